Source: an optimization exercise on an open RTL-to-GDS flow (aim: small area and a short achievable clock period). Production flows keep margins and buffers that such runs may drop. Only simulation tests tie the RTL to the original design; equivalence was not proved. Order is by start time. A run may have started before the one above it ended, and the first run may already hold edits. Not every run is shown, and edits may drop behaviour that the tests do not exercise. The clock cells of runs 4 to 7 come from the design's own scripts or RTL, not from TritonCTS. The clock port is modelled as an ideal driver, which makes a skipped or thinned clock tree look cheaper than it is; a real chip needs a root buffer or a tree. Power and IR drop assume default switching activity.

$ cat flow/design.v
package fifo_async_pkg;
  localparam int unsigned GW = 32;
  function automatic int unsigned clog2(input int unsigned v);
    int unsigned r;
    r = 0;
    while ((32'd1 << r) < v) r = r + 1;
    clog2 = r;
  endfunction
  function automatic int unsigned min_w(input int unsigned a, input int unsigned b);
    min_w = (a < b) ? a : b;
  endfunction
  function automatic int unsigned max_w(input int unsigned a, input int unsigned b);
    max_w = (a > b) ? a : b;
  endfunction
  function automatic int unsigned depth_lanes(input int unsigned size_b, input int unsigned dw_n);
    depth_lanes = (size_b * 8) / dw_n;
  endfunction
  function automatic logic [GW-1:0] bin2gray(input logic [GW-1:0] b);
    bin2gray = b ^ (b >> 1);
  endfunction
  function automatic logic [GW-1:0] gray2bin(input logic [GW-1:0] g);
    logic [GW-1:0] b;
    b = g;
    for (int unsigned i = 1; i < GW; i = i + 1) b = b ^ (g >> i);
    gray2bin = b;
  endfunction
endpackage
module fifo_gray_sync #(
  parameter int unsigned W      = 4,
  parameter int unsigned STAGES = 2
) (
  input  logic         clk,
  input  logic         rst_n,
  input  logic [W-1:0] d_i,
  output logic [W-1:0] q_o
);
  logic [STAGES-1:0][W-1:0] sync_q;
  logic [STAGES-1:0][W-1:0] sync_d;
  always_comb begin
    sync_d = {sync_q[STAGES-2:0], d_i};
  end
  always_ff @(posedge clk) begin
    if (!rst_n) sync_q <= '0;
    else        sync_q <= sync_d;
  end
  assign q_o = sync_q[STAGES-1];
endmodule
module fifo_async_wc #(
  parameter int unsigned DW_W        = 64,
  parameter int unsigned DW_R        = 32,
  parameter int unsigned SIZE        = 2048,
  parameter int unsigned SYNC_STAGES = 2
) (
  input  logic                             clk_w,
  input  logic                             clk_r,
  input  logic                             rst_n,
  input  logic                             w_req,
  input  logic [DW_W-1:0]                  data_i,
  output logic                             full,
  input  logic                             r_req,
  output logic [DW_R-1:0]                  data_o,
  output logic                             empty,
  output logic [fifo_async_pkg::clog2(SIZE*8/DW_W):0] w_cnt,
  output logic [fifo_async_pkg::clog2(SIZE*8/DW_R):0] r_cnt
  ,
  output logic                             ovf,
  output logic                             udf
);
  localparam int unsigned DW_N    = fifo_async_pkg::min_w(DW_W, DW_R);
  localparam int unsigned RW      = DW_W / DW_N;
  localparam int unsigned RR      = DW_R / DW_N;
  localparam int unsigned LOG_RW  = fifo_async_pkg::clog2(RW);
  localparam int unsigned LOG_RR  = fifo_async_pkg::clog2(RR);
  localparam int unsigned LOG_C   = fifo_async_pkg::clog2(fifo_async_pkg::max_w(RW, RR));
  localparam int unsigned DEPTH_N = fifo_async_pkg::depth_lanes(SIZE, DW_N);
  localparam int unsigned AW      = fifo_async_pkg::clog2(DEPTH_N);
  localparam int unsigned PW      = AW + 1;
  localparam int unsigned CW      = PW - LOG_C;
  localparam int unsigned WCW     = PW - LOG_RW;
  localparam int unsigned RCW     = PW - LOG_RR;
  logic [PW-1:0]  wptr_q, wptr_d;
  logic [CW-1:0]  wgray_q, wgray_d;
  logic           full_q, full_d;
  logic [WCW-1:0] w_cnt_q, w_cnt_d;
  logic [CW-1:0]  rgray_sync;
  logic [PW-1:0]  rptr_sync_lanes;
  logic [PW-1:0]  w_used;
  logic           push_c;
  always_comb begin
    push_c          = w_req && !full_q;
    wptr_d          = push_c ? wptr_q + PW'(RW) : wptr_q;
    wgray_d         = CW'(fifo_async_pkg::bin2gray(fifo_async_pkg::GW'(wptr_d >> LOG_C)));
    rptr_sync_lanes = PW'(CW'(fifo_async_pkg::gray2bin(fifo_async_pkg::GW'(rgray_sync)))) << LOG_C;
    w_used          = wptr_d - rptr_sync_lanes;
    full_d          = (PW'(DEPTH_N) - w_used) < PW'(RW);
    w_cnt_d         = WCW'(w_used >> LOG_RW);
  end
  always_ff @(posedge clk_w) begin
    if (!rst_n) begin
      wptr_q  <= '0;
      wgray_q <= '0;
      full_q  <= 1'b0;
      w_cnt_q <= '0;
    end else begin
      wptr_q  <= wptr_d;
      wgray_q <= wgray_d;
      full_q  <= full_d;
      w_cnt_q <= w_cnt_d;
    end
  end
  logic [DW_N-1:0] lanes [DEPTH_N];
  for (genvar j = 0; j < DEPTH_N; j++) begin : g_lane
    localparam int unsigned OFF = (j % RW) * DW_N;
    logic [DW_N-1:0] lane_q;
    logic            lane_we_c;
    assign lane_we_c = rst_n && push_c &&
                       ((wptr_q[AW-1:0] >> LOG_RW) == AW'(j >> LOG_RW));
    always_ff @(posedge clk_w) begin
      if (lane_we_c) lane_q <= data_i[OFF +: DW_N];
    end
    assign lanes[j] = lane_q;
  end
  logic [PW-1:0]   rptr_q, rptr_d;
  logic [CW-1:0]   rgray_q, rgray_d;
  logic            empty_q, empty_d;
  logic [RCW-1:0]  r_cnt_q, r_cnt_d;
  logic [DW_R-1:0] data_o_q, data_o_d;
  logic [DW_R-1:0] rd_word_c;
  logic [CW-1:0]   wgray_sync;
  logic [PW-1:0]   wptr_sync_lanes;
  logic [PW-1:0]   r_avail;
  logic            pop_c;
  always_comb begin
    for (int unsigned i = 0; i < RR; i++) begin
      rd_word_c[i*DW_N +: DW_N] = lanes[rptr_q[AW-1:0] + AW'(i)];
    end
  end
  always_comb begin
    pop_c           = r_req && !empty_q;
    rptr_d          = pop_c ? rptr_q + PW'(RR) : rptr_q;
    rgray_d         = CW'(fifo_async_pkg::bin2gray(fifo_async_pkg::GW'(rptr_d >> LOG_C)));
    wptr_sync_lanes = PW'(CW'(fifo_async_pkg::gray2bin(fifo_async_pkg::GW'(wgray_sync)))) << LOG_C;
    r_avail         = wptr_sync_lanes - rptr_d;
    empty_d         = r_avail < PW'(RR);
    r_cnt_d         = RCW'(r_avail >> LOG_RR);
    data_o_d        = pop_c ? rd_word_c : data_o_q;
  end
  always_ff @(posedge clk_r) begin
    if (!rst_n) begin
      rptr_q   <= '0;
      rgray_q  <= '0;
      empty_q  <= 1'b1;
      r_cnt_q  <= '0;
      data_o_q <= '0;
    end else begin
      rptr_q   <= rptr_d;
      rgray_q  <= rgray_d;
      empty_q  <= empty_d;
      r_cnt_q  <= r_cnt_d;
      data_o_q <= data_o_d;
    end
  end
  fifo_gray_sync #(.W(CW), .STAGES(SYNC_STAGES)) u_sync_r2w (
    .clk   (clk_w),
    .rst_n (rst_n),
    .d_i   (rgray_q),
    .q_o   (rgray_sync)
  );
  fifo_gray_sync #(.W(CW), .STAGES(SYNC_STAGES)) u_sync_w2r (
    .clk   (clk_r),
    .rst_n (rst_n),
    .d_i   (wgray_q),
    .q_o   (wgray_sync)
  );
  assign full   = full_q;
  assign empty  = empty_q;
  assign w_cnt  = w_cnt_q;
  assign r_cnt  = r_cnt_q;
  assign data_o = data_o_q;
  logic ovf_q, ovf_d;
  logic udf_q, udf_d;
  always_comb begin
    ovf_d = ovf_q || (w_req && full_q);
    udf_d = udf_q || (r_req && empty_q);
  end
  always_ff @(posedge clk_w) begin
    if (!rst_n) ovf_q <= 1'b0;
    else        ovf_q <= ovf_d;
  end
  always_ff @(posedge clk_r) begin
    if (!rst_n) udf_q <= 1'b0;
    else        udf_q <= udf_d;
  end
  assign ovf = ovf_q;
  assign udf = udf_q;
endmodule
module fifo_wc_sync (
  input  logic        clk,
  input  logic        rst_n,
  input  logic        w_req,
  input  logic [63:0] data_i,
  output logic        full,
  input  logic        r_req,
  output logic [31:0] data_o,
  output logic        empty,
  output logic [5:0]  w_cnt,
  output logic [6:0]  r_cnt,
  output logic        ovf,
  output logic        udf
);
  fifo_async_wc #(.DW_W(64), .DW_R(32), .SIZE(256), .SYNC_STAGES(2)) u_fifo (
    .clk_w  (clk),
    .clk_r  (clk),
    .rst_n  (rst_n),
    .w_req  (w_req),
    .data_i (data_i),
    .full   (full),
    .r_req  (r_req),
    .data_o (data_o),
    .empty  (empty),
    .w_cnt  (w_cnt),
    .r_cnt  (r_cnt),
    .ovf    (ovf),
    .udf    (udf)
  );
endmodule
$ cat flow/constraint.sdc
create_clock -name core_clock -period 5.0 [get_ports {clk}]
set_input_delay 1.0000 -clock core_clock [delete_from_list [all_inputs] [get_ports {clk}]]
set_output_delay 1.0000 -clock core_clock [all_outputs]
set_load 0.01 [all_outputs]
$ cat flow/run.sh
#!/bin/bash
# synth_recipe.tcl (not shown) runs the flow's synth.tcl, then flattens the netlist and writes it again
# the make line also repeats each setting of config.mk as NAME=value (left out here)
make -C /OpenROAD-flow-scripts/flow DESIGN_CONFIG=/design/flow/config.mk WORK_HOME=/design/flow/orfs CLKGATE_MAP_FILE= SYNTH_SCRIPT=/design/flow/synth_recipe.tcl finish
$ cat flow/config.mk
export PLATFORM = sky130hd
export DESIGN_NAME = fifo_wc_sync
export DESIGN_NICKNAME = fifo_wc_sync
export VERILOG_FILES = /design/flow/design.v
export SDC_FILE = /design/flow/constraint.sdc
export NUM_CORES = 4
export LEC_CHECK = 0
export CAP_MARGIN = 20
export CORE_MARGIN = 2
export CORE_UTILIZATION = 35
export SLEW_MARGIN = 20
==> results.sh, run 1 <==
export IMPL_result_of_the_run="timing/DRC/antenna clean"
export IMPL_finalCriticalPeriod_ps=4590
export IMPL_cts_root_buffer_cell="sky130_fd_sc_hd__clkbuf_16"
export IMPL_place_worst_setup_slack_ps=450
export IMPL_synth_enable_flop_cells=2048
export IMPL_ir_drop_v=0.000425
export IMPL_finish_instance_area_um2=93100
export IMPL_cts_buffer_depth=3
export IMPL_finalHoldWorstSlack_ps=435
export IMPL_die_area_um2=229000
export IMPL_yosysUniqueCellTypes=81
export IMPL_path_buf_inv=2
export IMPL_detailedRoute_firstIterationViolations=11400
export IMPL_die_y_um=479
export IMPL_cp_required_ps=5760
export IMPL_pin_count=117
export IMPL_final_cell_mix="2,048 x sky130_fd_sc_hd__edfxtp_1, 726 x sky130_fd_sc_hd__a22oi_1, 216 x sky130_fd_sc_hd__buf_4, 208 x sky130_fd_sc_hd__clkbuf_16, 205 x sky130_fd_sc_hd__and3_1"
export IMPL_hold_path_class="flip-flop to flip-flop"
export IMPL_synth_ff_latch_count=2143
export IMPL_via_count_of_the_first_global_routing_pass=48100
export IMPL_reg2reg_setup_slack_ps=410
export IMPL_share_of_flip_flops_with_an_asynchronous_set_or_reset=0
export IMPL_power_density_nw_per_um2=391
export IMPL_critPathMaxFanout=18
export IMPL_layout_worst_path_cycle_share=0.917
export IMPL_synthCells=4485
export IMPL_tritoncts_buffers=204
export IMPL_cap_viol_max_count=0
export IMPL_clock_skew_final_ps=54.5
export IMPL_finalSetupViolCount=0
export IMPL_grt_ovfl_total=0
export IMPL_finalNetCount=4929
export IMPL_criticalPathCategory="flip-flop to flip-flop"
export IMPL_worst_setup_hold_path_clk_slew_ps=70
export IMPL_floorplan_core_area_um2=224000
export IMPL_chipWidth_um=479
export IMPL_drc_errors=0
export IMPL_hold_path_end="u_fifo.u_sync_w2r.sync_q[1]"
export IMPL_post_dp_cell_area_um2=86500
export IMPL_antenna_left=0
export IMPL_worst_pin_slew_ps=1350
export IMPL_area_growth_synth_to_finish_pct=17.9
export IMPL_largest_net_degree_at_the_start_of_global_routing=65
export IMPL_slew_violations=0
export IMPL_fmax_mhz=218
export IMPL_most_common_cell_after_layout_fill_and_taps_aside="sky130_fd_sc_hd__edfxtp_1"
export IMPL_rsz_0062_raised_after_global_routing="false"
export IMPL_crit_family="simple AND/OR/NAND/NOR gates"
export IMPL_cts_hold_repair_buffers=0
export IMPL_number_of_antenna_violations_at_the_first_check_in_global_routing=25
export IMPL_r2r_end="u_fifo.data_o_q[30]"
export IMPL_synth_yosys_warnings=3
export IMPL_setup_worst_path_start_class="flip-flop"
export IMPL_totalWireLength_um=327000
export IMPL_net_count_after_synthesis=4575
export IMPL_grt_first_pass_wirelength_um=432000
export IMPL_finalSetupTns_ps=0
export IMPL_synth_cell_area_um2=78900
export IMPL_max_slew_margin=0.0965
export IMPL_viasPerCell=6.54
export IMPL_cts_tree="done"
export IMPL_drive_above_1_share=0.151
export IMPL_initial_standard_cell_utilization_of_the_core=0.352
export IMPL_gpl_congestion=0.881
export IMPL_routed_len_inst_um=40.8
export IMPL_cts_htree_levels=4
export IMPL_worstHoldStart="u_fifo.wgray_q[1]"
export IMPL_ys_dominant_reg_cell="sky130_fd_sc_hd__edfxtp_1"
export IMPL_worstSetupEndpointType="flip-flop"
export IMPL_setup_slack_ps=413
export IMPL_std_cell_rows=174
export IMPL_timing_critical_path_arrival_ps=5350
export IMPL_critical_path_depth=10
export IMPL_worst_path_max_delay_cell="sky130_fd_sc_hd__a2111oi_0"
export IMPL_hpwl_detailed_um=185000
export IMPL_cts_resized=0
export IMPL_synth_yosys_seq_area_share=0.803
export IMPL_hold_depth=1
export IMPL_cts_repair_timing_setup_buffer_count=0
export IMPL_report_final_hold_viol_count=0
export IMPL_tritoncts_num_sinks=2143
export IMPL_grt_total_usage=0.276
export IMPL_critical_path_max_stage_delay_ps=990
export IMPL_detailroute_via_count=52400
export IMPL_ff2ff_path_depth=10
export IMPL_clock_latency_ps=880
export IMPL_rr_startpoint="u_fifo.rptr_q[1]"
export IMPL_buffer_ports_inserted=116
export IMPL_synth_avg_cell_area_um2=17.6
export IMPL_critical_path_cell_chain="inv_1, ha_2, buf_4, and3b_2, and3_1, a2111oi_0, nand3_1, nor4_1, a21boi_0, a221o_1"
export IMPL_leakagePower_nw=30.0
export IMPL_dr_pass1_iters=9
worst max path at each step:
stage                                start                     endpoint  slack, ps
after global routing      u_fifo.rptr_q[2]          u_fifo.data_o_q[13]        460
after floorplan                      w_req  u_fifo.g_lane[10].lane_q[0]         30
after detailed placement  u_fifo.rptr_q[2]          u_fifo.data_o_q[13]        450
final                     u_fifo.rptr_q[1]          u_fifo.data_o_q[30]        410
after global placement    u_fifo.rptr_q[2]          u_fifo.data_o_q[13]        440
after CTS                 u_fifo.rptr_q[2]          u_fifo.data_o_q[13]        420
cell families after synthesis:
group	after synthesis	share of synthesized area
buf+inv	287	0.0158
fa+ha+maj	22	0.00368
xor+xnor	43	0.00477
compound gates	1038	0.102
flops	2143	0.803
mux	42	0.00569
simple gates	910	0.0648
cell type report:
| cell class | instances | area, um^2 |
|---|---|---|
| clock buffer | 269 | 5530 |
| timing repair buffer | 408 | 4190 |
| sequential | 2143 | 63400 |
| multi-input combinational | 2055 | 15000 |
| clock inverter | 106 | 1010 |
| antenna | 22 | 55.1 |
| inverter | 27 | 101 |
| tap | 2992 | 3740 |
| fill | 19700 | 131000 |
metal layers:
metal / track usage / vias up / share of wire
met1: 0.369 / 26700 / 0.35
met3: 0.0870 / 991 / 0.16
li1: - / 19300 / -
met4: 0.137 / 10 / 0.059
met5: 0 / - / 0.00034
met2: 0.406 / 5427 / 0.43
report_power, final:
| group | internal, mW | total (mW) | switching, mW | leakage [nW] |
|---|---|---|---|---|
| Sequential | 19.8 | 19.8 | 0.0612 | 19.2 |
| Combinational | 0.303 | 1.11 | 0.803 | 7.61 |
| Clock | 8.52 | 15.4 | 6.92 | 3.18 |
| Total | 28.6 | 36.4 | 7.78 | 30.0 |
registers in the layout, indices dropped and copies added (netlist names), 6 cells and up:
register,count
u_fifo.u_sync_r2w.sync_q,12
u_fifo.data_o_q,32
u_fifo.rptr_q,7
u_fifo.wptr_q,6
u_fifo.u_sync_w2r.sync_q,12
u_fifo.w_cnt_q,6
u_fifo.g_lane.lane_q,2048
u_fifo.r_cnt_q,6
per-stage QoR:
stage	util	power (mW)	cells
global placement	0.385	21.3	7615
global route	0.414	37.0	8001
floorplan	-	20.6	4485
CTS	0.414	36.3	7997
detailed placement	0.385	21.3	7622
finish	0.415	36.4	8022
worst register-to-register path, delay by kind of cell, from the launching register on:
family / cells / cell delay, ps
AO/OA/AOI/OAI: 3 / 1450
adder cells (fa/ha/maj): 1 / 420
buffers and inverters: 2 / 540
flip-flops: 1 / 500
AND/OR/NAND/NOR: 4 / 1620
cell usage after synthesis (28+ instances only):
master | count | area share
sky130_fd_sc_hd__a22o_1 | 39 | 0.0043
sky130_fd_sc_hd__a221o_1 | 29 | 0.0037
sky130_fd_sc_hd__nor2b_1 | 29 | 0.0023
sky130_fd_sc_hd__a21oi_1 | 37 | 0.0023
sky130_fd_sc_hd__a2111oi_0 | 66 | 0.0073
sky130_fd_sc_hd__nand3_1 | 126 | 0.0080
sky130_fd_sc_hd__clkbuf_1 | 169 | 0.0080
sky130_fd_sc_hd__nand2_1 | 99 | 0.0047
sky130_fd_sc_hd__nor3_1 | 31 | 0.0020
sky130_fd_sc_hd__nor2_1 | 106 | 0.0050
sky130_fd_sc_hd__and3_1 | 207 | 0.016
sky130_fd_sc_hd__and2_1 | 71 | 0.0056
sky130_fd_sc_hd__dfxtp_1 | 95 | 0.024
sky130_fd_sc_hd__edfxtp_1 | 2048 | 0.78
sky130_fd_sc_hd__mux2i_1 | 28 | 0.0036
sky130_fd_sc_hd__a22oi_1 | 726 | 0.069
sky130_fd_sc_hd__nand4_1 | 124 | 0.0098
sky130_fd_sc_hd__buf_2 | 57 | 0.0036
sky130_fd_sc_hd__nor4_1 | 38 | 0.0030
==> run 2, diff against run 1 <==
==> flow/design.v (replaced) <==
package fifo_async_pkg;
  localparam int unsigned GW = 32;
endpackage
module fifo_wc_sync (
  input  logic        clk,
  input  logic        rst_n,
  input  logic        w_req,
  input  logic [63:0] data_i,
  output logic        full,
  input  logic        r_req,
  output logic [31:0] data_o,
  output logic        empty,
  output logic [5:0]  w_cnt,
  output logic [6:0]  r_cnt,
  output logic        ovf,
  output logic        udf
);
  logic [5:0] wp_q, w1_q, ws_q, r1_q, rs_q;
  logic [6:0] rp_q;
  logic       full_q, empty_q, ovf_q, udf_q;
  logic [5:0] w_cnt_q;
  logic [6:0] r_cnt_q;
  logic [31:0] data_o_q;
  logic push, pop;
  logic [5:0] wp_d;
  logic [6:0] rp_d;
  logic [5:0] used_d;
  logic [6:0] avail_d;
  assign push    = w_req && !full_q;
  assign pop     = r_req && !empty_q;
  assign wp_d    = wp_q + {5'd0, push};
  assign rp_d    = rp_q + {6'd0, pop};
  assign used_d  = wp_d - rs_q;
  assign avail_d = {ws_q, 1'b0} - rp_d;
  always_ff @(posedge clk) begin
    if (!rst_n) begin
      wp_q     <= '0;
      rp_q     <= '0;
      w1_q     <= '0;
      ws_q     <= '0;
      r1_q     <= '0;
      rs_q     <= '0;
      full_q   <= 1'b0;
      empty_q  <= 1'b1;
      w_cnt_q  <= '0;
      r_cnt_q  <= '0;
      ovf_q    <= 1'b0;
      udf_q    <= 1'b0;
      data_o_q <= '0;
    end else begin
      wp_q     <= wp_d;
      rp_q     <= rp_d;
      w1_q     <= wp_q;
      ws_q     <= w1_q;
      r1_q     <= rp_q[6:1];
      rs_q     <= r1_q;
      full_q   <= (used_d == 6'd32);
      empty_q  <= (avail_d == 7'd0);
      w_cnt_q  <= used_d;
      r_cnt_q  <= avail_d;
      ovf_q    <= ovf_q || (w_req && full_q);
      udf_q    <= udf_q || (r_req && empty_q);
      if (pop) data_o_q <= rd_word;
    end
  end
  logic [31:0] lane_q [64];
  logic [31:0] rd_word;
  for (genvar j = 0; j < 32; j++) begin : g_row
    logic row_we;
    assign row_we = !full_q && (wp_q[4:0] == 5'(j));
    always_ff @(posedge clk) begin
      if (row_we) begin
        lane_q[2*j]   <= data_i[31:0];
        lane_q[2*j+1] <= data_i[63:32];
      end
    end
  end
  always_comb begin
    rd_word = '0;
    for (int i = 0; i < 64; i++)
      rd_word = rd_word | (lane_q[i] & {32{rp_q[5:0] == 6'(i)}});
  end
  assign full   = full_q;
  assign empty  = empty_q;
  assign w_cnt  = w_cnt_q;
  assign r_cnt  = r_cnt_q;
  assign data_o = data_o_q;
  assign ovf    = ovf_q;
  assign udf    = udf_q;
endmodule
==> run 2 against run 1 <==
Critical path depth fell by 3. First-iteration DRC count fell by 2.4%. Sequential share of layout area rose by 1.2 points. Total power rose by 4.2%. Cell count fell by 2.7%. Non-clock buffer count fell by 33. Via count fell by 2.8%. Still clean on timing, DRC and antenna. Worst hold slack got worse by 25 ps.
==> results.sh, run 2 <==
export IMPL_result_of_the_run="timing/DRC/antenna clean"
export IMPL_drc_errors=0
export IMPL_synth_cell_area_um2=77500
export IMPL_dr_pass1_iters=6
export IMPL_gpl_congestion=0.866
export IMPL_largest_register_ffs=2048
export IMPL_detailroute_via_count=51000
export IMPL_detailedRoute_firstIterationViolations=11100
export IMPL_cap_viol_max_count=0
export IMPL_die_area_um2=225000
export IMPL_area_growth_synth_to_finish_pct=17.7
export IMPL_cts_hold_repair_buffers=0
export IMPL_fmax_mhz=238
export IMPL_synth_cells_most_frequent="2,048 x sky130_fd_sc_hd__edfxtp_1, 749 x sky130_fd_sc_hd__a22oi_1, 242 x sky130_fd_sc_hd__and3_1, 125 x sky130_fd_sc_hd__clkbuf_1, 121 x sky130_fd_sc_hd__nand2_1"
export IMPL_finalSetupViolCount=0
export IMPL_initial_standard_cell_utilization_of_the_core=0.352
export IMPL_synth_avg_cell_area_um2=17.9
export IMPL_critPathMaxFanout=29
export IMPL_report_final_hold_viol_count=0
export IMPL_top_register="lane_q"
export IMPL_grt_first_pass_wirelength_um=423000
export IMPL_synth_yosys_seq_area_share=0.816
export IMPL_cts_repair_timing_setup_buffer_count=0
export IMPL_tritoncts_num_sinks=2133
export IMPL_dp_cells=7416
export IMPL_worst_path_max_delay_cell="sky130_fd_sc_hd__dfxtp_1"
export IMPL_hpwl_detailed_um=178000
export IMPL_worstSetupEndpointType="flip-flop"
export IMPL_share_of_flip_flops_with_an_asynchronous_set_or_reset=0
export IMPL_finalCriticalPeriod_ps=4210
export IMPL_netlist_top_cells_area="sky130_fd_sc_hd__edfxtp_1 79%, sky130_fd_sc_hd__a22oi_1 7.3%, sky130_fd_sc_hd__dfxtp_1 2.2%, sky130_fd_sc_hd__and3_1 2.0%, sky130_fd_sc_hd__a2111oi_0 0.83%"
export IMPL_cts_buffer_depth=3
export IMPL_cts_resized=0
export IMPL_cts_tree="done"
export IMPL_viasPerCell=6.53
export IMPL_totalWireLength_um=319000
export IMPL_most_common_cell_after_layout_fill_and_taps_aside="sky130_fd_sc_hd__edfxtp_1"
export IMPL_synth_ff_latch_count=2133
export IMPL_worst_pin_slew_ps=1240
export IMPL_grt_total_usage=0.277
export IMPL_finalNetCount=4752
export IMPL_power_density_nw_per_um2=416
export IMPL_power_sequential_fraction=0.530
export IMPL_hold_path_class="flip-flop to flip-flop"
export IMPL_ys_dominant_reg_cell="sky130_fd_sc_hd__edfxtp_1"
export IMPL_worst_setup_hold_path_clk_slew_ps=60
export IMPL_largest_net_degree_at_the_start_of_global_routing=66
export IMPL_ir_drop_v=0.000344
export IMPL_pin_count=117
export IMPL_reg_largest_list="lane_q: 2048 flops, data_o_q: 32 flops, r_cnt_q: 7 flops"
export IMPL_synth_enable_flop_cells=2048
export IMPL_grt_ovfl_total=0
export IMPL_path_buf_inv=1
export IMPL_synthCells=4338
export IMPL_clock_latency_ps=890
export IMPL_cts_root_buffer_cell="sky130_fd_sc_hd__clkbuf_16"
export IMPL_tritoncts_buffers=202
export IMPL_yosysUniqueCellTypes=67
export IMPL_rsz_0062_raised_after_global_routing="false"
export IMPL_net_count_after_synthesis=4423
export IMPL_synth_yosys_warnings=2
export IMPL_floorplan_core_area_um2=220000
export IMPL_chipWidth_um=474
export IMPL_criticalPathCategory="flip-flop to flip-flop"
export IMPL_final_cell_mix="2,048 x sky130_fd_sc_hd__edfxtp_1, 749 x sky130_fd_sc_hd__a22oi_1, 242 x sky130_fd_sc_hd__and3_1, 210 x sky130_fd_sc_hd__buf_4, 204 x sky130_fd_sc_hd__clkbuf_16"
export IMPL_finalSetupTns_ps=0
export IMPL_p_sw_frac=0.230
export IMPL_fin_cells=7809
export IMPL_buffer_ports_inserted=116
export IMPL_cts_htree_levels=4
export IMPL_slew_violations=0
export IMPL_layout_worst_path_cycle_share=0.841
export IMPL_drive_above_1_share=0.146
export IMPL_cp_required_ps=5710
export IMPL_gate_power_share=0.059
export IMPL_critical_path_cell_chain="nand4bb_1, nor2_4, buf_4, a22oi_1, nand3_1, nor4_1, a41oi_1"
export IMPL_die_y_um=474
export IMPL_crit_family="simple AND/OR/NAND/NOR gates"
export IMPL_leakagePower_nw=29.3
export IMPL_power_share_clock=0.411
export IMPL_antenna_left=0
export IMPL_filler_cell_count=19600
export IMPL_std_cell_rows=172
export IMPL_setup_worst_path_start_class="flip-flop"
export IMPL_timing_critical_path_arrival_ps=4920
export IMPL_p_int_mw=29.2
export IMPL_critical_path_max_stage_delay_ps=1090
export IMPL_max_slew_margin=0.176
export IMPL_routed_len_inst_um=40.9
export IMPL_synth_largest_area_cell="sky130_fd_sc_hd__edfxtp_1"
export IMPL_netSwitchingPower_mw=8.71
export IMPL_via_count_of_the_first_global_routing_pass=46700
export IMPL_number_of_antenna_violations_at_the_first_check_in_global_routing=27
export IMPL_yosysMostFrequentCell="sky130_fd_sc_hd__edfxtp_1"
export IMPL_netlist_area_leader_share=0.794
export IMPL_clock_skew_final_ps=98.5
run 2: cell count changes after synthesis, sizes merged, moves of 26 or more:
cell    delta
mux2i     -27
and3      +33
a221o     -27
buf       +33
clkbuf    -43
and2      -29
nand4     -26
run 2: per-layer routing:
| layer | global-route usage | vias up | wire (um) |
|---|---|---|---|
| met2 | 0.400 | 5226 | 135000 |
| li1 | - | 18700 | - |
| met4 | 0.128 | 18 | 17700 |
| met1 | 0.379 | 26000 | 113000 |
| met5 | 0.000649 | - | 115 |
| met3 | 0.0906 | 989 | 53100 |
run 2: path summary, 6_finish.rpt:
check,start,end,slack [ps],cells past startpoint
hold reg to reg,w1_q[0],ws_q[0],410,1
setup reg to reg,rp_q[1],data_o_q[30],790,7
setup / recovery,rp_q[1],data_o_q[30],790,7
hold / removal,w1_q[0],ws_q[0],410,1
run 2: cells by family after synthesis:
logic type | synth area share
simple gates | 0.0633
mux | 0.000129
fa+ha+maj | 0.00294
compound gates | 0.101
flops | 0.816
buf+inv | 0.0151
xor+xnor | 0.00204
run 2: stage by stage:
stage / cell area (um^2) / hold WS [ps] / setup WS (ps) / total power [mW] / util
final: 91200 / 410 / 794 / 37.9 / 0.415
after floorplan: 77500 / 412 / 995 / 21.2 / -
after global placement: 84400 / 415 / 990 / 22.6 / 0.384
after global routing: 91200 / 437 / 830 / 38.6 / 0.414
after CTS: 91200 / 431 / 1050 / 37.8 / 0.414
after detailed placement: 84500 / 420 / 1040 / 22.6 / 0.384
run 2: cell type report:
type,instances,area (um^2),share of cell area
antenna,15,37.5,0.000412
clock buffer,274,5530,0.0606
clock inverter,99,1130,0.0124
inverter,14,52.6,0.000576
multi-input combinational,1941,14000,0.153
sequential,2133,63200,0.693
tap,2958,3700,0.0406
timing repair buffer,375,3600,0.0394
run 2: power groups by stage:
| stage | Sequential [mW] | Combinational, mW | Clock (mW) |
|---|---|---|---|
| final | 20.1 | 2.24 | 15.6 |
| after global routing | 20.1 | 2.27 | 16.2 |
| after CTS | 20.1 | 2.16 | 15.5 |
| after detailed placement | 20.5 | 2.15 | 0 |
| after global placement | 20.5 | 2.13 | 0 |
| after floorplan | 20.4 | 0.776 | 0 |
run 2: worst register-to-register path, cell delays in order (launching register included):
cell,delay (ps)
sky130_fd_sc_hd__dfxtp_1,1090
sky130_fd_sc_hd__nand4bb_1,650
sky130_fd_sc_hd__nor2_4,1010
sky130_fd_sc_hd__buf_4,610
sky130_fd_sc_hd__a22oi_1,150
sky130_fd_sc_hd__nand3_1,210
sky130_fd_sc_hd__nor4_1,160
sky130_fd_sc_hd__a41oi_1,180
==> run 3, diff against run 2 <==
==> flow/design.v (replaced) <==
package fifo_async_pkg;
  localparam int unsigned GW = 32;
endpackage
module fifo_wc_sync (
  input  logic        clk,
  input  logic        rst_n,
  input  logic        w_req,
  input  logic [63:0] data_i,
  output logic        full,
  input  logic        r_req,
  output logic [31:0] data_o,
  output logic        empty,
  output logic [5:0]  w_cnt,
  output logic [6:0]  r_cnt,
  output logic        ovf,
  output logic        udf
);
  logic [5:0]  wp_q, w1_q, ws_q, r1_q, rs_q;
  logic [6:0]  rp_q;
  logic        full_q, empty_q, ovf_q, udf_q;
  logic [5:0]  w_cnt_q;
  logic [6:0]  r_cnt_q;
  logic [31:0] data_o_q;
  logic        rs_step_q, ws_step_q;
  logic push, pop;
  assign push = w_req && !full_q;
  assign pop  = r_req && !empty_q;
  logic [5:0] used0, used1;
  assign used0 = w_cnt_q - {5'd0, rs_step_q};
  assign used1 = used0 + 6'd1;
  logic [6:0] avail0, avail1;
  assign avail0 = r_cnt_q + {5'd0, ws_step_q, 1'b0};
  assign avail1 = avail0 - 7'd1;
  logic [31:0] rd_word;
  always_ff @(posedge clk) begin
    if (!rst_n) begin
      wp_q      <= '0;
      rp_q      <= '0;
      w1_q      <= '0;
      ws_q      <= '0;
      r1_q      <= '0;
      rs_q      <= '0;
      rs_step_q <= 1'b0;
      ws_step_q <= 1'b0;
      full_q    <= 1'b0;
      empty_q   <= 1'b1;
      w_cnt_q   <= '0;
      r_cnt_q   <= '0;
      ovf_q     <= 1'b0;
      udf_q     <= 1'b0;
      data_o_q  <= '0;
    end else begin
      wp_q      <= wp_q + {5'd0, push};
      rp_q      <= rp_q + {6'd0, pop};
      w1_q      <= wp_q;
      ws_q      <= w1_q;
      r1_q      <= rp_q[6:1];
      rs_q      <= r1_q;
      rs_step_q <= r1_q[0] ^ rs_q[0];
      ws_step_q <= w1_q[0] ^ ws_q[0];
      full_q    <= push ? (used0 == 6'd31) : (used0 == 6'd32);
      w_cnt_q   <= push ? used1 : used0;
      empty_q   <= pop ? (avail0 == 7'd1) : (avail0 == 7'd0);
      r_cnt_q   <= pop ? avail1 : avail0;
      ovf_q     <= ovf_q || (w_req && full_q);
      udf_q     <= udf_q || (r_req && empty_q);
      if (pop) data_o_q <= rd_word;
    end
  end
  logic [31:0] lane_q [64];
  for (genvar j = 0; j < 32; j++) begin : g_row
    logic row_we;
    assign row_we = !full_q && (wp_q[4:0] == 5'(j));
    always_ff @(posedge clk) begin
      if (row_we) begin
        lane_q[2*j]   <= data_i[31:0];
        lane_q[2*j+1] <= data_i[63:32];
      end
    end
  end
  logic [63:0] rsel_q;
  always_ff @(posedge clk) begin
    if (!rst_n)   rsel_q <= 64'd1;
    else if (pop) rsel_q <= {rsel_q[62:0], rsel_q[63]};
  end
  always_comb begin
    rd_word = '0;
    for (int i = 0; i < 64; i++)
      rd_word = rd_word | (lane_q[i] & {32{rsel_q[i]}});
  end
  assign full   = full_q;
  assign empty  = empty_q;
  assign w_cnt  = w_cnt_q;
  assign r_cnt  = r_cnt_q;
  assign data_o = data_o_q;
  assign ovf    = ovf_q;
  assign udf    = udf_q;
endmodule
==> flow/flow/run.sh (new file) <==
#!/bin/bash
# The standard layout, with port buffers of a fixed strong cell and free cell resizing
# (resizing may change a cell's footprint, so the delay-cell port buffers can be replaced).
set -euo pipefail
bash standard.sh MATCH_CELL_FOOTPRINT=0 \
  "BUFFER_PORTS_ARGS=-buffer_cell sky130_fd_sc_hd__buf_4" finish > standard.log 2>&1
==> flow/standard.sh (new file) <==
#!/bin/bash
# synth_recipe.tcl (not shown) runs the flow's synth.tcl, then flattens the netlist and writes it again
# the make line also repeats each setting of config.mk as NAME=value (left out here)
make -C /OpenROAD-flow-scripts/flow DESIGN_CONFIG=/design/flow/config.mk WORK_HOME=/design/flow/orfs CLKGATE_MAP_FILE= SYNTH_SCRIPT=/design/flow/synth_recipe.tcl "${@:-finish}"
--- a/flow/config.mk
+++ b/flow/config.mk
@@ -9,3 +9,6 @@
 export CORE_MARGIN = 2
-export CORE_UTILIZATION = 35
+export CORE_UTILIZATION = 65
+export CTS_CLUSTER_DIAMETER = 80
+export CTS_CLUSTER_SIZE = 30
+export SETUP_SLACK_MARGIN = 3.0
 export SLEW_MARGIN = 20
removed: flow/run.sh
==> run 3 against run 2 <==
Still clean on timing, DRC and antenna. Critical path depth shrank 6. Fmax rose by 78%. Clock power fell by 41%. Worst hold slack better by 79 ps. Register-to-register slack better by 2000 ps. Via count up 1.3%. Setup slack gained 1800 ps. Sequential share of layout area grew 4.0 points. Global-route usage is 23 points higher. Combinational power decreased by 12%. Area after synthesis hardly changed. Largest cell class unchanged.
==> results.sh, run 3 <==
export IMPL_result_of_the_run="timing/DRC/antenna clean"
export IMPL_critical_path_max_stage_delay_ps=490
export IMPL_number_of_antenna_violations_at_the_first_check_in_global_routing=22
export IMPL_netlist_top_cells_area="sky130_fd_sc_hd__edfxtp_1 79%, sky130_fd_sc_hd__a22oi_1 7.7%, sky130_fd_sc_hd__dfxtp_1 3.3%, sky130_fd_sc_hd__nand4_1 1.6%, sky130_fd_sc_hd__a22o_1 0.96%"
export IMPL_hold_path_class="flip-flop to flip-flop"
export IMPL_dr_pass1_iters=9
export IMPL_worstSetupEndpointType="output pin"
export IMPL_layout_core_utilization=0.744
export IMPL_timing_critical_path_arrival_ps=1370
export IMPL_cap_viol_max_count=0
export IMPL_grt_total_usage=0.503
export IMPL_grt_ovfl_total=0
export IMPL_filler_cell_count=6893
export IMPL_critPathMaxFanout=2
export IMPL_ff2ff_path_depth=5
export IMPL_netlist_area_leader_share=0.794
export IMPL_criticalPathCategory="flip-flop to output pin"
export IMPL_synth_yosys_seq_area_share=0.826
export IMPL_worst_pin_slew_ps=1110
export IMPL_detailedRoute_firstIterationViolations=11800
export IMPL_floorplan_core_area_um2=118000
export IMPL_most_common_cell_after_layout_fill_and_taps_aside="sky130_fd_sc_hd__edfxtp_1"
export IMPL_finalSetupViolCount=0
export IMPL_yosysUniqueCellTypes=50
export IMPL_leakagePower_nw=27.1
export IMPL_r2r_end="lane_q[59][12]"
export IMPL_largest_net_degree_at_the_start_of_global_routing=84
export IMPL_synth_cell_area_um2=77500
export IMPL_clock_latency_ps=740
export IMPL_finalSetupTns_ps=0
export IMPL_gpl_congestion=0.834
export IMPL_crit_family="flip-flops"
export IMPL_ir_drop_v=0.000331
export IMPL_reg2reg_setup_slack_ps=2840
export IMPL_net_count_after_synthesis=4314
export IMPL_power_density_nw_per_um2=358
export IMPL_cts_tree="done"
export IMPL_hold_path_end="ovf_q"
export IMPL_cts_htree_levels=3
export IMPL_die_area_um2=122000
export IMPL_path_buf_inv=1
export IMPL_final_cell_mix="2,048 x sky130_fd_sc_hd__edfxtp_1, 788 x sky130_fd_sc_hd__a22oi_1, 298 x sky130_fd_sc_hd__buf_4, 204 x sky130_fd_sc_hd__nand4_1"
export IMPL_drc_errors=0
export IMPL_cts_root_buffer_cell="sky130_fd_sc_hd__clkbuf_16"
export IMPL_largest_register_ffs=2048
export IMPL_cts_hold_repair_buffers=0
export IMPL_setup_slack_ps=2630
export IMPL_clock_skew_final_ps=25.8
export IMPL_synth_largest_area_cell="sky130_fd_sc_hd__edfxtp_1"
export IMPL_tritoncts_num_sinks=2174
export IMPL_worst_path_max_delay_cell="sky130_fd_sc_hd__dfxtp_4"
export IMPL_synth_avg_cell_area_um2=18.3
export IMPL_hold_depth=2
export IMPL_share_of_flip_flops_with_an_asynchronous_set_or_reset=0
export IMPL_via_count_of_the_first_global_routing_pass=45800
export IMPL_slew_violations=0
export IMPL_detailroute_via_count=51600
export IMPL_area_growth_synth_to_finish_pct=13.4
export IMPL_totalWireLength_um=312000
export IMPL_ys_dominant_reg_cell="sky130_fd_sc_hd__edfxtp_1"
export IMPL_finalNetCount=4622
export IMPL_die_y_um=349
export IMPL_rr_startpoint="full_q"
export IMPL_layout_worst_path_cycle_share=0.474
export IMPL_synth_cells_most_frequent="2,048 x sky130_fd_sc_hd__edfxtp_1, 790 x sky130_fd_sc_hd__a22oi_1, 204 x sky130_fd_sc_hd__nand4_1, 167 x sky130_fd_sc_hd__clkbuf_1, 140 x sky130_fd_sc_hd__nand2_1"
export IMPL_initial_standard_cell_utilization_of_the_core=0.656
export IMPL_buffer_ports_inserted=116
export IMPL_setup_worst_path_start_class="flip-flop"
export IMPL_cts_buffer_depth=3
export IMPL_rsz_0062_raised_after_global_routing="true"
export IMPL_pin_count=117
export IMPL_top_register="lane_q"
export IMPL_report_final_hold_viol_count=0
export IMPL_routed_len_inst_um=50.3
export IMPL_grt_first_pass_wirelength_um=403000
export IMPL_synth_yosys_warnings=2
export IMPL_drive_above_1_share=0.187
export IMPL_fmax_mhz=422
export IMPL_worstHoldStart="ovf_q"
export IMPL_std_cell_rows=126
export IMPL_synth_ff_latch_count=2174
export IMPL_antenna_left=0
export IMPL_tritoncts_buffers=86
export IMPL_critical_path_cell_chain="buf_6"
export IMPL_hpwl_detailed_um=142000
export IMPL_critPathLaunch="data_o_q[3]"
export IMPL_max_slew_margin=0.263
export IMPL_synthCells=4236
export IMPL_viasPerCell=8.33
export IMPL_synth_enable_flop_cells=2048
export IMPL_finalCriticalPeriod_ps=2370
export IMPL_cp_required_ps=4000
export IMPL_worst_setup_hold_path_clk_slew_ps=120
export IMPL_chipWidth_um=349
export IMPL_place_worst_setup_slack_ps=2110
export IMPL_critical_path_depth=1
export IMPL_yosysMostFrequentCell="sky130_fd_sc_hd__edfxtp_1"
export IMPL_reg_largest_list="lane_q: 2048 flops, rsel_q: 64 flops, data_o_q: 32 flops"
[run 3: cell count changes in the layout (fill, tap and decap cells not counted), moves of 49 or more]
| cell | delta |
|---|---|
| sky130_fd_sc_hd__and3_1 | -209 |
| sky130_fd_sc_hd__nand4_1 | +106 |
| sky130_fd_sc_hd__clkbuf_16 | -102 |
| sky130_fd_sc_hd__a21oi_1 | +90 |
| sky130_fd_sc_hd__nand3_1 | -90 |
| sky130_fd_sc_hd__dfxtp_4 | +89 |
| sky130_fd_sc_hd__buf_4 | +88 |
| sky130_fd_sc_hd__buf_6 | +85 |
| sky130_fd_sc_hd__clkdlybuf4s50_1 | -77 |
| sky130_fd_sc_hd__dfxtp_1 | -74 |
| sky130_fd_sc_hd__a2111oi_0 | -68 |
| sky130_fd_sc_hd__nor2_4 | -62 |
| sky130_fd_sc_hd__a22o_1 | +50 |
| sky130_fd_sc_hd__buf_12 | +49 |
[run 3: per-stage QoR]
step	cell area [um^2]	hold WS, ps	power [mW]	std cells
floorplan	77900	451	21.3	4236
global placement	80600	453	22.2	5709
detailed placement	80600	466	22.2	5710
CTS	86400	492	31.1	6067
global route	87800	513	32.0	6156
finish	87900	488	31.5	6198
[run 3: how the worst max path moves through the flow]
stage                     slack, ps             to
after global placement         2110   data_o_q[19]
after detailed placement       2110   data_o_q[19]
after global routing           2650      data_o[3]
after CTS                      2670           full
after floorplan                2770  lane_q[56][0]
final                          2630      data_o[3]
[run 3: power by group]
part	total [mW]	leakage (nW)	internal, mW	switching, mW
logic	1.96	6.17	0.653	1.31
clock network	9.16	1.29	3.59	5.57
registers	20.4	19.6	20.1	0.228
[run 3: logic make-up after synthesis]
family,share of synthesized area
simple gates,0.0383
flops,0.826
mux,0.000388
xor+xnor,0.00224
compound gates,0.113
fa+ha+maj,0.00161
buf+inv,0.0184
[run 3: worst register-to-register path, delay by kind of cell, from the launching register on]
family                 cells  cell delay, ps
DFF                        1             380
buffers and inverters      2             600
and+or+nand+nor            3             780
[run 3: final cells by class]
| type | count | area (um^2) | share of cell area |
|---|---|---|---|
| diodes | 46 | 115 | 0.00131 |
| clock buffers | 138 | 2440 | 0.0278 |
| clock inverters | 22 | 251 | 0.00286 |
| inverters | 10 | 50.0 | 0.000570 |
| multi-input cells | 1757 | 12800 | 0.145 |
| flip-flops and latches | 2174 | 64400 | 0.733 |
| well taps | 1536 | 1920 | 0.0219 |
| repair buffers | 515 | 5930 | 0.0674 |
[run 3: per-layer routing]
layer | global-route usage | part of all wire | vias to the layer above
li1 | - | - | 18300
met1 | 0.679 | 0.31 | 25700
met2 | 0.701 | 0.42 | 6247
met3 | 0.184 | 0.19 | 1400
met4 | 0.312 | 0.075 | 10
met5 | 0.00800 | 0.00021 | -
[run 3: timing repair]
action                     4_1_cts  5_1_grt
pin swaps                       28       23
gates cloned                     6       12
hold endpoints to repair         0        0
setup endpoints to repair     1847      570
resized for setup              314       81
setup buffers                  191       73
==> run 4, diff against run 3 <==
==> flow/design.v (replaced) <==
package fifo_async_pkg;
  localparam int unsigned GW = 32;
endpackage
module fifo_wc_sync (
  input  logic        clk,
  input  logic        rst_n,
  input  logic        w_req,
  input  logic [63:0] data_i,
  output logic        full,
  input  logic        r_req,
  output logic [31:0] data_o,
  output logic        empty,
  output logic [5:0]  w_cnt,
  output logic [6:0]  r_cnt,
  output logic        ovf,
  output logic        udf
);
  logic [5:0]  wp_q, w1_q, ws_q, r1_q, rs_q;
  logic [6:0]  rp_q;
  logic        full_q, empty_q, ovf_q, udf_q;
  logic [5:0]  w_cnt_q;
  logic [6:0]  r_cnt_q;
  logic [31:0] data_o_q;
  logic        can_push_q, can_pop_q;
  logic [5:0]  wdiff_q;
  logic [6:0]  rdiff_q;
  logic push, pop;
  assign push = w_req && can_push_q;
  assign pop  = r_req && can_pop_q;
  logic rs_step, ws_step;
  assign rs_step = r1_q[0] ^ rs_q[0];
  assign ws_step = w1_q[0] ^ ws_q[0];
  logic [5:0] wdiff_inc;
  logic [6:0] rdiff_dec;
  assign wdiff_inc = wdiff_q + 6'd1;
  assign rdiff_dec = rdiff_q - 7'd1;
  logic [5:0] wdiff_n0, wdiff_n1;
  logic [6:0] rdiff_n0, rdiff_n1;
  assign wdiff_n0 = wdiff_q   - {5'd0, rs_step};
  assign wdiff_n1 = wdiff_inc - {5'd0, rs_step};
  assign rdiff_n0 = rdiff_q   + {5'd0, ws_step, 1'b0};
  assign rdiff_n1 = rdiff_dec + {5'd0, ws_step, 1'b0};
  logic full_n0, full_n1, empty_n0, empty_n1;
  assign full_n0  = (wdiff_q == 6'd32);
  assign full_n1  = (wdiff_q == 6'd31);
  assign empty_n0 = (rdiff_q == 7'd0);
  assign empty_n1 = (rdiff_q == 7'd1);
  logic [31:0] rd_word;
  always_ff @(posedge clk) begin
    if (!rst_n) begin
      wp_q       <= '0;
      rp_q       <= '0;
      w1_q       <= '0;
      ws_q       <= '0;
      r1_q       <= '0;
      rs_q       <= '0;
      wdiff_q    <= '0;
      rdiff_q    <= '0;
      can_push_q <= 1'b1;
      can_pop_q  <= 1'b0;
      full_q     <= 1'b0;
      empty_q    <= 1'b1;
      w_cnt_q    <= '0;
      r_cnt_q    <= '0;
      ovf_q      <= 1'b0;
      udf_q      <= 1'b0;
      data_o_q   <= '0;
    end else begin
      wp_q       <= wp_q + {5'd0, push};
      rp_q       <= rp_q + {6'd0, pop};
      w1_q       <= wp_q;
      ws_q       <= w1_q;
      r1_q       <= rp_q[6:1];
      rs_q       <= r1_q;
      wdiff_q    <= push ? wdiff_n1 : wdiff_n0;
      rdiff_q    <= pop ? rdiff_n1 : rdiff_n0;
      can_push_q <= push ? !full_n1 : !full_n0;
      can_pop_q  <= pop ? !empty_n1 : !empty_n0;
      full_q     <= push ? full_n1 : full_n0;
      empty_q    <= pop ? empty_n1 : empty_n0;
      w_cnt_q    <= push ? wdiff_inc : wdiff_q;
      r_cnt_q    <= pop ? rdiff_dec : rdiff_q;
      ovf_q      <= ovf_q || (w_req && !can_push_q);
      udf_q      <= udf_q || (r_req && !can_pop_q);
      if (pop) data_o_q <= rd_word;
    end
  end
  logic [31:0] row_we_q;
  logic [4:0]  wrow_inc;
  assign wrow_inc = wp_q[4:0] + 5'd1;
  always_ff @(posedge clk) begin
    if (!rst_n) row_we_q <= 32'd1;
    else if (push) row_we_q <= full_n1 ? 32'd0 : (32'd1 << wrow_inc);
    else           row_we_q <= full_n0 ? 32'd0 : (32'd1 << wp_q[4:0]);
  end
  logic [31:0] lane_q [64];
  for (genvar j = 0; j < 32; j++) begin : g_row
    always_ff @(posedge clk) begin
      if (row_we_q[j]) begin
        lane_q[2*j]   <= data_i[31:0];
        lane_q[2*j+1] <= data_i[63:32];
      end
    end
  end
  logic [63:0] rsel_q;
  always_ff @(posedge clk) begin
    if (!rst_n)   rsel_q <= 64'd1;
    else if (pop) rsel_q <= {rsel_q[62:0], rsel_q[63]};
  end
  always_comb begin
    rd_word = '0;
    for (int i = 0; i < 64; i++)
      rd_word = rd_word | (lane_q[i] & {32{rsel_q[i]}});
  end
  assign full   = full_q;
  assign empty  = empty_q;
  assign w_cnt  = w_cnt_q;
  assign r_cnt  = r_cnt_q;
  assign data_o = data_o_q;
  assign ovf    = ovf_q;
  assign udf    = udf_q;
endmodule
==> flow/flow/run.sh (replaced) <==
#!/bin/bash
# The standard layout, with three changes: port buffers of a fixed strong cell, free cell
# resizing (sizing may change a cell's footprint), and a hand-built two-level clock tree
# (flow/cts_tree.tcl, 4 roots, 20 leaves each, all clkbuf_16) in place of TritonCTS.
set -euo pipefail
export CTS_TREE_ROOT=sky130_fd_sc_hd__clkbuf_16
export CTS_TREE_LEAF=sky130_fd_sc_hd__clkbuf_16
export CTS_TREE_NET=clk
export CTS_TREE_LEAVES=20
bash standard.sh MATCH_CELL_FOOTPRINT=0 \
  "BUFFER_PORTS_ARGS=-buffer_cell sky130_fd_sc_hd__buf_4" \
  "PRE_CTS_TCL=$PWD/flow/cts_tree.tcl" finish > standard.log 2>&1
==> flow/flow/cts_tree.tcl (new file) <==
# Clock tree built by hand, in place of TritonCTS (sourced as PRE_CTS_TCL by ORFS's cts.tcl).
# The flip-flops are split by recursive median bisection into groups of equal size;
# each group gets a leaf cell (CTS_TREE_LEAF) at its centroid. The first cuts give four
# quadrants, each split into CTS_TREE_LEAVES groups; each quadrant's leaves hang on a root cell (CTS_TREE_ROOT) at their centroid, and
# the clock port feeds the four roots. Two levels, balanced by construction; with inverters at
# both levels the clock keeps its polarity.

proc cts_tree_split {items n} {
  # items: list of {payload x y}; returns a list of n groups whose sizes differ by at most one.
  if {$n <= 1 || [llength $items] < 2} { return [list $items] }
  set xs [lmap i $items {lindex $i 1}]
  set ys [lmap i $items {lindex $i 2}]
  set dx [expr {[tcl::mathfunc::max {*}$xs] - [tcl::mathfunc::min {*}$xs]}]
  set dy [expr {[tcl::mathfunc::max {*}$ys] - [tcl::mathfunc::min {*}$ys]}]
  set k [expr {$dx >= $dy ? 1 : 2}]
  set s [lsort -integer -index $k $items]
  set n1 [expr {$n / 2}]
  set h [expr {([llength $s] * $n1 + $n / 2) / $n}]
  return [concat [cts_tree_split [lrange $s 0 [expr {$h - 1}]] $n1] \
                 [cts_tree_split [lrange $s $h end] [expr {$n - $n1}]]]
}

proc cts_tree_centroid {items} {
  set sx 0; set sy 0
  foreach i $items { set sx [expr {$sx + [lindex $i 1]}]; set sy [expr {$sy + [lindex $i 2]}] }
  set n [llength $items]
  return [list [expr {$sx / $n}] [expr {$sy / $n}]]
}

proc cts_tree_buffer {block master name x y innet outnet} {
  set inst [odb::dbInst_create $block $master $name]
  set w [$master getWidth]
  set h [$master getHeight]
  $inst setLocation [expr {int($x - $w / 2)}] [expr {int($y - $h / 2)}]
  $inst setPlacementStatus PLACED
  foreach it [$inst getITerms] {
    if {[$it isInputSignal]} { $it connect $innet }
    if {[$it isOutputSignal]} { $it connect $outnet }
  }
  return $inst
}

proc cts_tree_build {} {
  set db [ord::get_db]
  set block [ord::get_db_block]
  set rmaster [$db findMaster $::env(CTS_TREE_ROOT)]
  set lmaster [$db findMaster $::env(CTS_TREE_LEAF)]
  set clk [$block findNet $::env(CTS_TREE_NET)]
  set sinks {}
  foreach it [$clk getITerms] {
    set bb [[$it getInst] getBBox]
    lappend sinks [list $it [expr {([$bb xMin] + [$bb xMax]) / 2}] [expr {([$bb yMin] + [$bb yMax]) / 2}]]
  }
  set quads [cts_tree_split $sinks 4]
  set li 0
  set ri 0
  foreach q $quads {
    set leaves [cts_tree_split $q $::env(CTS_TREE_LEAVES)]
    set rnet [odb::dbNet_create $block "clknet_root_$ri"]
    $rnet setSigType CLOCK
    set lpos {}
    foreach g $leaves {
      set lnet [odb::dbNet_create $block "clknet_leaf_$li"]
      $lnet setSigType CLOCK
      foreach s $g {
        set it [lindex $s 0]
        $it disconnect
        $it connect $lnet
      }
      lassign [cts_tree_centroid $g] x y
      cts_tree_buffer $block $lmaster "clkbuf_leaf_$li" $x $y $rnet $lnet
      lappend lpos [list {} $x $y]
      incr li
    }
    lassign [cts_tree_centroid $lpos] x y
    cts_tree_buffer $block $rmaster "clkbuf_root_$ri" $x $y $clk $rnet
    incr ri
  }
  puts "cts_tree: [llength $sinks] sinks, $li leaf buffers, $ri root buffers"
  set_propagated_clock [all_clocks]
}

rename clock_tree_synthesis cts_tree_tritoncts
proc clock_tree_synthesis {args} { cts_tree_build }
--- a/flow/config.mk
+++ b/flow/config.mk
@@ -10,4 +10,2 @@
 export CORE_UTILIZATION = 65
-export CTS_CLUSTER_DIAMETER = 80
-export CTS_CLUSTER_SIZE = 30
 export SETUP_SLACK_MARGIN = 3.0
==> run 4 against run 3 <==
Still clean. Register-to-register slack better by 50 ps. Routed wire length up 0.77%. Setup slack gained 130 ps. Global-route usage decreased by 0.23 points. Area after synthesis rose by 1.5%. Cell area is 1.0% lower. Cell count shrank 0.66%. Die area grew 1.5%. Core utilization decreased by 1.9 points. Total power shrank 2.4%. Fmax grew 5.9%. Clock power decreased by about 10%. Critical path type unchanged. Critical endpoint is now data_o[24]. Highest routed layer unchanged.
==> results.sh, run 4 <==
export IMPL_synth_yosys_seq_area_share=0.825
export IMPL_synth_enable_flop_cells=2048
export IMPL_cap_viol_max_count=0
export IMPL_synthXorXnorAreaFrac=0.00267
export IMPL_place_worst_setup_slack_ps=2060
export IMPL_critical_path_max_stage_delay_ps=490
export IMPL_synthCells=4345
export IMPL_netlist_top_cells_area="sky130_fd_sc_hd__edfxtp_1 78%, sky130_fd_sc_hd__a22oi_1 7.7%, sky130_fd_sc_hd__dfxtp_1 4.4%, sky130_fd_sc_hd__nand4_1 1.7%, sky130_fd_sc_hd__clkbuf_1 1.2%"
export IMPL_hold_path_class="flip-flop to flip-flop"
export IMPL_setup_slack_ps=2760
export IMPL_floorplan_core_area_um2=120000
export IMPL_hpwl_detailed_um=142000
export IMPL_gpl_congestion=0.867
export IMPL_antenna_left=0
export IMPL_critPathLaunch="data_o_q[24]"
export IMPL_grt_first_pass_wirelength_um=407000
export IMPL_timing_critical_path_arrival_ps=1240
export IMPL_max_slew_margin=0.157
export IMPL_critical_path_cell_chain="buf_6"
export IMPL_setup_worst_path_start_class="flip-flop"
export IMPL_die_area_um2=124000
export IMPL_detailedRoute_firstIterationViolations=12600
export IMPL_synth_ff_latch_count=2219
export IMPL_report_final_hold_viol_count=0
export IMPL_finalSetupViolCount=0
export IMPL_number_of_antenna_violations_at_the_first_check_in_global_routing=28
export IMPL_reg2reg_setup_slack_ps=2890
export IMPL_rr_startpoint="row_we_q[20]"
export IMPL_synth_area_mux_share=0.000398
export IMPL_viasPerCell=8.31
export IMPL_drive_above_1_share=0.152
export IMPL_reg_largest_list="lane_q: 2048 flops, rsel_q: 64 flops"
export IMPL_clock_skew_final_ps=41.9
export IMPL_finalSetupTns_ps=0
export IMPL_std_cell_rows=127
export IMPL_most_common_cell_after_layout_fill_and_taps_aside="sky130_fd_sc_hd__edfxtp_1"
export IMPL_critical_path_depth=1
export IMPL_fin_cells=6157
export IMPL_final_cell_mix="2,048 x sky130_fd_sc_hd__edfxtp_1, 806 x sky130_fd_sc_hd__a22oi_1, 230 x sky130_fd_sc_hd__buf_4, 210 x sky130_fd_sc_hd__nand4_1, 143 x sky130_fd_sc_hd__nand2_1"
export IMPL_synth_yosys_warnings=2
export IMPL_dr_pass1_iters=8
export IMPL_fmax_mhz=447
export IMPL_layout_core_utilization=0.725
export IMPL_r2r_end="lane_q[41][10]"
export IMPL_synth_cells_most_frequent="2,048 x sky130_fd_sc_hd__edfxtp_1, 806 x sky130_fd_sc_hd__a22oi_1, 259 x sky130_fd_sc_hd__clkbuf_1, 210 x sky130_fd_sc_hd__nand4_1, 171 x sky130_fd_sc_hd__dfxtp_1"
export IMPL_layout_worst_path_cycle_share=0.447
export IMPL_leakagePower_nw=26.4
export IMPL_power_density_nw_per_um2=353
export IMPL_critPathMaxFanout=3
export IMPL_dp_cells=5879
export IMPL_ff2ff_path_depth=1
export IMPL_cts_hold_repair_buffers=0
export IMPL_yosysMostFrequentCell="sky130_fd_sc_hd__edfxtp_1"
export IMPL_grt_ovfl_total=0
export IMPL_synth_cell_area_um2=78700
export IMPL_finalNetCount=4608
export IMPL_top_register="lane_q"
export IMPL_largest_register_ffs=2048
export IMPL_clock_latency_ps=600
export IMPL_drc_errors=0
export IMPL_yosysUniqueCellTypes=45
export IMPL_pin_count=117
export IMPL_grt_total_usage=0.501
export IMPL_crit_family="flip-flops"
export IMPL_chipWidth_um=352
export IMPL_criticalPathCategory="flip-flop to output pin"
export IMPL_synth_compound_gate_area_share=0.114
export IMPL_result_of_the_run="timing/DRC/antenna clean"
export IMPL_slew_violations=0
export IMPL_total_power_draw_mw=30.7
export IMPL_largest_net_degree_at_the_start_of_global_routing=99
export IMPL_via_count_of_the_first_global_routing_pass=45500
export IMPL_fraction_of_the_mapped_netlist_area_in_adder_cells=0.00223
export IMPL_share_of_flip_flops_with_an_asynchronous_set_or_reset=0
export IMPL_path_buf_inv=1
export IMPL_rsz_0062_raised_after_global_routing="true"
export IMPL_synth_simple_gate_area_share=0.0400
export IMPL_worst_path_max_delay_cell="sky130_fd_sc_hd__dfxtp_4"
export IMPL_worst_pin_slew_ps=1260
export IMPL_die_y_um=352
export IMPL_setup_worst_path_end="data_o[24]"
export IMPL_ys_dominant_reg_cell="sky130_fd_sc_hd__edfxtp_1"
export IMPL_synth_largest_area_cell="sky130_fd_sc_hd__edfxtp_1"
export IMPL_routed_len_inst_um=51.0
export IMPL_netlist_area_leader_share=0.782
export IMPL_ir_drop_v=0.000381
export IMPL_finalCriticalPeriod_ps=2240
export IMPL_totalWireLength_um=314000
export IMPL_buffer_ports_inserted=116
export IMPL_worst_setup_hold_path_clk_slew_ps=110
export IMPL_detailroute_via_count=51200
export IMPL_initial_standard_cell_utilization_of_the_core=0.656
export IMPL_synth_avg_cell_area_um2=18.1
export IMPL_area_growth_synth_to_finish_pct=10.6
export IMPL_net_count_after_synthesis=4427
export IMPL_dominant_combinational_cell_family_by_area_after_synthesis="compound AO/OA/AOI/OAI gates"
export IMPL_cp_required_ps=4000
export IMPL_worstSetupEndpointType="output pin"
## run 4: stage by stage
stage | cell area, um^2 | hold WS, ps
after floorplan | 78800 | 450
after global routing | 86900 | 495
after CTS | 85900 | 484
final | 87000 | 483
after global placement | 81600 | 452
after detailed placement | 81700 | 459
## run 4: power by group
part | switching (mW) | total [mW] | internal, mW
Sequential | 0.318 | 20.8 | 20.5
Clock | 5.24 | 8.22 | 2.99
Combinational | 1.14 | 1.73 | 0.589
## run 4: logic make-up (layout without fill, tap and decap cells)
group,count (synthesis),in the layout
AO/OA/AOI/OAI,1196,1196
XOR/XNOR,24,24
adder cells (fa/ha/maj),14,14
buffers and inverters,313,490
flip-flops,2219,2219
multiplexers,3,3
other,0,21
AND/OR/NAND/NOR,576,578
## run 4: timing repair
action,in CTS,in global routing
setup endpoints to repair,626,116
gates resized for setup,213,71
gates cloned,2,1
pin swaps,6,23
setup buffers,104,66
## run 4: per-layer routing
layer | global-route usage | routed length [um]
met2 | 0.692 | 129000
met5 | 0 | 290
met3 | 0.194 | 62800
met4 | 0.300 | 24800
met1 | 0.679 | 97100
## run 4: layout make-up
type	instances	area, um^2
Fill cell	7237	33000
Multi-Input combinational cell	1815	12900
Antenna cell	21	52.6
Sequential cell	2219	65400
Inverter	12	55.1
Tap cell	1612	2020
Timing Repair Buffer	394	4400
Buffer	84	2100
## run 4: worst min path at each step
stage,endpoint,depth (start not counted),start
3_5_place_dp,ovf_q,1,ovf_q
4_1_cts,ovf_q,1,ovf_q
3_3_place_gp,udf_q,1,udf_q
5_1_grt,ovf_q,1,ovf_q
2_1_floorplan,r1_q,1,rp_q[1]
6_report,udf_q,1,udf_q
==> run 5, diff against run 4 <==
--- a/flow/flow/run.sh
+++ b/flow/flow/run.sh
@@ -3,3 +3,3 @@
 # resizing (sizing may change a cell's footprint), and a hand-built two-level clock tree
-# (flow/cts_tree.tcl, 4 roots, 20 leaves each, all clkbuf_16) in place of TritonCTS.
+# (flow/cts_tree.tcl, 4 roots, 24 leaves each, all clkbuf_16) in place of TritonCTS.
 set -euo pipefail
@@ -8,3 +8,3 @@
 export CTS_TREE_NET=clk
-export CTS_TREE_LEAVES=20
+export CTS_TREE_LEAVES=24
 bash standard.sh MATCH_CELL_FOOTPRINT=0 \
==> run 5 against run 4 <==
Still clean on timing, DRC and antenna. Combinational power about the same. Fmax decreased by 0.31%. First-iteration DRC count decreased by 1.4%. Routed wire length decreased by 0.76%. Total power increased by 2.0%. Largest cell class unchanged. Largest power group unchanged. Highest routed layer unchanged.
==> results.sh, run 5 <==
export IMPL_result_of_the_run="timing/DRC/antenna clean"
export IMPL_chipWidth_um=352
export IMPL_antenna_left=0
export IMPL_yosysUniqueCellTypes=45
export IMPL_critical_path_depth=1
export IMPL_floorplan_core_area_um2=120000
export IMPL_worst_setup_hold_path_clk_slew_ps=100
export IMPL_detail_route_wirelength_met1_um=96400
export IMPL_clock_skew_final_ps=27.4
export IMPL_routed_wl_met3_um=61500
export IMPL_number_of_antenna_violations_at_the_first_check_in_global_routing=32
export IMPL_setup_worst_path_start_class="flip-flop"
export IMPL_netlist_top_cells_area="sky130_fd_sc_hd__edfxtp_1 78%, sky130_fd_sc_hd__a22oi_1 7.7%, sky130_fd_sc_hd__dfxtp_1 4.4%, sky130_fd_sc_hd__nand4_1 1.7%, sky130_fd_sc_hd__clkbuf_1 1.2%"
export IMPL_power_density_nw_per_um2=359
export IMPL_std_cell_rows=127
export IMPL_pin_count=117
export IMPL_max_slew_margin=0.157
export IMPL_hold_path_class="flip-flop to flip-flop"
export IMPL_synth_cell_area_um2=78700
export IMPL_dp_cells=5879
export IMPL_total_power_draw_mw=31.4
export IMPL_finalCriticalPeriod_ps=2240
export IMPL_criticalPathCategory="flip-flop to output pin"
export IMPL_seq_area_um2=65400
export IMPL_die_area_um2=124000
export IMPL_worstSetupEndpointType="output pin"
export IMPL_timing_critical_path_arrival_ps=1240
export IMPL_critical_path_max_stage_delay_ps=480
export IMPL_slew_violations=0
export IMPL_rsz_0062_raised_after_global_routing="true"
export IMPL_leakagePower_nw=26.5
export IMPL_synth_ff_latch_count=2219
export IMPL_hpwl_detailed_um=142000
export IMPL_layout_worst_path_cycle_share=0.449
export IMPL_met2WireLength_um=131000
export IMPL_synthCells=4345
export IMPL_ys_dominant_reg_cell="sky130_fd_sc_hd__edfxtp_1"
export IMPL_ff2ff_path_depth=1
export IMPL_totalWireLength_um=312000
export IMPL_worstHoldStart="ovf_q"
export IMPL_finalNetCount=4608
export IMPL_finalSetupViolCount=0
export IMPL_synth_yosys_seq_area_share=0.825
export IMPL_setup_slack_ps=2760
export IMPL_largest_net_degree_at_the_start_of_global_routing=99
export IMPL_cp_required_ps=4000
export IMPL_via_count_of_the_first_global_routing_pass=45500
export IMPL_gpl_congestion=0.867
export IMPL_grt_total_usage=0.497
export IMPL_die_y_um=352
export IMPL_worst_pin_slew_ps=1260
export IMPL_ir_drop_v=0.000410
export IMPL_routed_len_inst_um=50.5
export IMPL_finalSetupTns_ps=0
export IMPL_synth_largest_area_cell="sky130_fd_sc_hd__edfxtp_1"
export IMPL_synth_yosys_warnings=2
export IMPL_hold_depth=1
export IMPL_fmax_mhz=446
export IMPL_crit_family="flip-flops"
export IMPL_critical_path_cell_chain="buf_6"
export IMPL_net_count_after_synthesis=4427
export IMPL_reg_largest_list="lane_q: 2048 flops, rsel_q: 64 flops"
export IMPL_final_cell_mix="2,048 x sky130_fd_sc_hd__edfxtp_1, 806 x sky130_fd_sc_hd__a22oi_1, 217 x sky130_fd_sc_hd__buf_4, 210 x sky130_fd_sc_hd__nand4_1, 143 x sky130_fd_sc_hd__nand2_1"
export IMPL_rr_startpoint="row_we_q[0]"
export IMPL_drc_errors=0
export IMPL_multi_input_gate_area_um2=13000
export IMPL_netlist_area_leader_share=0.782
export IMPL_worst_path_max_delay_cell="sky130_fd_sc_hd__dfxtp_4"
export IMPL_most_common_cell_after_layout_fill_and_taps_aside="sky130_fd_sc_hd__edfxtp_1"
export IMPL_buffer_ports_inserted=116
export IMPL_detailroute_via_count=51300
export IMPL_cap_viol_max_count=0
export IMPL_detailedRoute_firstIterationViolations=12400
export IMPL_synth_cells_most_frequent="2,048 x sky130_fd_sc_hd__edfxtp_1, 806 x sky130_fd_sc_hd__a22oi_1, 259 x sky130_fd_sc_hd__clkbuf_1, 210 x sky130_fd_sc_hd__nand4_1, 171 x sky130_fd_sc_hd__dfxtp_1"
export IMPL_grt_first_pass_wirelength_um=405000
export IMPL_place_worst_setup_slack_ps=2060
export IMPL_top_register="lane_q"
export IMPL_grt_ovfl_total=0
export IMPL_dr_pass1_iters=6
export IMPL_path_buf_inv=1
export IMPL_yosysMostFrequentCell="sky130_fd_sc_hd__edfxtp_1"
export IMPL_report_final_hold_viol_count=0
export IMPL_dr_max_layer_used="met5"
export IMPL_clock_latency_ps=630
export IMPL_drive_above_1_share=0.153
export IMPL_largest_register_ffs=2048
export IMPL_fin_cells=6177
export IMPL_synth_avg_cell_area_um2=18.1
export IMPL_area_growth_synth_to_finish_pct=11.0
export IMPL_viasPerCell=8.31
export IMPL_critPathLaunch="data_o_q[5]"
export IMPL_share_of_flip_flops_with_an_asynchronous_set_or_reset=0
export IMPL_cts_hold_repair_buffers=0
export IMPL_critPathMaxFanout=2
export IMPL_initial_standard_cell_utilization_of_the_core=0.656
export IMPL_synth_enable_flop_cells=2048
export IMPL_filler_cell_count=7200
## run 5: cell counts after synthesis
Identical to the previous run, type by type.
## run 5: final cells by class
cell class                      count  area share
Sequential cell                  2219       0.749
Buffer                            100      0.0287
Antenna cell                       41     0.00118
Inverter                           12    0.000631
Timing Repair Buffer              378      0.0487
Tap cell                         1612      0.0231
Multi-Input combinational cell   1815       0.149
## run 5: cell families (layout without fill, tap and decap cells)
family | count (synthesis) | in the layout | synth area share
fa+ha+maj | 14 | 14 | 0.00223
compound gates | 1196 | 1196 | 0.114
simple gates | 576 | 578 | 0.0400
buf+inv | 313 | 490 | 0.0149
mux | 3 | 3 | 0.000398
other cells | 0 | 41 | 0
xor+xnor | 24 | 24 | 0.00267
flops | 2219 | 2219 | 0.825
## run 5: path summary, 6_finish.rpt
check	end	slack, ps
hold / removal	ovf_q	480
hold reg to reg	ovf_q	480
setup reg to reg	lane_q[0][5]	2860
setup / recovery	data_o[5]	2760
## run 5: timing repair
action / in CTS / in global routing
setup buffers: 100 / 55
resized for setup: 216 / 73
cloned: 2 / 0
endpoints found under the setup margin: 607 / 130
pin swaps: 5 / 21
## run 5: routing by layer
layer,vias to the layer above,track usage
met4,26,0.306
met1,25500,0.678
li1,18300,-
met3,1335,0.183
met5,-,0
met2,6200,0.688
## run 5: per-stage QoR
stage           util  instance area (um^2)  hold WS, ps
2_1_floorplan      -                 78800          450
3_3_place_gp   0.680                 81600          452
3_5_place_dp   0.681                 81700          459
4_1_cts        0.719                 86200          481
5_1_grt        0.727                 87200          493
6_report       0.728                 87300          481
## run 5: report_power, final
| group | internal, mW | switching [mW] |
|---|---|---|
| registers | 20.5 | 0.324 |
| clock network | 3.52 | 5.33 |
| logic | 0.583 | 1.13 |
==> run 6, diff against run 5 <==
--- a/flow/flow/cts_tree.tcl
+++ b/flow/flow/cts_tree.tcl
@@ -83,2 +83,6 @@
 rename clock_tree_synthesis cts_tree_tritoncts
-proc clock_tree_synthesis {args} { cts_tree_build }
+source [file join [file dirname [info script]] outbuf.tcl]
+proc clock_tree_synthesis {args} {
+  outbuf_move
+  cts_tree_build
+}
==> flow/flow/outbuf.tcl (new file) <==
# Output port buffers next to the registers that drive them (sourced from cts_tree.tcl, before
# the clock tree is built; the detailed placement that follows legalizes the moves). Global
# placement leaves each output buffer near its pin, so the register drives the long wire; with
# the buffer beside the register, the stronger buffer drives it instead.

proc outbuf_move {} {
  set block [ord::get_db_block]
  set moved 0
  foreach bt [$block getBTerms] {
    if {[$bt getIoType] ne "OUTPUT"} { continue }
    set net [$bt getNet]
    set buf ""
    foreach it [$net getITerms] { if {[$it isOutputSignal]} { set buf [$it getInst] } }
    if {$buf eq ""} { continue }
    set in ""
    foreach it [$buf getITerms] { if {[$it isInputSignal]} { set in [$it getNet] } }
    if {$in eq ""} { continue }
    set drv ""
    foreach it [$in getITerms] { if {[$it isOutputSignal]} { set drv [$it getInst] } }
    if {$drv eq "" || ![[$drv getMaster] isSequential]} { continue }
    set bb [$drv getBBox]
    $buf setLocation [$bb xMax] [$bb yMin]
    incr moved
  }
  puts "outbuf: moved $moved output buffers next to their registers"
}
==> run 6 against run 5 <==
Worst hold slack worse by 6.3 ps. First-iteration DRC count is 2.1% lower. Fmax grew 4.6%. Clock skew shrank 0.69 ps. Cell area up 0.16%. Still clean. Synthesized cell count stayed put. Total power rose by 0.12%. Die area is the same. Cell count is 0.11% higher. Setup slack gained 98 ps.
==> results.sh, run 6 <==
export IMPL_filler_cell_count=7153
export IMPL_finish_instance_area_um2=87400
export IMPL_antenna_left=0
export IMPL_pin_count=117
export IMPL_detailroute_via_count=51100
export IMPL_synth_ff_latch_count=2219
export IMPL_layout_worst_path_cycle_share=0.429
export IMPL_largest_register_ffs=2048
export IMPL_finalSetupViolCount=0
export IMPL_hpwl_detailed_um=142000
export IMPL_post_dp_cell_area_um2=81700
export IMPL_critical_path_max_stage_delay_ps=370
export IMPL_finalNetCount=4628
export IMPL_criticalPathCategory="flip-flop to output pin"
export IMPL_floorplan_core_area_um2=120000
export IMPL_rsz_0062_raised_after_global_routing="true"
export IMPL_synth_cell_area_um2=78700
export IMPL_grt_total_usage=0.500
export IMPL_initial_standard_cell_utilization_of_the_core=0.656
export IMPL_slew_violations=0
export IMPL_timing_critical_path_arrival_ps=1140
export IMPL_std_cell_rows=127
export IMPL_worstSetupEndpointType="output pin"
export IMPL_largest_net_degree_at_the_start_of_global_routing=99
export IMPL_clock_latency_ps=630
export IMPL_chipWidth_um=352
export IMPL_cap_viol_max_count=0
export IMPL_net_count_after_synthesis=4427
export IMPL_viasPerCell=8.27
export IMPL_place_worst_setup_slack_ps=2060
export IMPL_grt_ovfl_total=0
export IMPL_netlist_area_leader_share=0.782
export IMPL_worst_path_max_delay_cell="sky130_fd_sc_hd__dfxtp_2"
export IMPL_synth_yosys_warnings=2
export IMPL_path_buf_inv=1
export IMPL_cts_hold_repair_buffers=0
export IMPL_hold_path_class="flip-flop to flip-flop"
export IMPL_cp_required_ps=4000
export IMPL_netlist_top_cells_area="sky130_fd_sc_hd__edfxtp_1 78%, sky130_fd_sc_hd__a22oi_1 7.7%, sky130_fd_sc_hd__dfxtp_1 4.4%, sky130_fd_sc_hd__nand4_1 1.7%, sky130_fd_sc_hd__clkbuf_1 1.2%"
export IMPL_final_cell_mix="2,048 x sky130_fd_sc_hd__edfxtp_1, 806 x sky130_fd_sc_hd__a22oi_1, 230 x sky130_fd_sc_hd__buf_4, 210 x sky130_fd_sc_hd__nand4_1, 143 x sky130_fd_sc_hd__nand2_1"
export IMPL_setup_slack_ps=2860
export IMPL_synth_avg_cell_area_um2=18.1
export IMPL_share_of_flip_flops_with_an_asynchronous_set_or_reset=0
export IMPL_drive_above_1_share=0.156
export IMPL_setup_worst_path_start_class="flip-flop"
export IMPL_critical_path_cell_chain="buf_12"
export IMPL_area_growth_synth_to_finish_pct=11.2
export IMPL_critPathLaunch="data_o_q[24]"
export IMPL_power_density_nw_per_um2=359
export IMPL_grt_first_pass_wirelength_um=406000
export IMPL_ir_drop_v=0.000422
export IMPL_critPathMaxFanout=2
export IMPL_worst_setup_hold_path_clk_slew_ps=100
export IMPL_max_slew_margin=0.156
export IMPL_via_count_of_the_first_global_routing_pass=45500
export IMPL_routed_len_inst_um=50.7
export IMPL_finalSetupTns_ps=0
export IMPL_detailedRoute_firstIterationViolations=12200
export IMPL_crit_family="flip-flops"
export IMPL_clock_skew_final_ps=26.7
export IMPL_drc_errors=0
export IMPL_ys_dominant_reg_cell="sky130_fd_sc_hd__edfxtp_1"
export IMPL_die_y_um=352
export IMPL_buffer_ports_inserted=116
export IMPL_totalWireLength_um=314000
export IMPL_yosysMostFrequentCell="sky130_fd_sc_hd__edfxtp_1"
export IMPL_worst_pin_slew_ps=1270
export IMPL_top_register="lane_q"
export IMPL_die_area_um2=124000
export IMPL_number_of_antenna_violations_at_the_first_check_in_global_routing=30
export IMPL_reg_largest_list="lane_q: 2048 flops, rsel_q: 64 flops"
export IMPL_gpl_congestion=0.867
export IMPL_fmax_mhz=466
export IMPL_worstHoldStart="udf_q"
export IMPL_finalCriticalPeriod_ps=2140
export IMPL_synth_largest_area_cell="sky130_fd_sc_hd__edfxtp_1"
export IMPL_report_final_hold_viol_count=0
export IMPL_most_common_cell_after_layout_fill_and_taps_aside="sky130_fd_sc_hd__edfxtp_1"
export IMPL_synth_cells_most_frequent="2,048 x sky130_fd_sc_hd__edfxtp_1, 806 x sky130_fd_sc_hd__a22oi_1, 259 x sky130_fd_sc_hd__clkbuf_1, 210 x sky130_fd_sc_hd__nand4_1, 171 x sky130_fd_sc_hd__dfxtp_1"
export IMPL_synthCells=4345
export IMPL_rr_startpoint="row_we_q[0]"
export IMPL_leakagePower_nw=26.6
export IMPL_synth_yosys_seq_area_share=0.825
export IMPL_result_of_the_run="timing/DRC/antenna clean"
export IMPL_synth_enable_flop_cells=2048
export IMPL_yosysUniqueCellTypes=45
export IMPL_dr_pass1_iters=7
[run 6: cell counts after synthesis]
Identical to the previous run, type by type.
[run 6: per-layer routing]
layer,up-vias,GRT usage,part of all wire
met1,25400,0.677,0.31
met3,1366,0.194,0.20
li1,18300,-,-
met4,42,0.315,0.078
met5,-,0,0.0010
met2,6038,0.685,0.41
[run 6: final timing paths]
| check | slack (ps) | depth (start not counted) | to |
|---|---|---|---|
| setup / recovery | 2860 | 1 | data_o[24] |
| hold / removal | 470 | 1 | udf_q |
| setup reg to reg | 2890 | 1 | lane_q[0][5] |
| hold reg to reg | 470 | 1 | udf_q |
[run 6: layout make-up]
cell class	instances	area, um^2	area share
flip-flops and latches	2219	65400	0.747
multi-input cells	1815	12900	0.148
repair buffers	398	4520	0.0517
plain buffers	100	2500	0.0286
well taps	1612	2020	0.0231
diodes	28	70.1	0.000801
inverters	12	55.1	0.000630
[run 6: power breakdown]
group | internal [mW] | total [mW] | switching [mW]
clock network | 3.51 | 8.85 | 5.33
logic | 0.613 | 1.82 | 1.21
registers | 20.5 | 20.7 | 0.256
total | 24.6 | 31.4 | 6.80
[run 6: repair_timing]
action                     4_1_cts  5_1_grt
setup endpoints to repair      607      131
resized for setup              195       83
pin swaps                        5       17
cloned                           3        0
setup buffers                  111       63
[run 6: cells by family (layout without fill, tap and decap cells)]
kind of cell / after synthesis / after routing / share of synthesized area
buf+inv: 313 / 510 / 0.0149
flops: 2219 / 2219 / 0.825
compound gates: 1196 / 1196 / 0.114
mux: 3 / 3 / 0.000398
fa+ha+maj: 14 / 14 / 0.00223
other cells: 0 / 28 / 0
simple gates: 576 / 578 / 0.0400
xor+xnor: 24 / 24 / 0.00267
[run 6: per-stage QoR]
stage / total power [mW] / hold slack, ps / utilization / std cells
floorplan: 21.7 / 450 / - / 4345
global placement: 22.5 / 452 / 0.680 / 5877
detailed placement: 22.5 / 459 / 0.681 / 5879
CTS: 31.0 / 478 / 0.719 / 6093
global route: 31.8 / 497 / 0.728 / 6159
finish: 31.4 / 475 / 0.729 / 6184
==> run 7, diff against run 6 <==
--- a/flow/design.v
+++ b/flow/design.v
@@ -98,3 +98,3 @@
     always_ff @(posedge clk) begin
-      if (row_we_q[j]) begin
+      if (rst_n && w_req && row_we_q[j]) begin
         lane_q[2*j]   <= data_i[31:0];
==> run 7 against run 6 <==
Total power hardly changed. Register-to-register slack worse by 40 ps. Highest routed layer unchanged. Critical endpoint is now data_o_q[26]. Core utilization is 1.5 points higher. Via count is 3.7% higher. Setup slack worse by 7.2 ps. Largest cell class unchanged. Worst hold slack better by 4.3 ps.
==> results.sh, run 7 <==
export IMPL_grt_ovfl_total=0
export IMPL_ff2ff_path_depth=4
export IMPL_clock_latency_ps=630
export IMPL_cap_viol_max_count=0
export IMPL_totalWireLength_um=324000
export IMPL_finalNetCount=4763
export IMPL_synth_cells_most_frequent="2,048 x sky130_fd_sc_hd__edfxtp_1, 810 x sky130_fd_sc_hd__a22oi_1, 255 x sky130_fd_sc_hd__clkbuf_1, 214 x sky130_fd_sc_hd__nand4_1, 171 x sky130_fd_sc_hd__dfxtp_1"
export IMPL_leakagePower_nw=27.4
export IMPL_synthCells=4387
export IMPL_die_y_um=353
export IMPL_chipWidth_um=353
export IMPL_initial_standard_cell_utilization_of_the_core=0.656
export IMPL_grt_first_pass_wirelength_um=422000
export IMPL_synth_yosys_seq_area_share=0.822
export IMPL_clock_skew_final_ps=30.2
export IMPL_pin_count=117
export IMPL_hold_depth=1
export IMPL_layout_core_utilization=0.744
export IMPL_layout_worst_path_cycle_share=0.430
export IMPL_worstHoldStart="ovf_q"
export IMPL_synth_yosys_warnings=2
export IMPL_critPathMaxFanout=20
export IMPL_criticalPathCategory="flip-flop to flip-flop"
export IMPL_rsz_0062_raised_after_global_routing="true"
export IMPL_synth_enable_flop_cells=2048
export IMPL_worst_setup_hold_path_clk_slew_ps=100
export IMPL_synth_avg_cell_area_um2=18.0
export IMPL_r2r_end="data_o_q[26]"
export IMPL_share_of_flip_flops_with_an_asynchronous_set_or_reset=0
export IMPL_buffer_ports_inserted=116
export IMPL_viasPerCell=8.38
export IMPL_finalHoldWorstSlack_ps=479
export IMPL_total_power_draw_mw=31.4
export IMPL_slew_violations=0
export IMPL_worstSetupEndpointType="flip-flop"
export IMPL_result_of_the_run="timing/DRC/antenna clean"
export IMPL_drc_errors=0
export IMPL_hold_path_end="ovf_q"
export IMPL_area_growth_synth_to_finish_pct=13.3
export IMPL_cts_hold_repair_buffers=0
export IMPL_rr_startpoint="rsel_q[19]"
export IMPL_power_density_nw_per_um2=351
export IMPL_detailedRoute_firstIterationViolations=12400
export IMPL_yosysUniqueCellTypes=50
export IMPL_fmax_mhz=465
export IMPL_drive_above_1_share=0.185
export IMPL_via_count_of_the_first_global_routing_pass=47700
export IMPL_finalSetupViolCount=0
export IMPL_post_dp_cell_area_um2=82500
export IMPL_synth_ff_latch_count=2219
export IMPL_worst_pin_slew_ps=930
export IMPL_netlist_area_leader_share=0.779
export IMPL_std_cell_rows=127
export IMPL_timing_critical_path_arrival_ps=2660
export IMPL_routed_len_inst_um=51.2
export IMPL_synth_largest_area_cell="sky130_fd_sc_hd__edfxtp_1"
export IMPL_report_final_hold_viol_count=0
export IMPL_finalSetupTns_ps=0
export IMPL_reg_largest_list="lane_q: 2048 flops, rsel_q: 64 flops"
export IMPL_largest_net_degree_at_the_start_of_global_routing=73
export IMPL_most_common_cell_after_layout_fill_and_taps_aside="sky130_fd_sc_hd__edfxtp_1"
export IMPL_yosysMostFrequentCell="sky130_fd_sc_hd__edfxtp_1"
export IMPL_finish_instance_area_um2=89400
export IMPL_ir_drop_v=0.000422
export IMPL_cp_required_ps=5500
export IMPL_largest_register_ffs=2048
export IMPL_hpwl_detailed_um=156000
export IMPL_synth_cell_area_um2=79000
export IMPL_ys_dominant_reg_cell="sky130_fd_sc_hd__edfxtp_1"
export IMPL_max_slew_margin=0.380
export IMPL_net_count_after_synthesis=4468
export IMPL_detailroute_via_count=53100
export IMPL_setup_worst_path_start_class="flip-flop"
export IMPL_final_cell_mix="2,048 x sky130_fd_sc_hd__edfxtp_1, 803 x sky130_fd_sc_hd__a22oi_1, 258 x sky130_fd_sc_hd__buf_4, 214 x sky130_fd_sc_hd__nand4_1, 144 x sky130_fd_sc_hd__nand2_1"
export IMPL_reg2reg_setup_slack_ps=2850
export IMPL_grt_total_usage=0.509
export IMPL_antenna_left=0
export IMPL_netlist_top_cells_area="sky130_fd_sc_hd__edfxtp_1 78%, sky130_fd_sc_hd__a22oi_1 7.7%, sky130_fd_sc_hd__dfxtp_1 4.3%, sky130_fd_sc_hd__nand4_1 1.7%, sky130_fd_sc_hd__clkbuf_1 1.2%"
export IMPL_hold_path_class="flip-flop to flip-flop"
export IMPL_top_register="lane_q"
export IMPL_gpl_congestion=0.886
export IMPL_finalCriticalPeriod_ps=2150
export IMPL_number_of_antenna_violations_at_the_first_check_in_global_routing=35
export IMPL_floorplan_core_area_um2=120000
export IMPL_dr_pass1_iters=10
export IMPL_die_area_um2=124000
run 7: cell count changes after synthesis, sizes merged, moves of 3 or more:
cell,before,now
a22oi,806,810
and3,39,69
buf,42,49
inv,11,14
nand3,34,25
nand4,210,214
nor2,8,12
o21ai,38,35
run 7: cells by family (layout without fill, tap and decap cells):
family / count (synthesis) / after routing / share of synthesized area
flip-flops: 2219 / 2219 / 0.822
AO/OA/AOI/OAI: 1195 / 1195 / 0.114
multiplexers: 5 / 5 / 0.000650
other: 0 / 37 / 0
XOR/XNOR: 24 / 24 / 0.00266
buffers and inverters: 320 / 583 / 0.0154
AND/OR/NAND/NOR: 611 / 641 / 0.0430
adder cells (fa/ha/maj): 13 / 13 / 0.00206
run 7: timing repair:
action / in CTS / in global routing
cloned: 32 / 2
setup endpoints to repair: 2103 / 227
pin swaps: 61 / 47
setup buffers: 139 / 76
gates resized for setup: 285 / 101
run 7: critical path, cell delays in order, from the launching register on:
cell and delay (ps):
sky130_fd_sc_hd__dfxtp_4 590, sky130_fd_sc_hd__a221oi_2 440, sky130_fd_sc_hd__nand4_1 390, sky130_fd_sc_hd__nor4_4 440, sky130_fd_sc_hd__a21oi_1 120
run 7: final cells by class:
type,count,area (um^2)
antenna,37,92.6
buffer,100,2500
fill,7063,30900
inverter,14,91.3
multi-input combinational,1878,14100
sequential,2219,65200
tap,1612,2020
timing repair buffer,468,5420
timing repair inverter,1,11.3
run 7: how the worst max path moves through the flow:
stage	from	to	cells after the start
floorplan	r_req	rdiff_q[6]	7
global placement	rst_n	lane_q[4][1]	3
detailed placement	rst_n	lane_q[5][1]	3
CTS	data_o_q[14]	data_o[14]	1
finish	rsel_q[19]	data_o_q[26]	4
global route	data_o_q[27]	data_o[27]	1
run 7: layer usage:
layer / part of all wire / vias up / track usage
met5: 0.0012 / - / 0
met4: 0.086 / 32 / 0.336
met3: 0.21 / 1512 / 0.228
met2: 0.41 / 6692 / 0.695
met1: 0.30 / 26100 / 0.664
li1: - / 18700 / -
run 7: stage by stage:
step | cells | setup slack [ps]
after floorplan | 4387 | 2710
after global placement | 5943 | 1700
after detailed placement | 5943 | 1690
after CTS | 6214 | 2880
after global routing | 6293 | 2870
final | 6329 | 2850
run 7: power by group:
group	total, mW	switching, mW	internal [mW]
combinational	2.02	1.37	0.645
clock	8.84	5.33	3.51
sequential	20.5	0.141	20.4
total	31.4	6.84	24.5

afterwards: timing with drivers on the ports:
Ports are ideal in the flow. The routed layouts listed here were re-timed in OpenROAD.
Step 1, drivers: a clkbuf_16 drives clk and a buf_2 each remaining input, both assumed.
Step 2, shift: input delay + t, output delay - t, t = (earliest + latest rising clock arrival at the registers) / 2. This alone moves slack from input paths to output paths.
Three values: ideal ports, drivers, drivers and shift; two values: the first two.
run	t (ns)	slack for setup (ns)	worst hold slack (ns)	worst setup path at the end	slew at the worst register clock pin (ns)
run 1	0.941	0.413 / 0.413 / 0.413	0.435 / 0.435 / 0.435	register to register	0.07 / 0.07
run 2	0.928	0.794 / 0.794 / 0.794	0.410 / 0.410 / 0.410	register to register	0.07 / 0.07
run 3	0.805	2.632 / 2.555 / 2.311	0.488 / 0.475 / 0.488	input to register	0.12 / 0.12
run 4	0.766	2.764 / 2.582 / 2.352	0.483 / 0.483 / 0.483	input to register	0.11 / 0.11
run 5	0.790	2.757 / 2.575 / 2.294	0.481 / 0.481 / 0.481	input to register	0.11 / 0.11
run 6	0.797	2.855 / 2.672 / 2.285	0.475 / 0.475 / 0.475	input to register	0.10 / 0.10
run 7	0.799	2.848 / 2.666 / 2.133	0.479 / 0.479 / 0.479	input to register	0.10 / 0.10
After both steps every run listed still meets setup and hold. For run 7, which loses most, drivers alone change the setup slack by -0.182 ns; drivers and shift together by -0.715 ns.
